From an optimization exercise on the open Yosys and OpenROAD flow, aimed at small area and a short achievable clock period; shortcuts taken in it are not production practice.
Function was checked by simulation only, so behaviour that the tests miss may differ from the original.
The runs stand in the order in which they began. Some may have run side by side, so a run need not build on the results above it, and the first need not be the original design.
Some runs may be left out. An edit can pass the tests and still lose a function that they never use.
Power figures rest on the tool's default switching activity, not on a simulated workload.

**flow/constraint.sdc**
```tcl
create_clock -name core_clock -period 5.0 [get_ports {clk}]
set_input_delay 1.0000 -clock core_clock [delete_from_list [all_inputs] [get_ports {clk}]]
set_output_delay 1.0000 -clock core_clock [all_outputs]
set_load 0.01 [all_outputs]
```
**flow/run.sh**
```bash
#!/bin/bash
# synth_recipe.tcl (not shown) runs the flow's synth.tcl, then flattens the netlist and writes it again
# the make line also repeats each setting of config.mk as NAME=value (left out here)
make -C /OpenROAD-flow-scripts/flow DESIGN_CONFIG=/design/flow/config.mk WORK_HOME=/design/flow/orfs CLKGATE_MAP_FILE= SYNTH_SCRIPT=/design/flow/synth_recipe.tcl finish
```
**flow/config.mk**
```make
export PLATFORM = sky130hd
export DESIGN_NAME = rv_core_top
export DESIGN_NICKNAME = rv_core_top
export VERILOG_FILES = /design/flow/design.v
export SDC_FILE = /design/flow/constraint.sdc
export NUM_CORES = 4
export LEC_CHECK = 0
export CAP_MARGIN = 20
export CORE_MARGIN = 2
export CORE_UTILIZATION = 45
export PLACE_DENSITY = 0.6
export SLEW_MARGIN = 20
```
**flow/design.v**
```verilog
package rv_pkg;
    typedef logic [32-1:0]        xlen_t;        
    typedef logic [32-1:0]        instr_t;       
    typedef logic [5-1:0]  reg_addr_t;    
    typedef logic [16-1:0] dmem_addr_t;   
    typedef enum logic [2:0] {
        alu_add,
        alu_sub,
        alu_and,
        alu_or,
        alu_xor
    } alu_op_e;
    typedef enum logic [1:0] {
        mem_none,
        mem_load,
        mem_store
    } mem_op_e;
    typedef enum logic [2:0] {
        w_word,
        w_half,
        w_half_u,
        w_byte,
        w_byte_u
    } width_e;
endpackage
`timescale 1ns/1ns
module rv_fetch (
    input  logic           clk,
    input  logic           rst_n,
    input  logic           halt,         
    input  rv_pkg::instr_t imem_data,    
    output rv_pkg::xlen_t  imem_addr,
    output rv_pkg::instr_t instr         
);
    rv_pkg::xlen_t pc;
    always_ff @(posedge clk or negedge rst_n) begin
        if (!rst_n) begin
            pc <= '0;
        end else if (!halt) begin
            pc <= pc + 32'd4;    
        end
    end
    assign imem_addr = pc;
    always_ff @(posedge clk or negedge rst_n) begin
        if (!rst_n) begin
            instr <= '0;               
        end else if (!halt) begin
            instr <= imem_data;
        end
    end
endmodule
`timescale 1ns/1ns
module rv_decode (
    input  logic              clk,
    input  logic              rst_n,
    input  logic              halt,
    input  rv_pkg::instr_t    instr,      
    input  logic              rf_we,      
    input  rv_pkg::reg_addr_t rf_waddr,
    input  rv_pkg::xlen_t     rf_wdata,
    output logic              id_ex_valid,        
    output rv_pkg::reg_addr_t id_ex_rd,
    output logic              id_ex_wb_en,        
    output rv_pkg::alu_op_e   id_ex_alu_op,
    output rv_pkg::xlen_t     id_ex_opnd_a,       
    output rv_pkg::xlen_t     id_ex_opnd_b,       
    output rv_pkg::xlen_t     id_ex_store_data,   
    output rv_pkg::mem_op_e   id_ex_mem_op,
    output rv_pkg::width_e    id_ex_width,
    output logic              id_ex_brk,          
    output logic              id_ex_fin           
);
    logic [6:0]        opcode;
    logic [2:0]        funct3;
    logic [6:0]        funct7;
    rv_pkg::reg_addr_t rd;
    rv_pkg::reg_addr_t rs1;
    rv_pkg::reg_addr_t rs2;
    rv_pkg::xlen_t     imm_i;
    rv_pkg::xlen_t     imm_s;
    rv_pkg::xlen_t     regs [2**5];
    rv_pkg::xlen_t     rs1_data;
    rv_pkg::xlen_t     rs2_data;
    logic              is_reg;
    logic              is_imm;
    logic              is_load;
    logic              is_store;
    logic              is_system;
    rv_pkg::alu_op_e   alu_op_d;
    rv_pkg::mem_op_e   mem_op_d;
    rv_pkg::width_e    width_d;
    assign opcode = instr[6:0];
    assign rd     = instr[11:7];
    assign funct3 = instr[14:12];
    assign rs1    = instr[19:15];
    assign rs2    = instr[24:20];
    assign funct7 = instr[31:25];
    assign imm_i  = {{20{instr[31]}}, instr[31:20]};               
    assign imm_s  = {{20{instr[31]}}, instr[31:25], instr[11:7]};  
    assign is_reg    = (opcode == 7'b011_0011);
    assign is_imm    = (opcode == 7'b001_0011);
    assign is_load   = (opcode == 7'b000_0011);
    assign is_store  = (opcode == 7'b010_0011);
    assign is_system = (opcode == 7'b111_0011);
    always_comb begin
        alu_op_d = rv_pkg::alu_add;    
        if (is_reg || is_imm) begin
            case (funct3)
                3'b000: alu_op_d = (is_reg && funct7[5]) ? rv_pkg::alu_sub
                                                                  : rv_pkg::alu_add;
                3'b100:     alu_op_d = rv_pkg::alu_xor;
                3'b110:      alu_op_d = rv_pkg::alu_or;
                3'b111:     alu_op_d = rv_pkg::alu_and;
                default:        alu_op_d = rv_pkg::alu_add;    
            endcase
        end
    end
    always_comb begin
        case (funct3)
            3'b000:  width_d = rv_pkg::w_byte;
            3'b001:  width_d = rv_pkg::w_half;
            3'b100: width_d = rv_pkg::w_byte_u;
            3'b101: width_d = rv_pkg::w_half_u;
            default:   width_d = rv_pkg::w_word;    
        endcase
    end
    assign mem_op_d = is_load  ? rv_pkg::mem_load  :
                      is_store ? rv_pkg::mem_store : rv_pkg::mem_none;
    always_ff @(posedge clk) begin
        if (!halt && rf_we) begin
            regs[rf_waddr] <= rf_wdata;
        end
    end
    assign rs1_data = (rs1 == '0) ? '0 : regs[rs1];
    assign rs2_data = (rs2 == '0) ? '0 : regs[rs2];
    always_ff @(posedge clk or negedge rst_n) begin
        if (!rst_n) begin
            id_ex_valid  <= 1'b0;
            id_ex_wb_en  <= 1'b0;
            id_ex_mem_op <= rv_pkg::mem_none;
            id_ex_alu_op <= rv_pkg::alu_add;
            id_ex_width  <= rv_pkg::w_word;
            id_ex_brk    <= 1'b0;
            id_ex_fin    <= 1'b0;
        end else if (!halt) begin
            id_ex_valid  <= (instr != '0);                               
            id_ex_wb_en  <= (is_reg || is_imm || is_load) && (rd != '0);
            id_ex_mem_op <= mem_op_d;
            id_ex_alu_op <= alu_op_d;
            id_ex_width  <= width_d;
            id_ex_brk    <= is_system && (funct3 == 3'b000) && (imm_i == 32'd1);
            id_ex_fin    <= is_system && (funct3 == 3'b000) && (imm_i == '0);
        end
    end
    always_ff @(posedge clk) begin
        if (!halt) begin
            id_ex_rd         <= rd;
            id_ex_opnd_a     <= rs1_data;
            id_ex_opnd_b     <= is_reg ? rs2_data : (is_store ? imm_s : imm_i);
            id_ex_store_data <= rs2_data;
        end
    end
endmodule
`timescale 1ns/1ns
module rv_execute (
    input  logic          clk,
    input  logic          rst_n,
    input  logic          halt,
    input  logic              id_ex_valid,
    input  rv_pkg::reg_addr_t id_ex_rd,
    input  logic              id_ex_wb_en,
    input  rv_pkg::alu_op_e   id_ex_alu_op,
    input  rv_pkg::xlen_t     id_ex_opnd_a,
    input  rv_pkg::xlen_t     id_ex_opnd_b,
    input  rv_pkg::xlen_t     id_ex_store_data,
    input  rv_pkg::mem_op_e   id_ex_mem_op,
    input  rv_pkg::width_e    id_ex_width,
    input  logic              id_ex_brk,
    input  logic              id_ex_fin,
    output logic              ex_mem_valid,
    output rv_pkg::reg_addr_t ex_mem_rd,
    output logic              ex_mem_wb_en,
    output rv_pkg::xlen_t     ex_mem_result,      
    output rv_pkg::mem_op_e   ex_mem_mem_op,
    output rv_pkg::width_e    ex_mem_width,
    output logic              ex_mem_brk,
    output logic              ex_mem_fin,
    output rv_pkg::xlen_t store_data_out    
);
    rv_pkg::xlen_t alu_y;
    always_comb begin
        case (id_ex_alu_op)
            rv_pkg::alu_add: alu_y = id_ex_opnd_a + id_ex_opnd_b;    
            rv_pkg::alu_sub: alu_y = id_ex_opnd_a - id_ex_opnd_b;
            rv_pkg::alu_and: alu_y = id_ex_opnd_a & id_ex_opnd_b;
            rv_pkg::alu_or:  alu_y = id_ex_opnd_a | id_ex_opnd_b;
            rv_pkg::alu_xor: alu_y = id_ex_opnd_a ^ id_ex_opnd_b;
            default:         alu_y = '0;
        endcase
    end
    always_ff @(posedge clk or negedge rst_n) begin
        if (!rst_n) begin
            ex_mem_valid  <= 1'b0;
            ex_mem_wb_en  <= 1'b0;
            ex_mem_mem_op <= rv_pkg::mem_none;
            ex_mem_width  <= rv_pkg::w_word;
            ex_mem_brk    <= 1'b0;
            ex_mem_fin    <= 1'b0;
        end else if (!halt) begin
            ex_mem_valid  <= id_ex_valid;
            ex_mem_wb_en  <= id_ex_wb_en;
            ex_mem_mem_op <= id_ex_mem_op;
            ex_mem_width  <= id_ex_width;
            ex_mem_brk    <= id_ex_brk;
            ex_mem_fin    <= id_ex_fin;
        end
    end
    always_ff @(posedge clk) begin
        if (!halt) begin
            ex_mem_rd      <= id_ex_rd;
            ex_mem_result  <= alu_y;               
            store_data_out <= id_ex_store_data;
        end
    end
endmodule
`timescale 1ns/1ns
module rv_memory (
    input  logic               clk,
    input  logic               rst_n,
    input  logic               halt,
    input  logic               ex_mem_valid,
    input  rv_pkg::reg_addr_t  ex_mem_rd,
    input  logic               ex_mem_wb_en,
    input  rv_pkg::xlen_t      ex_mem_result,
    input  rv_pkg::mem_op_e    ex_mem_mem_op,
    input  rv_pkg::width_e     ex_mem_width,
    input  logic               ex_mem_brk,
    input  logic               ex_mem_fin,
    input  rv_pkg::xlen_t      store_data,
    output logic               dmem_read_wrn,    
    output rv_pkg::dmem_addr_t dmem_addr,
    output rv_pkg::xlen_t      dmem_wdata,
    input  rv_pkg::xlen_t      dmem_rdata,
    output logic               mem_wb_valid,
    output rv_pkg::reg_addr_t  mem_wb_rd,
    output logic               mem_wb_wb_en,
    output rv_pkg::xlen_t      mem_wb_result,     
    output rv_pkg::mem_op_e    mem_wb_mem_op,
    output rv_pkg::width_e     mem_wb_width,
    output logic               mem_wb_brk,
    output logic               mem_wb_fin
);
    logic          is_store;
    logic          is_access;
    rv_pkg::xlen_t store_ext;
    assign is_store  = (ex_mem_mem_op == rv_pkg::mem_store);
    assign is_access = (ex_mem_mem_op != rv_pkg::mem_none);
    always_comb begin
        case (ex_mem_width)
            rv_pkg::w_half, rv_pkg::w_half_u: store_ext = {{16{store_data[15]}}, store_data[15:0]};
            rv_pkg::w_byte, rv_pkg::w_byte_u: store_ext = {{24{store_data[7]}}, store_data[7:0]};
            default:                          store_ext = store_data;
        endcase
    end
    assign dmem_read_wrn = !is_store;
    assign dmem_addr     = is_access ? ex_mem_result[16-1:0] : '0;
    assign dmem_wdata    = is_store ? store_ext : '0;    
    always_ff @(posedge clk or negedge rst_n) begin
        if (!rst_n) begin
            mem_wb_valid  <= 1'b0;
            mem_wb_wb_en  <= 1'b0;
            mem_wb_mem_op <= rv_pkg::mem_none;
            mem_wb_width  <= rv_pkg::w_word;
            mem_wb_brk    <= 1'b0;
            mem_wb_fin    <= 1'b0;
        end else if (!halt) begin
            mem_wb_valid  <= ex_mem_valid;
            mem_wb_wb_en  <= ex_mem_wb_en;
            mem_wb_mem_op <= ex_mem_mem_op;
            mem_wb_width  <= ex_mem_width;
            mem_wb_brk    <= ex_mem_brk;
            mem_wb_fin    <= ex_mem_fin;
        end
    end
    always_ff @(posedge clk) begin
        if (!halt) begin
            mem_wb_rd     <= ex_mem_rd;
            mem_wb_result <= (ex_mem_mem_op == rv_pkg::mem_load) ? dmem_rdata    
                                                                 : ex_mem_result;
        end
    end
endmodule
`timescale 1ns/1ns
module rv_writeback (
    input  logic              mem_wb_valid,
    input  rv_pkg::reg_addr_t mem_wb_rd,
    input  logic              mem_wb_wb_en,
    input  rv_pkg::xlen_t     mem_wb_result,
    input  rv_pkg::mem_op_e   mem_wb_mem_op,
    input  rv_pkg::width_e    mem_wb_width,
    input  logic              mem_wb_brk,
    input  logic              mem_wb_fin,
    output logic              rf_we,
    output rv_pkg::reg_addr_t rf_waddr,
    output rv_pkg::xlen_t     rf_wdata,
    output logic              instr_retired,
    output logic              breakpoint_fired,
    output logic              finish_exec
);
    rv_pkg::xlen_t load_ext;
    rv_pkg::xlen_t wb_data;
    always_comb begin
        case (mem_wb_width)
            rv_pkg::w_half:   load_ext = {{16{mem_wb_result[15]}}, mem_wb_result[15:0]};
            rv_pkg::w_half_u: load_ext = {16'd0, mem_wb_result[15:0]};
            rv_pkg::w_byte:   load_ext = {{24{mem_wb_result[7]}}, mem_wb_result[7:0]};
            rv_pkg::w_byte_u: load_ext = {24'd0, mem_wb_result[7:0]};
            default:          load_ext = mem_wb_result;    
        endcase
    end
    assign wb_data = (mem_wb_mem_op == rv_pkg::mem_load) ? load_ext : mem_wb_result;
    assign rf_we    = mem_wb_valid && mem_wb_wb_en;
    assign rf_waddr = rf_we ? mem_wb_rd : '0;
    assign rf_wdata = rf_we ? wb_data : '0;
    assign instr_retired    = mem_wb_valid;
    assign breakpoint_fired = mem_wb_valid && mem_wb_brk;
    assign finish_exec      = mem_wb_valid && mem_wb_fin;
endmodule
`timescale 1ns/1ns
module rv_core_top (
    input  logic               clk,
    input  logic               rst_n,
    input  logic               halt,               
    output rv_pkg::xlen_t      imem_addr,
    input  rv_pkg::instr_t     imem_data,
    output logic               dmem_read_wrn,
    output rv_pkg::dmem_addr_t dmem_addr,
    output rv_pkg::xlen_t      dmem_wdata,
    input  rv_pkg::xlen_t      dmem_rdata,
    output logic               instr_retired,
    output logic               breakpoint_fired,
    output logic               finish_exec
);
    rv_pkg::instr_t    instr;         
    rv_pkg::xlen_t     store_data;    
    logic              rf_we;         
    rv_pkg::reg_addr_t rf_waddr;
    rv_pkg::xlen_t     rf_wdata;
    logic              id_ex_valid;
    rv_pkg::reg_addr_t id_ex_rd;
    logic              id_ex_wb_en;
    rv_pkg::alu_op_e   id_ex_alu_op;
    rv_pkg::xlen_t     id_ex_opnd_a;
    rv_pkg::xlen_t     id_ex_opnd_b;
    rv_pkg::xlen_t     id_ex_store_data;
    rv_pkg::mem_op_e   id_ex_mem_op;
    rv_pkg::width_e    id_ex_width;
    logic              id_ex_brk;
    logic              id_ex_fin;
    logic              ex_mem_valid;
    rv_pkg::reg_addr_t ex_mem_rd;
    logic              ex_mem_wb_en;
    rv_pkg::xlen_t     ex_mem_result;
    rv_pkg::mem_op_e   ex_mem_mem_op;
    rv_pkg::width_e    ex_mem_width;
    logic              ex_mem_brk;
    logic              ex_mem_fin;
    logic              mem_wb_valid;
    rv_pkg::reg_addr_t mem_wb_rd;
    logic              mem_wb_wb_en;
    rv_pkg::xlen_t     mem_wb_result;
    rv_pkg::mem_op_e   mem_wb_mem_op;
    rv_pkg::width_e    mem_wb_width;
    logic              mem_wb_brk;
    logic              mem_wb_fin;
    rv_fetch rv_fetch_i (
        .clk       (clk),
        .rst_n     (rst_n),
        .halt      (halt),
        .imem_data (imem_data),
        .imem_addr (imem_addr),
        .instr     (instr)
    );
    rv_decode rv_decode_i (
        .clk      (clk),
        .rst_n    (rst_n),
        .halt     (halt),
        .instr    (instr),
        .rf_we    (rf_we),
        .rf_waddr (rf_waddr),
        .rf_wdata (rf_wdata),
        .id_ex_valid     (id_ex_valid),
        .id_ex_rd        (id_ex_rd),
        .id_ex_wb_en     (id_ex_wb_en),
        .id_ex_alu_op    (id_ex_alu_op),
        .id_ex_opnd_a    (id_ex_opnd_a),
        .id_ex_opnd_b    (id_ex_opnd_b),
        .id_ex_store_data(id_ex_store_data),
        .id_ex_mem_op    (id_ex_mem_op),
        .id_ex_width     (id_ex_width),
        .id_ex_brk       (id_ex_brk),
        .id_ex_fin       (id_ex_fin)
    );
    rv_execute rv_execute_i (
        .clk            (clk),
        .rst_n          (rst_n),
        .halt           (halt),
        .id_ex_valid     (id_ex_valid),
        .id_ex_rd        (id_ex_rd),
        .id_ex_wb_en     (id_ex_wb_en),
        .id_ex_alu_op    (id_ex_alu_op),
        .id_ex_opnd_a    (id_ex_opnd_a),
        .id_ex_opnd_b    (id_ex_opnd_b),
        .id_ex_store_data(id_ex_store_data),
        .id_ex_mem_op    (id_ex_mem_op),
        .id_ex_width     (id_ex_width),
        .id_ex_brk       (id_ex_brk),
        .id_ex_fin       (id_ex_fin),
        .ex_mem_valid     (ex_mem_valid),
        .ex_mem_rd        (ex_mem_rd),
        .ex_mem_wb_en     (ex_mem_wb_en),
        .ex_mem_result    (ex_mem_result),
        .ex_mem_mem_op    (ex_mem_mem_op),
        .ex_mem_width     (ex_mem_width),
        .ex_mem_brk       (ex_mem_brk),
        .ex_mem_fin       (ex_mem_fin),
        .store_data_out (store_data)
    );
    rv_memory rv_memory_i (
        .clk           (clk),
        .rst_n         (rst_n),
        .halt          (halt),
        .ex_mem_valid     (ex_mem_valid),
        .ex_mem_rd        (ex_mem_rd),
        .ex_mem_wb_en     (ex_mem_wb_en),
        .ex_mem_result    (ex_mem_result),
        .ex_mem_mem_op    (ex_mem_mem_op),
        .ex_mem_width     (ex_mem_width),
        .ex_mem_brk       (ex_mem_brk),
        .ex_mem_fin       (ex_mem_fin),
        .store_data    (store_data),
        .dmem_read_wrn (dmem_read_wrn),
        .dmem_addr     (dmem_addr),
        .dmem_wdata    (dmem_wdata),
        .dmem_rdata    (dmem_rdata),
        .mem_wb_valid     (mem_wb_valid),
        .mem_wb_rd        (mem_wb_rd),
        .mem_wb_wb_en     (mem_wb_wb_en),
        .mem_wb_result    (mem_wb_result),
        .mem_wb_mem_op    (mem_wb_mem_op),
        .mem_wb_width     (mem_wb_width),
        .mem_wb_brk       (mem_wb_brk),
        .mem_wb_fin       (mem_wb_fin)
    );
    rv_writeback rv_writeback_i (
        .mem_wb_valid     (mem_wb_valid),
        .mem_wb_rd        (mem_wb_rd),
        .mem_wb_wb_en     (mem_wb_wb_en),
        .mem_wb_result    (mem_wb_result),
        .mem_wb_mem_op    (mem_wb_mem_op),
        .mem_wb_width     (mem_wb_width),
        .mem_wb_brk       (mem_wb_brk),
        .mem_wb_fin       (mem_wb_fin),
        .rf_we            (rf_we),
        .rf_waddr         (rf_waddr),
        .rf_wdata         (rf_wdata),
        .instr_retired    (instr_retired),
        .breakpoint_fired (breakpoint_fired),
        .finish_exec      (finish_exec)
    );
endmodule
```
==> results.sh, run 1 <==
export IMPL_routedWlPerCell_um=32.5
export IMPL_worst_slew_pin_slew_ns=1.08
export IMPL_cp_endpoint="rv_execute_i.ex_mem_result[28]$_DFFE_PN_"
export IMPL_p_leak_nw=23.7
export IMPL_synth_top_area_frac=0.584
export IMPL_ys_async_sr_fraction=0.0695
export IMPL_clk_latency_ns=0.80
export IMPL_synth_area_leaders="edfxtp_1 (58%), mux4_2 (19%), dfrtp_1 (3.6%)"
export IMPL_placementRows=137
export IMPL_r2r_start="rv_decode_i.id_ex_opnd_b[5]$_DFFE_PN_"
export IMPL_use_met2=0.418
export IMPL_hold_path_class="input pin to asynchronous set/reset pin"
export IMPL_cp_startpoint="rv_decode_i.id_ex_opnd_b[5]$_DFFE_PN_"
export IMPL_layout_drive_gt1_share=0.283
export IMPL_hold_buffers=0
export IMPL_viasPerCell=6.34
export IMPL_top_usage_layer="met2"
export IMPL_reg2regPathDepth=13
export IMPL_yosys_warnings=5
export IMPL_grt_ovfl_total=0
export IMPL_placeableCoreArea_um2=140000
export IMPL_status="timing/DRC/antenna clean"
export IMPL_grt_max_degree=114
export IMPL_synth_common_cells="edfxtp_1 (1,231), mux4_2 (522), a21oi_1 (166)"
export IMPL_drt_first_pass_iters=6
export IMPL_rsz0062_at_grt="false"
export IMPL_required_ns=5.54
export IMPL_yosysSeqAreaShare=0.621
export IMPL_synth_area_um2=63300
export IMPL_numClockSinks=1323
export IMPL_syn_inst=3642
export IMPL_drtIter0Drc=4243
export IMPL_cts_buffer_depth=3
export IMPL_grtUsageMet1=0.364
export IMPL_io_buffer_count=148
export IMPL_worstSetupEndpointType="register"
export IMPL_cts_resized=0
export IMPL_cap_violations=0
export IMPL_drc=0
export IMPL_utilization=0.520
export IMPL_antenna_left=0
export IMPL_yosysMostFrequentCell="edfxtp_1"
export IMPL_max_slew_margin=0.276
export IMPL_drt_wl_total_um=189000
export IMPL_die_area_um2=144000
export IMPL_fin_skew_ns=0.0275
export IMPL_hpwl_um=115000
export IMPL_cts_setup_buffers=0
export IMPL_fin_nets=3994
export IMPL_period_needed_ns=4.37
export IMPL_grt_pass1_wl_um=267000
export IMPL_grt_usage=0.264
export IMPL_r2r_end="rv_execute_i.ex_mem_result[28]$_DFFE_PN_"
export IMPL_slowest_delay_ns=0.61
export IMPL_synth_seq_cells=1323
export IMPL_crit_chain="or4_4, nor4_4, a31oi_1, xnor2_1, ha_1, a21oi_1, nand2_1, o21ai_0, nor3b_1, o2111ai_1, a2111oi_0, mux2i_1, nand2_1"
export IMPL_critPathLaunchType="register"
export IMPL_die_w_um=379
export IMPL_place_area_um2=67900
export IMPL_syn_avg_cell_area_um2=17.4
export IMPL_clock_fmax_mhz=229
export IMPL_syn_to_final_growth_pct=14.7
export IMPL_critPathKind="register to register"
export IMPL_die_h_um=379
export IMPL_antenna_found_initial=8
export IMPL_htree_levels=4
export IMPL_cts_tree="built"
export IMPL_hold_violations=0
export IMPL_setup_viol=0
export IMPL_ff2ff_setup_slack_ns=0.63
export IMPL_peakVddDrop_mv=0.361
export IMPL_numCtsBuffers=143
export IMPL_synth_edf_count=1231
export IMPL_crit_slowest_cell="or4_4"
export IMPL_power_density_nw_per_um2=376
export IMPL_gp_congestion=0.909
export IMPL_start_util=0.453
export IMPL_fin_crit_sh=0.874
export IMPL_cp_max_fo=7
export IMPL_synth_cell_types=72
export IMPL_clk_pin_slew_worst_paths_ns=0.07
export IMPL_first_global_vias=36400
export IMPL_slew_violations=0
export IMPL_synth_top_area_cell="edfxtp_1"
export IMPL_grtUsageMet3=0.0672
export IMPL_ys_flop_type="edfxtp_1"
export IMPL_io_pins=151
export IMPL_vias=36900
export IMPL_clockRootBuffer="clkbuf_16"
export IMPL_final_area_um2=72600
export IMPL_cp_common_cell="nand2_1"
export IMPL_cp_data_arrival_time_ns=4.91
[power by group]
| part | internal (mW) | total (mW) | switching [mW] |
|---|---|---|---|
| logic | 1.71 | 3.81 | 2.11 |
| clock network | 6.12 | 10.6 | 4.48 |
| registers | 12.5 | 12.9 | 0.424 |
| total | 20.3 | 27.3 | 7.01 |
[how the worst min path moves through the flow]
stage                                                           from                                   endpoint  slack [ns]  cells after the start
after floorplan                    rv_decode_i.id_ex_rd[0]$_DFFE_PN_        rv_execute_i.ex_mem_rd[0]$_DFFE_PN_        0.40                      0
after global placement             rv_decode_i.id_ex_rd[2]$_DFFE_PN_        rv_execute_i.ex_mem_rd[2]$_DFFE_PN_        0.40                      0
after detailed placement  rv_decode_i.id_ex_store_data[16]$_DFFE_PN_  rv_execute_i.store_data_out[16]$_DFFE_PN_        0.40                      0
after CTS                                                      rst_n           rv_fetch_i.instr[27]$_DFFE_PN0N_        0.34                      1
after global routing                                           rst_n              rv_fetch_i.pc[26]$_DFFE_PN0N_        0.39                      1
final                                                          rst_n    rv_memory_i.mem_wb_width[0]$_DFFE_PN0N_        0.35                      1
[kinds of logic (layout without fill, tap and decap cells)]
logic type,Yosys count,count (layout),share of synthesized area
compound gates,478,478,0.0501
xor+xnor,86,86,0.0119
fa+ha+maj,98,98,0.0195
buf+inv,340,640,0.0230
flops,1323,1323,0.621
mux,818,818,0.236
other cells,1,3,0.0000593
simple gates,498,498,0.0390
[per-stage QoR]
| stage | hold WS, ns | power [mW] | setup TNS, ns | worst slack [ns] | cells |
|---|---|---|---|---|---|
| 2_1_floorplan | 0.400 | 15.5 | -0.00248 | -0.00248 | 3643 |
| 3_3_place_gp | 0.402 | 16.9 | 0 | 0.628 | 5558 |
| 3_5_place_dp | 0.405 | 16.9 | 0 | 0.683 | 5560 |
| 4_1_cts | 0.339 | 27.5 | 0 | 0.590 | 5819 |
| 5_1_grt | 0.387 | 28.2 | 0 | 0.323 | 5819 |
| 6_report | 0.353 | 27.3 | 0 | 0.628 | 5820 |
[routing by layer]
metal / part of all wire / up-vias
met1: 0.40 / 19500
li1: - / 15300
met4: 0.026 / 0
met3: 0.098 / 283
met5: 0 / -
met2: 0.48 / 1793
[registers in the layout (all words and copies together) (netlist names), 2 cells and up]
register	flops
rv_execute_i.store_data_out	32
rv_fetch_i.pc	30
rv_execute_i.ex_mem_rd	5
rv_decode_i.id_ex_rd	5
rv_decode_i.id_ex_alu_op	3
rv_memory_i.mem_wb_width	3
rv_decode_i.id_ex_width	3
rv_fetch_i.instr	32
rv_decode_i.id_ex_mem_op	2
rv_memory_i.mem_wb_rd	5
rv_decode_i.id_ex_opnd_a	32
rv_execute_i.ex_mem_width	3
rv_decode_i.regs	1024
rv_decode_i.id_ex_store_data	32
rv_memory_i.mem_wb_mem_op	2
rv_execute_i.ex_mem_mem_op	2
rv_execute_i.ex_mem_result	32
rv_memory_i.mem_wb_result	32
rv_decode_i.id_ex_opnd_b	32
[critical path: cells and delay by family, from the launching register on]
kind            cells  cell delay (ns)
mux                 1             0.25
fa+ha+maj           1             0.40
flops               1             0.44
xor+xnor            1             0.15
compound gates      5             1.33
simple gates        5             1.53
[layout by cell type (no fill, tap or decap), drive strengths merged, types with 8 or more instances in the layout]
cell,count
a211o,13
a211oi,45
a21o,17
a21oi,166
a221oi,16
a22o,30
a31oi,8
a32o,9
and2,21
and3,28
buf,146
bufinv,14
clkbuf,178
clkdlybuf4s50,146
clkinv,54
dfrtp,92
edfxtp,1231
ha,97
inv,96
mux2,148
mux2i,148
mux4,522
nand2,114
nand3,37
nand4,14
nor2,156
nor2b,55
nor3,31
nor4,10
o211ai,14
o21a,18
o21ai,55
o221ai,25
o22ai,27
xnor2,62
xor2,24
[area by class of cell]
class | instances | area, µm²
repair buffers | 292 | 3030
clock inverters | 81 | 856
well taps | 1876 | 2350
multi-input cells | 1980 | 22900
clock buffers | 178 | 3780
flip-flops and latches | 1323 | 39300
fillers | 11300 | 67000
inverters | 89 | 338
diodes | 1 | 2.50
==> run 2: changes to the inputs <==
==> flow/design.v (replaced) <==
package rv_pkg;
    typedef logic [32-1:0]        xlen_t;        
    typedef logic [32-1:0]        instr_t;       
    typedef logic [5-1:0]  reg_addr_t;    
    typedef logic [16-1:0] dmem_addr_t;   
    typedef enum logic [2:0] {
        alu_add,
        alu_sub,
        alu_and,
        alu_or,
        alu_xor
    } alu_op_e;
    typedef enum logic [1:0] {
        mem_none,
        mem_load,
        mem_store
    } mem_op_e;
    typedef enum logic [2:0] {
        w_word,
        w_half,
        w_half_u,
        w_byte,
        w_byte_u
    } width_e;
endpackage
`timescale 1ns/1ns
module rv_core_top (
    input  logic        clk,
    input  logic        rst_n,
    input  logic        halt,
    output logic [31:0] imem_addr,
    input  logic [31:0] imem_data,
    output logic        dmem_read_wrn,
    output logic [15:0] dmem_addr,
    output logic [31:0] dmem_wdata,
    input  logic [31:0] dmem_rdata,
    output logic        instr_retired,
    output logic        breakpoint_fired,
    output logic        finish_exec
);
    localparam logic [2:0] C_NONE  = 3'b000;    
    localparam logic [2:0] C_OTHER = 3'b001;    
    localparam logic [2:0] C_FIN   = 3'b010;    
    localparam logic [2:0] C_BRK   = 3'b011;    
    localparam logic [2:0] C_REG   = 3'b100;
    localparam logic [2:0] C_IMM   = 3'b101;
    localparam logic [2:0] C_LOAD  = 3'b110;
    localparam logic [2:0] C_STORE = 3'b111;
    wire run = !halt;
    logic [31:2] pc;
    always_ff @(posedge clk or negedge rst_n) begin
        if (!rst_n)   pc <= '0;
        else if (run) pc <= pc + 30'd1;
    end
    assign imem_addr = {pc, 2'b00};
    logic [2:0] cls_f;
    always_comb begin
        case (imem_data[6:0])
            7'b011_0011: cls_f = C_REG;
            7'b001_0011: cls_f = C_IMM;
            7'b000_0011: cls_f = C_LOAD;
            7'b010_0011: cls_f = C_STORE;
            7'b111_0011: begin
                if (imem_data[14:12] == 3'b000 && imem_data[31:20] == 12'd1)      cls_f = C_BRK;
                else if (imem_data[14:12] == 3'b000 && imem_data[31:20] == 12'd0) cls_f = C_FIN;
                else                                                               cls_f = C_OTHER;
            end
            default:     cls_f = (imem_data == 32'd0) ? C_NONE : C_OTHER;
        endcase
    end
    logic [2:0]  cls_d;
    logic [31:7] ir;
    always_ff @(posedge clk or negedge rst_n) begin
        if (!rst_n)   cls_d <= C_NONE;
        else if (run) cls_d <= cls_f;
    end
    always_ff @(posedge clk) begin
        if (run) ir <= imem_data[31:7];
    end
    logic [31:0] regs [1:31];
    wire [4:0] rs1 = ir[19:15];
    wire [4:0] rs2 = ir[24:20];
    logic [31:0] rs1_data, rs2_data;
    always_comb begin
        rs1_data = '0;
        rs2_data = '0;
        for (int k = 1; k < 32; k++) begin
            rs1_data = rs1_data | ({32{rs1 == k[4:0]}} & regs[k]);
            rs2_data = rs2_data | ({32{rs2 == k[4:0]}} & regs[k]);
        end
    end
    logic [2:0]  cls_e;
    logic [31:0] opa, opr2;
    logic [11:0] imm_e;
    logic [2:0]  f3_e;
    logic [4:0]  rd_e;
    logic        sub_e;
    always_ff @(posedge clk or negedge rst_n) begin
        if (!rst_n)   cls_e <= C_NONE;
        else if (run) cls_e <= cls_d;
    end
    always_ff @(posedge clk) begin
        if (run) begin
            opa   <= rs1_data;
            opr2  <= rs2_data;
            imm_e <= (cls_d == C_STORE) ? {ir[31:25], ir[11:7]} : ir[31:20];
            f3_e  <= ir[14:12];
            rd_e  <= ir[11:7];
            sub_e <= (cls_d == C_REG) && (ir[14:12] == 3'b000) && ir[30];
        end
    end
    wire [31:0] opb  = (cls_e == C_REG) ? opr2 : {{20{imm_e[11]}}, imm_e};
    wire [31:0] sum  = opa + (opb ^ {32{sub_e}}) + {31'd0, sub_e};
    wire [31:0] lgc  = f3_e[1] ? (f3_e[0] ? (opa & opb) : (opa | opb)) : (opa ^ opb);
    wire        use_lgc = (cls_e == C_REG || cls_e == C_IMM) && f3_e[2] && (f3_e[1] || !f3_e[0]);
    wire [31:0] alu_y = use_lgc ? lgc : sum;
    wire        is_mem_e   = (cls_e == C_LOAD) || (cls_e == C_STORE);
    wire        is_store_e = (cls_e == C_STORE);
    logic [31:0] st_ext;
    always_comb begin
        case (f3_e[1:0])
            2'b00:   st_ext = {{24{opr2[7]}}, opr2[7:0]};
            2'b01:   st_ext = {{16{opr2[15]}}, opr2[15:0]};
            default: st_ext = opr2;
        endcase
    end
    logic [2:0]  cls_m;
    logic [31:0] res_m;
    logic [2:0]  f3_m;
    logic [4:0]  rd_m;
    always_ff @(posedge clk or negedge rst_n) begin
        if (!rst_n) begin
            cls_m         <= C_NONE;
            dmem_read_wrn <= 1'b1;
            dmem_addr     <= '0;
            dmem_wdata    <= '0;
        end else if (run) begin
            cls_m         <= cls_e;
            dmem_read_wrn <= !is_store_e;
            dmem_addr     <= is_mem_e ? sum[15:0] : 16'd0;
            dmem_wdata    <= is_store_e ? st_ext : 32'd0;
        end
    end
    always_ff @(posedge clk) begin
        if (run) begin
            res_m <= alu_y;
            f3_m  <= f3_e;
            rd_m  <= rd_e;
        end
    end
    logic [31:0] ld_ext;
    always_comb begin
        case (f3_m)
            3'b000:  ld_ext = {{24{dmem_rdata[7]}}, dmem_rdata[7:0]};
            3'b001:  ld_ext = {{16{dmem_rdata[15]}}, dmem_rdata[15:0]};
            3'b100:  ld_ext = {24'd0, dmem_rdata[7:0]};
            3'b101:  ld_ext = {16'd0, dmem_rdata[15:0]};
            default: ld_ext = dmem_rdata;
        endcase
    end
    wire        we_m    = (cls_m == C_REG) || (cls_m == C_IMM) || (cls_m == C_LOAD);
    wire [31:0] wdata_m = (cls_m == C_LOAD) ? ld_ext : res_m;
    for (genvar k = 1; k < 32; k++) begin : g_rf
        always_ff @(posedge clk) begin
            if (we_m && rd_m == k) regs[k] <= wdata_m;
        end
    end
    always_ff @(posedge clk or negedge rst_n) begin
        if (!rst_n) begin
            instr_retired    <= 1'b0;
            breakpoint_fired <= 1'b0;
            finish_exec      <= 1'b0;
        end else if (run) begin
            instr_retired    <= (cls_m != C_NONE);
            breakpoint_fired <= (cls_m == C_BRK);
            finish_exec      <= (cls_m == C_FIN);
        end
    end
endmodule
==> run 2 against run 1 <==
Against the previous run: still clean; clock-buffer cell count decreased by 17; synthesized cell count is 4.2% higher; routed wire length up 28%; core utilization is 0.97 points higher; maximum frequency fell by 2.0%; combinational power down 15%; critical endpoint is now res_m[29]$_DFFE_PN_; register-to-register slack got worse by 0.09 ns; setup slack got worse by 0.089 ns; largest power group unchanged.
==> results.sh, run 2 <==
export IMPL_die_area_um2=122000
export IMPL_placeableCoreArea_um2=118000
export IMPL_drt_first_pass_iters=14
export IMPL_max_slew_margin=0.137
export IMPL_ff2ff_setup_slack_ns=0.54
export IMPL_synth_area_leaders="edfxtp_1 (64%), a22oi_1 (8.6%), dfrtp_1 (4.2%)"
export IMPL_p_sw_frac=0.263
export IMPL_cts_tree="built"
export IMPL_period_needed_ns=4.46
export IMPL_first_global_vias=40000
export IMPL_hpwl_um=136000
export IMPL_hold_ws_ns=0.328
export IMPL_power_mw=25.4
export IMPL_die_h_um=349
export IMPL_drt_wl_total_um=242000
export IMPL_start_util=0.453
export IMPL_antenna_left=0
export IMPL_grt_pass1_wl_um=326000
export IMPL_rsz0062_at_grt="false"
export IMPL_numClockSinks=1233
export IMPL_grt_ovfl_total=0
export IMPL_cap_violations=0
export IMPL_numCtsBuffers=130
export IMPL_largest_register="regs"
export IMPL_critPathKind="register to register"
export IMPL_required_ns=5.46
export IMPL_largest_reg_flops=992
export IMPL_worst_slew_pin_slew_ns=1.29
export IMPL_hold_path_class="input pin to asynchronous set/reset pin"
export IMPL_slew_violations=0
export IMPL_cp_max_fo=11
export IMPL_p_int_mw=18.7
export IMPL_synth_edf_count=1142
export IMPL_hold_buffers=0
export IMPL_critPathLaunchType="register"
export IMPL_clk_pin_slew_worst_paths_ns=0.06
export IMPL_clockRootBuffer="clkbuf_16"
export IMPL_clk_latency_ns=0.76
export IMPL_setup_viol=0
export IMPL_placementRows=126
export IMPL_layout_drive_gt1_share=0.126
export IMPL_synth_area_um2=53500
export IMPL_seqPwrFrac=0.490
export IMPL_io_buffer_count=148
export IMPL_clock_fmax_mhz=224
export IMPL_tns_ns=0
export IMPL_htree_levels=4
export IMPL_peakVddDrop_mv=0.253
export IMPL_p_switching_mw=6.69
export IMPL_cp_data_arrival_time_ns=4.92
export IMPL_drc=0
export IMPL_gp_congestion=0.967
export IMPL_fin_nets=4161
export IMPL_p_clk_frac=0.382
export IMPL_layout_commonest_cell="edfxtp_1"
export IMPL_synth_common_cells="edfxtp_1 (1,142), a22oi_1 (612), clkbuf_1 (235)"
export IMPL_yosys_warnings=2
export IMPL_status="timing/DRC/antenna clean"
export IMPL_synth_top_area_cell="edfxtp_1"
export IMPL_p_comb_frac=0.128
export IMPL_fin_crit_sh=0.892
export IMPL_ys_async_sr_fraction=0.0738
export IMPL_power_density_nw_per_um2=406
export IMPL_syn_avg_cell_area_um2=14.1
export IMPL_synth_cell_types=65
export IMPL_synth_seq_cells=1233
export IMPL_antenna_found_initial=15
export IMPL_yosysSeqAreaShare=0.683
export IMPL_ys_flop_type="edfxtp_1"
export IMPL_fin_skew_ns=0.0345
export IMPL_hold_violations=0
export IMPL_vias=43200
export IMPL_syn_inst=3794
export IMPL_grt_max_degree=88
export IMPL_layout_common_cells="edfxtp_1 (1,142), a22oi_1 (612), nand2_1 (174)"
export IMPL_cts_setup_buffers=0
export IMPL_viasPerCell=7.64
export IMPL_placedCellCount=5401
export IMPL_synth_top_area_frac=0.641
export IMPL_drtIter0Drc=10700
export IMPL_cts_buffer_depth=3
export IMPL_io_pins=151
export IMPL_syn_to_final_growth_pct=16.9
export IMPL_grt_usage=0.389
export IMPL_yosysMostFrequentCell="edfxtp_1"
export IMPL_worstSetupEndpointType="register"
export IMPL_routedWlPerCell_um=42.8
export IMPL_die_w_um=349
export IMPL_finalNonFillerCells=5658
export IMPL_p_leak_nw=20.9
## run 2: logic make-up after synthesis
logic type	Yosys count	share of synthesized area
flops	1233	0.683
other cells	1	0.0000701
buf+inv	331	0.0234
compound gates	1250	0.178
xor+xnor	88	0.0144
mux	39	0.00774
fa+ha+maj	96	0.0226
simple gates	756	0.0706
## run 2: worst paths after layout
kind,startpoint,to,depth (start not counted)
max,cls_e[1]$_DFFE_PN0N_,res_m[29]$_DFFE_PN_,15
min,rst_n,pc[21]$_DFFE_PN0N_,1
max reg2reg,cls_e[1]$_DFFE_PN0N_,res_m[29]$_DFFE_PN_,15
min reg2reg,rd_e[4]$_DFFE_PN_,rd_m[4]$_DFFE_PN_,0
max in group asynchronous,rst_n,dmem_wdata[23]$_DFFE_PN0N_,2
min in group core_clock,rd_e[4]$_DFFE_PN_,rd_m[4]$_DFFE_PN_,0
## run 2: through the flow
stage	area, µm²	worst slack (ns)	utilization
final	62600	0.539	0.530
after global routing	62500	0.196	0.529
after CTS	62400	0.125	0.529
after detailed placement	58300	0.153	0.494
after global placement	58200	0.176	0.493
after floorplan	53500	0.494	-
## run 2: worst max-delay path, stage by stage, from the launching register on
cell and delay (ns):
dfrtp_1 0.47, nor3b_4 0.38, buf_4 0.30, mux2i_1 0.42, xnor2_1 0.11, ha_1 0.45
nand4_1 0.21, nor3_1 0.18, buf_4 0.17, nand4_1 0.11, o311ai_2 0.45, o21ai_2 0.21
o21ai_1 0.32, a31oi_1 0.15, xor2_1 0.16, o21ai_1 0.07
## run 2: layout make-up
type                       instances  area, µm²
antenna                           23       57.6
fill                            9695      55500
sequential                      1233      36600
inverter                          79        304
tap                             1536       1920
multi-input combinational       2231      16600
clock buffer                     161       3500
clock inverter                    72        663
timing repair buffer             323       2970
## run 2: layer usage
layer  GRT usage  part of all wire  up-vias
met3       0.181              0.17     1389
met2       0.554              0.41     4844
met4       0.243             0.082       16
met1       0.478              0.33    20900
met5     0.00160           0.00055        -
li1            -                 -    16100
## run 2: power groups by stage
stage               registers [mW]  logic [mW]  clock network, mW
floorplan                     12.6        1.60                  0
finish                        12.5        3.25               9.70
global route                  12.5        3.38               10.1
global placement              12.7        2.99                  0
detailed placement            12.7        3.03                  0
CTS                           12.5        3.03               9.69
## run 2: what timing repair did
| action | 4_1_cts | 5_1_grt |
|---|---|---|
| endpoints found under the setup margin | 0 | 3 |
| hold endpoints to repair | 0 | 0 |
| resized for setup | 0 | 2 |
==> run 3: changes to the inputs <==
--- a/flow/design.v
+++ b/flow/design.v
@@ -50,6 +50,6 @@
     logic [31:2] pc;
     always_ff @(posedge clk or negedge rst_n) begin
-        if (!rst_n)   pc <= '0;
-        else if (run) pc <= pc + 30'd1;
+        if (!rst_n) pc <= '0;
+        else        pc <= pc + {29'd0, run};
     end
     assign imem_addr = {pc, 2'b00};
@@ -71,4 +71,5 @@
     logic [2:0]  cls_d;
     logic [31:7] ir;
+    logic [31:1] s1oh, s2oh;
     always_ff @(posedge clk or negedge rst_n) begin
         if (!rst_n)   cls_d <= C_NONE;
@@ -76,9 +77,13 @@
     end
     always_ff @(posedge clk) begin
-        if (run) ir <= imem_data[31:7];
+        if (run) begin
+            ir  <= imem_data[31:7];
+            for (int k = 1; k < 32; k++) begin
+                s1oh[k] <= (imem_data[19:15] == k[4:0]);
+                s2oh[k] <= (imem_data[24:20] == k[4:0]);
+            end
+        end
     end
     logic [31:0] regs [1:31];
-    wire [4:0] rs1 = ir[19:15];
-    wire [4:0] rs2 = ir[24:20];
     logic [31:0] rs1_data, rs2_data;
     always_comb begin
@@ -86,17 +91,29 @@
         rs2_data = '0;
         for (int k = 1; k < 32; k++) begin
-            rs1_data = rs1_data | ({32{rs1 == k[4:0]}} & regs[k]);
-            rs2_data = rs2_data | ({32{rs2 == k[4:0]}} & regs[k]);
+            rs1_data = rs1_data | ({32{s1oh[k]}} & regs[k]);
+            rs2_data = rs2_data | ({32{s2oh[k]}} & regs[k]);
         end
     end
     logic [2:0]  cls_e;
     logic [31:0] opa, opr2;
-    logic [11:0] imm_e;
+    logic [31:0] opb;        
     logic [2:0]  f3_e;
     logic [4:0]  rd_e;
     logic        sub_e;
-    always_ff @(posedge clk or negedge rst_n) begin
-        if (!rst_n)   cls_e <= C_NONE;
-        else if (run) cls_e <= cls_d;
+    logic        lgc_e;      
+    logic [1:0]  lop_e;      
+    logic        mem_e;      
+    logic        st_e;       
+    wire is_alu_d = (cls_d == C_REG) || (cls_d == C_IMM);
+    always_ff @(posedge clk or negedge rst_n) begin
+        if (!rst_n) begin
+            cls_e <= C_NONE;
+            mem_e <= 1'b0;
+            st_e  <= 1'b0;
+        end else if (run) begin
+            cls_e <= cls_d;
+            mem_e <= (cls_d == C_LOAD) || (cls_d == C_STORE);
+            st_e  <= (cls_d == C_STORE);
+        end
     end
     always_ff @(posedge clk) begin
@@ -104,17 +121,26 @@
             opa   <= rs1_data;
             opr2  <= rs2_data;
-            imm_e <= (cls_d == C_STORE) ? {ir[31:25], ir[11:7]} : ir[31:20];
+            opb   <= (cls_d == C_REG) ? (rs2_data ^ {32{ir[30] && ir[14:12] == 3'b000}})
+                                      : {{20{ir[31]}}, (cls_d == C_STORE) ? {ir[31:25], ir[11:7]} : ir[31:20]};
             f3_e  <= ir[14:12];
             rd_e  <= ir[11:7];
             sub_e <= (cls_d == C_REG) && (ir[14:12] == 3'b000) && ir[30];
-        end
-    end
-    wire [31:0] opb  = (cls_e == C_REG) ? opr2 : {{20{imm_e[11]}}, imm_e};
-    wire [31:0] sum  = opa + (opb ^ {32{sub_e}}) + {31'd0, sub_e};
-    wire [31:0] lgc  = f3_e[1] ? (f3_e[0] ? (opa & opb) : (opa | opb)) : (opa ^ opb);
-    wire        use_lgc = (cls_e == C_REG || cls_e == C_IMM) && f3_e[2] && (f3_e[1] || !f3_e[0]);
-    wire [31:0] alu_y = use_lgc ? lgc : sum;
-    wire        is_mem_e   = (cls_e == C_LOAD) || (cls_e == C_STORE);
-    wire        is_store_e = (cls_e == C_STORE);
+            lgc_e <= is_alu_d && ir[14] && (ir[13] || !ir[12]);
+            lop_e <= ir[13:12];
+        end
+    end
+    logic [31:0] sum;
+    logic [31:0] g0, p0, g1, p1, g2, p2, g3, p3, g4, p4, g5, p5;
+    rv_ks_pg         u_pg (.a(opa), .b(opb), .cin(sub_e), .g(g0), .p(p0));
+    rv_ks_lvl #(1)   u_l1 (.gi(g0), .pi(p0), .go(g1), .po(p1));
+    rv_ks_lvl #(2)   u_l2 (.gi(g1), .pi(p1), .go(g2), .po(p2));
+    rv_ks_lvl #(4)   u_l3 (.gi(g2), .pi(p2), .go(g3), .po(p3));
+    rv_ks_lvl #(8)   u_l4 (.gi(g3), .pi(p3), .go(g4), .po(p4));
+    rv_ks_lvl #(16)  u_l5 (.gi(g4), .pi(p4), .go(g5), .po(p5));
+    rv_ks_sum        u_sm (.p(opa ^ opb), .g(g5), .cin(sub_e), .s(sum));
+    wire [31:0] lgc  = lop_e[1] ? (lop_e[0] ? (opa & opb) : (opa | opb)) : (opa ^ opb);
+    wire [31:0] alu_y = lgc_e ? lgc : sum;
+    wire        is_mem_e   = mem_e;
+    wire        is_store_e = st_e;
     logic [31:0] st_ext;
     always_comb begin
@@ -129,7 +155,10 @@
     logic [2:0]  f3_m;
     logic [4:0]  rd_m;
+    logic [3:0]  weh_m;      
+    logic [7:0]  wel_m;      
     always_ff @(posedge clk or negedge rst_n) begin
         if (!rst_n) begin
             cls_m         <= C_NONE;
+            weh_m         <= 4'd0;
             dmem_read_wrn <= 1'b1;
             dmem_addr     <= '0;
@@ -137,4 +166,5 @@
         end else if (run) begin
             cls_m         <= cls_e;
+            weh_m         <= ((cls_e == C_REG) || (cls_e == C_IMM) || (cls_e == C_LOAD)) ? (4'b1 << rd_e[4:3]) : 4'd0;
             dmem_read_wrn <= !is_store_e;
             dmem_addr     <= is_mem_e ? sum[15:0] : 16'd0;
@@ -147,4 +177,5 @@
             f3_m  <= f3_e;
             rd_m  <= rd_e;
+            wel_m <= 8'b1 << rd_e[2:0];
         end
     end
@@ -159,9 +190,8 @@
         endcase
     end
-    wire        we_m    = (cls_m == C_REG) || (cls_m == C_IMM) || (cls_m == C_LOAD);
     wire [31:0] wdata_m = (cls_m == C_LOAD) ? ld_ext : res_m;
     for (genvar k = 1; k < 32; k++) begin : g_rf
         always_ff @(posedge clk) begin
-            if (we_m && rd_m == k) regs[k] <= wdata_m;
+            if (weh_m[k / 8] && wel_m[k % 8]) regs[k] <= wdata_m;
         end
     end
@@ -178,2 +208,36 @@
     end
 endmodule
+module rv_ks_pg (
+    input  logic [31:0] a,
+    input  logic [31:0] b,
+    input  logic        cin,
+    output logic [31:0] g,
+    output logic [31:0] p
+);
+    assign p = a ^ b;
+    assign g = {a[31:1] & b[31:1], (a[0] & b[0]) | ((a[0] ^ b[0]) & cin)};
+endmodule
+module rv_ks_lvl #(parameter int D = 1) (
+    input  logic [31:0] gi,
+    input  logic [31:0] pi,
+    output logic [31:0] go,
+    output logic [31:0] po
+);
+    for (genvar k = 0; k < 32; k++) begin : g_bit
+        if (k >= D) begin : g_op
+            assign go[k] = gi[k] | (pi[k] & gi[k - D]);
+            assign po[k] = pi[k] & pi[k - D];
+        end else begin : g_pass
+            assign go[k] = gi[k];
+            assign po[k] = pi[k];
+        end
+    end
+endmodule
+module rv_ks_sum (
+    input  logic [31:0] p,
+    input  logic [31:0] g,
+    input  logic        cin,
+    output logic [31:0] s
+);
+    assign s = p ^ {g[30:0], cin};
+endmodule
--- a/flow/config.mk
+++ b/flow/config.mk
@@ -8,5 +8,8 @@
 export CAP_MARGIN = 20
 export CORE_MARGIN = 2
-export CORE_UTILIZATION = 45
-export PLACE_DENSITY = 0.6
+export CORE_UTILIZATION = 40
+export PLACE_DENSITY = 0.55
+export SETUP_SLACK_MARGIN = 2.5
 export SLEW_MARGIN = 20
+export SYNTH_HIERARCHICAL = 1
+export SYNTH_MINIMUM_KEEP_SIZE = 0
==> run 3 against run 2 <==
Against the previous run: still clean; hold slack lost 0.014 ns; synthesized cell count grew 6.1%; total power grew 2.3%; global-route usage shrank 3.4 points; sequential power is essentially flat; register-to-register slack gained 1.9 ns; sequential share of layout area shrank 0.82 points; maximum frequency grew 76%; core utilization shrank 5.6 points; final area grew 8.6%; clock-buffer cell count grew 13; largest power group unchanged; highest routed layer unchanged.
==> results.sh, run 3 <==
export IMPL_worstSetupEndpointType="register"
export IMPL_die_area_um2=147000
export IMPL_layout_commonest_cell="edfxtp_1"
export IMPL_io_buffer_count=148
export IMPL_crit_slowest_cell="a21oi_4"
export IMPL_htree_levels=4
export IMPL_slew_violations=0
export IMPL_period_needed_ns=2.54
export IMPL_required_ns=5.49
export IMPL_hold_ws_ns=0.314
export IMPL_yosys_warnings=8
export IMPL_max_slew_margin=0.181
export IMPL_syn_avg_cell_area_um2=14.3
export IMPL_critical_path_buf_inv_count=3
export IMPL_cp_common_cell="buf_4"
export IMPL_antenna_found_initial=6
export IMPL_setup_viol=0
export IMPL_first_global_vias=42700
export IMPL_slowest_delay_ns=0.63
export IMPL_numClockSinks=1320
export IMPL_clk_pin_slew_worst_paths_ns=0.06
export IMPL_hold_path_class="input pin to asynchronous set/reset pin"
export IMPL_drtIter0Drc=10500
export IMPL_grt_usage=0.356
export IMPL_routedWlPerCell_um=42.6
export IMPL_grt_ovfl_total=0
export IMPL_crit_chain="clkdlybuf4s50_1, nor4b_2, nor3_4, buf_4, buf_4, a21oi_4"
export IMPL_worst_slew_pin_slew_ns=1.23
export IMPL_die_h_um=384
export IMPL_placeableCoreArea_um2=143000
export IMPL_grt_max_degree=152
export IMPL_hold_violations=0
export IMPL_die_w_um=384
export IMPL_p_leak_nw=23.9
export IMPL_syn_inst=4027
export IMPL_fin_nets=4444
export IMPL_clock_fmax_mhz=394
export IMPL_largest_reg_flops=992
export IMPL_drc=0
export IMPL_drt_first_pass_iters=12
export IMPL_antenna_left=0
export IMPL_layout_drive_gt1_share=0.148
export IMPL_place_ws_ns=1.24
export IMPL_clk_latency_ns=0.81
export IMPL_start_util=0.402
export IMPL_cap_violations=0
export IMPL_layout_common_cells="edfxtp_1 (1,223), a22oi_1 (581), a22o_1 (184)"
export IMPL_drt_wl_total_um=269000
export IMPL_syn_to_final_growth_pct=17.9
export IMPL_cp_data_arrival_time_ns=3.03
export IMPL_peakVddDrop_mv=0.328
export IMPL_cts_buffer_depth=3
export IMPL_hpwl_um=145000
export IMPL_hold_buffers=0
export IMPL_worst_slack_ns=2.46
export IMPL_tns_ns=0
export IMPL_cpLargestDelayFamily="buffers and inverters"
export IMPL_rsz0062_at_grt="true"
export IMPL_numCtsBuffers=141
export IMPL_largest_register="regs"
export IMPL_grt_pass1_wl_um=358000
export IMPL_io_pins=151
export IMPL_placementRows=139
export IMPL_power_density_nw_per_um2=383
export IMPL_fin_skew_ns=0.0322
export IMPL_synth_area_um2=57600
export IMPL_gp_congestion=0.958
export IMPL_status="timing/DRC/antenna clean"
export IMPL_critPathKind="input pin to register"
export IMPL_critPathLaunchType="input pin"
export IMPL_fin_crit_sh=0.508
export IMPL_cts_tree="built"
export IMPL_cp_max_fo=31
export IMPL_vias=45400
export IMPL_power_mw=26.0
export IMPL_clockRootBuffer="clkbuf_16"
export IMPL_viasPerCell=7.20
==> run 3: routing by layer <==
| metal | global-route usage | wire length (µm) |
|---|---|---|
| met5 | 0 | 69 |
| met4 | 0.199 | 18600 |
| met3 | 0.171 | 46100 |
| met2 | 0.512 | 112000 |
| met1 | 0.437 | 91900 |
==> run 3: worst reg2reg max path, cell delays in order, from the launching register on <==
cell      delay, ns
edfxtp_1       0.38
buf_6          0.29
buf_4          0.33
a22oi_1        0.21
nand4_1        0.12
nor2_1         0.42
nand2_1        0.19
a221o_1        0.34
==> run 3: cell type report <==
type	count	area [µm²]
Timing Repair inverter	1	5.00
Multi-Input combinational cell	2344	17800
Antenna cell	12	30.0
Sequential cell	1320	39200
Tap cell	1903	2380
Clock inverter	86	777
Clock buffer	174	3870
Timing Repair Buffer	376	3580
Inverter	96	364
Fill cell	12500	75400
==> run 3: path summary, 6_finish.rpt <==
path | start | end | slack, ns | cells past startpoint
setup reg to reg | s2oh[17]$_DFFE_PN_ | opb[12]$_DFFE_PN_ | 2.46 | 7
setup / recovery | dmem_rdata[7] | regs[29][11]$_DFFE_PP_ | 2.46 | 6
hold / removal | rst_n | pc[22]$_DFF_PN0_ | 0.31 | 1
max in group asynchronous | rst_n | dmem_wdata[19]$_DFFE_PN0N_ | 3.68 | 2
hold reg to reg | ir[10]$_DFFE_PN_ | rd_e[3]$_DFFE_PN_ | 0.46 | 0
min in group core_clock | ir[10]$_DFFE_PN_ | rd_e[3]$_DFFE_PN_ | 0.46 | 0
==> run 3: where the power goes <==
group / switching (mW) / total, mW / internal [mW]
clock network: 4.53 / 10.7 / 6.18
registers: 0.131 / 12.5 / 12.4
logic: 1.97 / 2.73 / 0.759
==> run 3: timing repair <==
item,4_1_cts,5_1_grt
setup buffers,68,23
setup endpoints to repair,1027,718
gates cloned,18,1
pin swaps,27,29
gates resized for setup,205,102
hold endpoints to repair,0,0
==> run 3: metrics by stage <==
step	util	cell area, µm²	instances
6_report	0.474	67900	6312
4_1_cts	0.469	67200	6276
3_5_place_dp	0.430	61600	5930
3_3_place_gp	0.429	61500	5928
2_1_floorplan	-	57900	4028
5_1_grt	0.474	67900	6300
==> run 4: changes to the inputs <==
--- a/flow/design.v
+++ b/flow/design.v
@@ -131,6 +131,6 @@
     end
     logic [31:0] sum;
-    logic [31:0] g0, p0, g1, p1, g2, p2, g3, p3, g4, p4, g5, p5;
-    rv_ks_pg         u_pg (.a(opa), .b(opb), .cin(sub_e), .g(g0), .p(p0));
+    logic [31:0] px, g0, p0, g1, p1, g2, p2, g3, p3, g4, p4, g5, p5;
+    rv_ks_pg         u_pg (.a(opa), .b(opb), .cin(sub_e), .g(g0), .p(p0), .px(px));
     rv_ks_lvl #(1)   u_l1 (.gi(g0), .pi(p0), .go(g1), .po(p1));
     rv_ks_lvl #(2)   u_l2 (.gi(g1), .pi(p1), .go(g2), .po(p2));
@@ -138,5 +138,5 @@
     rv_ks_lvl #(8)   u_l4 (.gi(g3), .pi(p3), .go(g4), .po(p4));
     rv_ks_lvl #(16)  u_l5 (.gi(g4), .pi(p4), .go(g5), .po(p5));
-    rv_ks_sum        u_sm (.p(opa ^ opb), .g(g5), .cin(sub_e), .s(sum));
+    rv_ks_sum        u_sm (.p(px), .g(g5), .s(sum));
     wire [31:0] lgc  = lop_e[1] ? (lop_e[0] ? (opa & opb) : (opa | opb)) : (opa ^ opb);
     wire [31:0] alu_y = lgc_e ? lgc : sum;
@@ -153,5 +153,8 @@
     logic [2:0]  cls_m;
     logic [31:0] res_m;
-    logic [2:0]  f3_m;
+    logic        ld_m;       
+    logic        lb_m;       
+    logic        lh_m;       
+    logic        lu_m;       
     logic [4:0]  rd_m;
     logic [3:0]  weh_m;      
@@ -175,20 +178,20 @@
         if (run) begin
             res_m <= alu_y;
-            f3_m  <= f3_e;
+            ld_m  <= (cls_e == C_LOAD);
+            lb_m  <= (cls_e == C_LOAD) && (f3_e[1:0] == 2'b00);
+            lh_m  <= (cls_e == C_LOAD) && (f3_e[1:0] == 2'b01);
+            lu_m  <= f3_e[2];
             rd_m  <= rd_e;
             wel_m <= 8'b1 << rd_e[2:0];
         end
     end
-    logic [31:0] ld_ext;
-    always_comb begin
-        case (f3_m)
-            3'b000:  ld_ext = {{24{dmem_rdata[7]}}, dmem_rdata[7:0]};
-            3'b001:  ld_ext = {{16{dmem_rdata[15]}}, dmem_rdata[15:0]};
-            3'b100:  ld_ext = {24'd0, dmem_rdata[7:0]};
-            3'b101:  ld_ext = {16'd0, dmem_rdata[15:0]};
-            default: ld_ext = dmem_rdata;
-        endcase
-    end
-    wire [31:0] wdata_m = (cls_m == C_LOAD) ? ld_ext : res_m;
+    wire        ext7  = !lu_m && dmem_rdata[7];
+    wire        ext15 = !lu_m && dmem_rdata[15];
+    logic [31:0] wdata_m;
+    always_comb begin
+        wdata_m[7:0]   = ld_m ? dmem_rdata[7:0] : res_m[7:0];
+        wdata_m[15:8]  = lb_m ? {8{ext7}} : ld_m ? dmem_rdata[15:8] : res_m[15:8];
+        wdata_m[31:16] = lb_m ? {16{ext7}} : lh_m ? {16{ext15}} : ld_m ? dmem_rdata[31:16] : res_m[31:16];
+    end
     for (genvar k = 1; k < 32; k++) begin : g_rf
         always_ff @(posedge clk) begin
@@ -213,8 +216,10 @@
     input  logic        cin,
     output logic [31:0] g,
-    output logic [31:0] p
-);
-    assign p = a ^ b;
-    assign g = {a[31:1] & b[31:1], (a[0] & b[0]) | ((a[0] ^ b[0]) & cin)};
+    output logic [31:0] p,
+    output logic [31:0] px
+);
+    assign px = a ^ b;
+    assign g  = {a[30:0] & b[30:0], cin};
+    assign p  = {px[30:0], 1'b0};
 endmodule
 module rv_ks_lvl #(parameter int D = 1) (
@@ -237,7 +242,6 @@
     input  logic [31:0] p,
     input  logic [31:0] g,
-    input  logic        cin,
     output logic [31:0] s
 );
-    assign s = p ^ {g[30:0], cin};
-endmodule
+    assign s = p ^ g;
+endmodule
--- a/flow/config.mk
+++ b/flow/config.mk
@@ -9,6 +9,8 @@
 export CORE_MARGIN = 2
 export CORE_UTILIZATION = 40
+export CTS_CLUSTER_DIAMETER = 80
+export CTS_CLUSTER_SIZE = 24
 export PLACE_DENSITY = 0.55
-export SETUP_SLACK_MARGIN = 2.5
+export SETUP_SLACK_MARGIN = 2.6
 export SLEW_MARGIN = 20
 export SYNTH_HIERARCHICAL = 1
==> run 4 against run 3 <==
Against the previous run: largest power group unchanged; non-clock buffer count rose by 23; hold slack improved by 0.098 ns; setup slack better by 0.020 ns; still clean on timing, DRC and antenna; critical path type is now register to register; largest cell class unchanged.
==> results.sh, run 4 <==
export IMPL_hold_violations=0
export IMPL_fin_skew_ns=0.0433
export IMPL_power_mw=21.5
export IMPL_grt_pass1_wl_um=348000
export IMPL_p_leak_nw=22.6
export IMPL_routedWlPerCell_um=42.6
export IMPL_p_clk_frac=0.298
export IMPL_hold_path_class="input pin to asynchronous set/reset pin"
export IMPL_p_switching_mw=5.67
export IMPL_synth_area_um2=58000
export IMPL_die_h_um=385
export IMPL_p_sw_frac=0.264
export IMPL_slowest_delay_ns=0.66
export IMPL_setup_viol=0
export IMPL_worst_slew_pin_slew_ns=1.24
export IMPL_htree_levels=3
export IMPL_drt_wl_total_um=262000
export IMPL_layout_drive_gt1_share=0.136
export IMPL_hold_buffers=0
export IMPL_period_needed_ns=2.52
export IMPL_tns_ns=0
export IMPL_hpwl_um=140000
export IMPL_rsz0062_at_grt="true"
export IMPL_antenna_found_initial=8
export IMPL_critPathLaunchType="register"
export IMPL_largest_reg_flops=992
export IMPL_cts_tree="built"
export IMPL_syn_to_final_growth_pct=13.2
export IMPL_syn_avg_cell_area_um2=14.3
export IMPL_placeableCoreArea_um2=144000
export IMPL_drtIter0Drc=10100
export IMPL_io_buffer_count=148
export IMPL_power_density_nw_per_um2=327
export IMPL_io_pins=151
export IMPL_peakVddDrop_mv=0.239
export IMPL_syn_inst=4072
export IMPL_drc=0
export IMPL_fin_crit_sh=0.504
export IMPL_place_area_um2=61600
export IMPL_fin_nets=4381
export IMPL_placementRows=139
export IMPL_grt_ovfl_total=0
export IMPL_reg2regPathDepth=4
export IMPL_ff2ff_setup_slack_ns=2.48
export IMPL_slew_violations=0
export IMPL_yosys_warnings=8
export IMPL_clk_pin_slew_worst_paths_ns=0.10
export IMPL_placedCellCount=5939
export IMPL_numClockSinks=1321
export IMPL_numCtsBuffers=69
export IMPL_cap_violations=0
export IMPL_r2r_start="s1oh[9]$_DFFE_PN_"
export IMPL_crit_chain="buf_6, a222oi_1, nand3_1, or4_4"
export IMPL_vias=44600
export IMPL_antenna_left=0
export IMPL_grt_usage=0.343
export IMPL_p_comb_frac=0.121
export IMPL_fillerInstances=12600
export IMPL_first_global_vias=41600
export IMPL_final_area_um2=65700
export IMPL_die_w_um=385
export IMPL_cts_buffer_depth=3
export IMPL_gp_congestion=0.921
export IMPL_crit_slowest_cell="or4_4"
export IMPL_max_slew_margin=0.172
export IMPL_clock_fmax_mhz=397
export IMPL_cp_data_arrival_time_ns=2.93
export IMPL_grt_max_degree=149
export IMPL_layout_common_cells="edfxtp_1 (1,224), a22oi_1 (583), a22o_1 (182), buf_4 (182), a221oi_1 (145)"
export IMPL_hold_ws_ns=0.412
export IMPL_largest_register="regs"
export IMPL_die_area_um2=148000
export IMPL_clk_latency_ns=0.72
export IMPL_required_ns=5.40
export IMPL_drt_first_pass_iters=8
export IMPL_viasPerCell=7.26
export IMPL_layout_commonest_cell="edfxtp_1"
export IMPL_start_util=0.404
export IMPL_seqPwrFrac=0.581
export IMPL_critPathKind="register to register"
export IMPL_p_int_mw=15.8
export IMPL_status="timing/DRC/antenna clean"
export IMPL_r2r_end="opa[8]$_DFFE_PN_"
export IMPL_finalNonFillerCells=6150
export IMPL_worstSetupEndpointType="register"
export IMPL_clockRootBuffer="clkbuf_16"
export IMPL_cp_max_fo=32
[run 4: critical path, delay by kind of cell, from the launching register on]
family | cells | cell delay (ns)
simple gates | 2 | 0.81
compound gates | 1 | 0.65
flops | 1 | 0.39
buf+inv | 1 | 0.31
[run 4: routing by layer]
metal / GRT usage / up-vias / routed length [µm]
li1: - / 16800 / -
met1: 0.426 / 22100 / 89800
met2: 0.501 / 4500 / 110000
met3: 0.136 / 1257 / 41500
met4: 0.207 / 12 / 20500
met5: 0 / - / 154
[run 4: repair_timing]
action                     CTS  global route
resized for setup          328           171
cloned                       0             3
pin swaps                   29            39
setup endpoints to repair  289           129
setup buffers               73            34
[run 4: how the worst max path moves through the flow]
| stage | slack, ns | to | cells past startpoint | from |
|---|---|---|---|---|
| final | 2.48 | opa[8]$_DFFE_PN_ | 4 | s1oh[9]$_DFFE_PN_ |
| after global routing | 2.48 | res_m[31]$_DFFE_PN_ | 9 | opa[0]$_DFFE_PN_ |
| after CTS | 2.57 | imem_addr[17] | 1 | pc[17]$_DFF_PN0_ |
| after detailed placement | 1.82 | regs[6][15]$_DFFE_PP_ | 3 | dmem_rdata[15] |
| after global placement | 1.87 | regs[28][15]$_DFFE_PP_ | 3 | dmem_rdata[15] |
| after floorplan | -0.66 | pc[26]$_DFF_PN0_ | 8 | halt |
[run 4: cell type report]
class | instances | area [µm²] | share of cell area
antenna | 9 | 22.5 | 0.000343
clock buffer | 78 | 1850 | 0.0281
clock inverter | 14 | 145 | 0.00221
inverter | 112 | 424 | 0.00645
multi-input combinational | 2314 | 17800 | 0.272
sequential | 1321 | 39200 | 0.596
tap | 1903 | 2380 | 0.0362
timing repair buffer | 399 | 3860 | 0.0588
[run 4: power groups by stage]
stage	Combinational (mW)	Clock (mW)	Sequential (mW)
after global placement	2.20	0	12.7
after floorplan	1.14	0	12.7
after global routing	2.59	6.72	12.5
after CTS	2.35	6.39	12.5
final	2.59	6.40	12.5
after detailed placement	2.21	0	12.7
[run 4: through the flow]
step	util	worst slack (ns)
global route	0.457	2.48
CTS	0.451	2.57
detailed placement	0.428	1.82
floorplan	-	-0.661
finish	0.457	2.48
global placement	0.428	1.87
==> run 5: changes to the inputs <==
--- a/flow/design.v
+++ b/flow/design.v
@@ -194,7 +194,20 @@
         wdata_m[31:16] = lb_m ? {16{ext7}} : lh_m ? {16{ext15}} : ld_m ? dmem_rdata[31:16] : res_m[31:16];
     end
+    logic [3:0]  weh_w;
+    logic [7:0]  wel_w;
+    logic [31:0] wdata_w;
+    always_ff @(posedge clk or negedge rst_n) begin
+        if (!rst_n)   weh_w <= 4'd0;
+        else if (run) weh_w <= weh_m;
+    end
+    always_ff @(posedge clk) begin
+        if (run) begin
+            wel_w   <= wel_m;
+            wdata_w <= wdata_m;
+        end
+    end
     for (genvar k = 1; k < 32; k++) begin : g_rf
         always_ff @(posedge clk) begin
-            if (weh_m[k / 8] && wel_m[k % 8]) regs[k] <= wdata_m;
+            if (weh_w[k / 8] && wel_w[k % 8]) regs[k] <= wdata_w;
         end
     end
==> run 5 against run 4 <==
Against the previous run: via count grew 2.6%; clock power grew 8.9%; first-iteration DRC count grew 4.7%; die area grew 3.1%; critical path depth shrank 2; critical endpoint is now regs[14][29]$_DFFE_PP_.
==> results.sh, run 5 <==
export IMPL_grt_max_degree=131
export IMPL_utilization=0.458
export IMPL_gp_congestion=0.963
export IMPL_clockRootBuffer="clkbuf_16"
export IMPL_required_ns=5.35
export IMPL_cap_violations=0
export IMPL_yosys_warnings=8
export IMPL_die_h_um=391
export IMPL_clock_fmax_mhz=379
export IMPL_hold_violations=0
export IMPL_peakVddDrop_mv=0.231
export IMPL_viasPerCell=7.24
export IMPL_drt_wl_total_um=274000
export IMPL_largest_register="regs"
export IMPL_period_needed_ns=2.64
export IMPL_hold_ws_ns=0.331
export IMPL_status="timing/DRC/antenna clean"
export IMPL_numClockSinks=1365
export IMPL_cp_max_fo=17
export IMPL_fin_nets=4516
export IMPL_fin_skew_ns=0.0441
export IMPL_io_pins=151
export IMPL_fin_crit_sh=0.528
export IMPL_cp_data_arrival_time_ns=2.99
export IMPL_critPathLaunchType="register"
export IMPL_slew_violations=0
export IMPL_p_leak_nw=23.7
export IMPL_cts_buffer_depth=3
export IMPL_worstSetupEndpointType="register"
export IMPL_cts_tree="built"
export IMPL_first_global_vias=43100
export IMPL_placedCellCount=6043
export IMPL_hold_buffers=0
export IMPL_io_buffer_count=148
export IMPL_htree_levels=3
export IMPL_die_w_um=391
export IMPL_vias=45800
export IMPL_drt_first_pass_iters=12
export IMPL_die_area_um2=153000
export IMPL_clk_pin_slew_worst_paths_ns=0.10
export IMPL_start_util=0.404
export IMPL_grt_usage=0.348
export IMPL_rsz0062_at_grt="true"
export IMPL_finalNonFillerCells=6323
export IMPL_drc=0
export IMPL_largest_reg_flops=992
export IMPL_clk_latency_ns=0.74
export IMPL_placementRows=141
export IMPL_max_slew_margin=0.181
export IMPL_placeableCoreArea_um2=148000
export IMPL_numCtsBuffers=73
export IMPL_hpwl_um=153000
export IMPL_synth_area_um2=59900
export IMPL_routedWlPerCell_um=43.3
export IMPL_syn_inst=4145
export IMPL_tns_ns=0
export IMPL_layout_commonest_cell="edfxtp_1"
export IMPL_grt_ovfl_total=0
export IMPL_grt_pass1_wl_um=364000
export IMPL_drtIter0Drc=10500
export IMPL_antenna_left=0
export IMPL_layout_drive_gt1_share=0.154
export IMPL_critPathKind="register to register"
export IMPL_setup_viol=0
export IMPL_layout_common_cells="edfxtp_1 (1,264), a22oi_1 (590), buf_4 (223)"
export IMPL_hold_path_class="input pin to asynchronous set/reset pin"
export IMPL_worst_slew_pin_slew_ns=1.23
export IMPL_antenna_found_initial=9
export IMPL_syn_avg_cell_area_um2=14.4
export IMPL_syn_to_final_growth_pct=13.4
export IMPL_power_density_nw_per_um2=335
==> run 5: final cells by class <==
type,count,area [µm²]
inverter,110,417
antenna,8,20.0
fill,13000,80300
tap,1930,2410
multi-input combinational,2348,18000
clock inverter,27,320
timing repair buffer,454,4330
clock buffer,81,1920
sequential,1365,40500
==> run 5: worst paths after layout <==
path | from | endpoint | cells past startpoint | slack, ns
min in group core_clock | wel_m[6]$_SDFFCE_PN0N_ | wel_w[6]$_DFFE_PN_ | 0 | 0.43
worst min-delay path | rst_n | dmem_wdata[29]$_DFFE_PN0N_ | 1 | 0.33
worst max-delay path | weh_w[1]$_DFFE_PN0N_ | regs[14][29]$_DFFE_PP_ | 2 | 2.36
worst max register to register | weh_w[1]$_DFFE_PN0N_ | regs[14][29]$_DFFE_PP_ | 2 | 2.36
max in group asynchronous | rst_n | cls_d[1]$_DFFE_PN0N_ | 2 | 3.74
worst min register to register | wel_m[6]$_SDFFCE_PN0N_ | wel_w[6]$_DFFE_PN_ | 0 | 0.43
==> run 5: metal layers <==
metal  track usage  share of wire  vias up
met3         0.151           0.17     1293
met2         0.499           0.41     4664
met4         0.201          0.076       22
met5       0.00319         0.0013        -
met1         0.435           0.34    22600
li1              -              -    17200
==> run 5: what timing repair did <==
| action | 4_1_cts | 5_1_grt |
|---|---|---|
| cloned | 3 | 2 |
| hold endpoints to repair | 0 | 0 |
| setup buffers | 131 | 18 |
| pin swaps | 37 | 24 |
| gates resized for setup | 342 | 143 |
| endpoints found under the setup margin | 513 | 333 |
==> run 5: through the flow <==
stage                     setup slack (ns)  power (mW)  area [µm²]
final                                 2.36        22.7       67900
after global routing                  2.49        23.1       67900
after CTS                             2.49        22.4       67100
after detailed placement              1.68        15.5       63200
after global placement               0.453        15.5       63200
after floorplan                      -1.38        14.4       59900
==> run 5: critical path, stage by stage, from the launching register on <==
cell     delay [ns]
dfrtp_1        0.66
and2_2         0.98
buf_4          0.59
==> run 5: power breakdown <==
part	total, mW	internal [mW]	switching [mW]
registers	13.1	12.8	0.297
logic	2.66	0.871	1.79
clock network	6.97	2.99	3.98
total	22.7	16.7	6.06
==> run 6: changes to the inputs <==
--- a/flow/design.v
+++ b/flow/design.v
@@ -86,13 +86,26 @@
     end
     logic [31:0] regs [1:31];
-    logic [31:0] rs1_data, rs2_data;
-    always_comb begin
-        rs1_data = '0;
-        rs2_data = '0;
-        for (int k = 1; k < 32; k++) begin
-            rs1_data = rs1_data | ({32{s1oh[k]}} & regs[k]);
-            rs2_data = rs2_data | ({32{s2oh[k]}} & regs[k]);
-        end
-    end
+    logic [255:0] rf_grp [4];
+    logic [7:0]   s1_grp [4];
+    logic [7:0]   s2_grp [4];
+    logic [31:0]  rs1_n  [4];
+    logic [31:0]  rs2_n  [4];
+    for (genvar gi = 0; gi < 4; gi++) begin : g_rd
+        for (genvar j = 0; j < 8; j++) begin : g_w
+            if (gi * 8 + j == 0) begin : g_x0
+                assign rf_grp[gi][j*32 +: 32] = 32'd0;
+                assign s1_grp[gi][j] = 1'b0;
+                assign s2_grp[gi][j] = 1'b0;
+            end else begin : g_xn
+                assign rf_grp[gi][j*32 +: 32] = regs[gi * 8 + j];
+                assign s1_grp[gi][j] = s1oh[gi * 8 + j];
+                assign s2_grp[gi][j] = s2oh[gi * 8 + j];
+            end
+        end
+        rv_rd8 u_rd1 (.sel(s1_grp[gi]), .d(rf_grp[gi]), .yn(rs1_n[gi]));
+        rv_rd8 u_rd2 (.sel(s2_grp[gi]), .d(rf_grp[gi]), .yn(rs2_n[gi]));
+    end
+    wire [31:0] rs1_data = ~(rs1_n[0] & rs1_n[1] & rs1_n[2] & rs1_n[3]);
+    wire [31:0] rs2_data = ~(rs2_n[0] & rs2_n[1] & rs2_n[2] & rs2_n[3]);
     logic [2:0]  cls_e;
     logic [31:0] opa, opr2;
@@ -259,2 +272,14 @@
     assign s = p ^ g;
 endmodule
+module rv_rd8 (
+    input  logic [7:0]   sel,
+    input  logic [255:0] d,
+    output logic [31:0]  yn
+);
+    always_comb begin
+        yn = '1;
+        for (int j = 0; j < 8; j += 2) begin
+            yn = yn & ~(({32{sel[j]}} & d[j*32 +: 32]) | ({32{sel[j+1]}} & d[(j+1)*32 +: 32]));
+        end
+    end
+endmodule
--- a/flow/config.mk
+++ b/flow/config.mk
@@ -8,8 +8,8 @@
 export CAP_MARGIN = 20
 export CORE_MARGIN = 2
-export CORE_UTILIZATION = 40
+export CORE_UTILIZATION = 48
 export CTS_CLUSTER_DIAMETER = 80
 export CTS_CLUSTER_SIZE = 24
-export PLACE_DENSITY = 0.55
+export PLACE_DENSITY = 0.6
 export SETUP_SLACK_MARGIN = 2.6
 export SLEW_MARGIN = 20
==> run 6 against run 5 <==
Against the previous run: still clean on timing, DRC and antenna; critical path depth up 4; routed wire length down 32%; final cell count decreased by 4.3%; global-route usage decreased by 6.6 points; clock-buffer cell count increased by 2; total power decreased by 5.4%; sequential power is essentially flat; clock power shrank 8.9%; setup slack gained 0.22 ns; synthesized cell count is 1.3% higher; area after synthesis up 0.84%; critical endpoint is now opb[23]$_DFFE_PN_; largest cell class unchanged.
==> results.sh, run 6 <==
export IMPL_die_h_um=359
export IMPL_hold_path_class="input pin to asynchronous set/reset pin"
export IMPL_clk_pin_slew_worst_paths_ns=0.10
export IMPL_drt_wl_total_um=186000
export IMPL_antenna_left=0
export IMPL_setup_viol=0
export IMPL_p_clk_frac=0.296
export IMPL_numClockSinks=1365
export IMPL_placeableCoreArea_um2=125000
export IMPL_place_ws_ns=1.74
export IMPL_io_pins=151
export IMPL_peakVddDrop_mv=0.220
export IMPL_drc=0
export IMPL_ff2ff_setup_slack_ns=2.58
export IMPL_htree_levels=3
export IMPL_layout_commonest_cell="edfxtp_1"
export IMPL_syn_to_final_growth_pct=10.2
export IMPL_critPathLaunchType="register"
export IMPL_p_comb_frac=0.098
export IMPL_fin_nets=4539
export IMPL_r2r_end="opb[23]$_DFFE_PN_"
export IMPL_worstSetupEndpointType="register"
export IMPL_io_buffer_count=148
export IMPL_seqPwrFrac=0.606
export IMPL_die_w_um=359
export IMPL_routedWlPerCell_um=30.8
export IMPL_cp_max_fo=32
export IMPL_cts_tree="built"
export IMPL_period_needed_ns=2.42
export IMPL_top_usage_layer="met2"
export IMPL_slew_violations=0
export IMPL_grt_usage=0.281
export IMPL_p_leak_nw=23.5
export IMPL_largest_reg_flops=992
export IMPL_hold_buffers=0
export IMPL_reg2regPathDepth=6
export IMPL_drtIter0Drc=5637
export IMPL_cts_buffer_depth=3
export IMPL_critPathKind="register to register"
export IMPL_hold_ws_ns=0.306
export IMPL_grtUsageMet1=0.404
export IMPL_power_density_nw_per_um2=323
export IMPL_antenna_found_initial=5
export IMPL_numCtsBuffers=69
export IMPL_hpwl_um=116000
export IMPL_syn_avg_cell_area_um2=14.4
export IMPL_layout_common_cells="edfxtp_1 (1,264), a22oi_1 (1,025), and4_1 (256)"
export IMPL_required_ns=5.41
export IMPL_use_met2=0.443
export IMPL_layout_drive_gt1_share=0.0995
export IMPL_p_switching_mw=5.26
export IMPL_placementRows=130
export IMPL_yosys_warnings=18
export IMPL_cp_data_arrival_time_ns=2.83
export IMPL_grt_max_degree=137
export IMPL_vias=40000
export IMPL_rsz0062_at_grt="true"
export IMPL_drt_first_pass_iters=8
export IMPL_largest_register="regs"
export IMPL_worst_slack_ns=2.58
export IMPL_clock_fmax_mhz=413
export IMPL_max_slew_margin=0.208
export IMPL_p_int_mw=16.2
export IMPL_tns_ns=0
export IMPL_fin_skew_ns=0.0328
export IMPL_power_mw=21.5
export IMPL_viasPerCell=6.60
export IMPL_syn_inst=4199
export IMPL_first_global_vias=36800
export IMPL_grt_ovfl_total=0
export IMPL_utilization=0.531
export IMPL_synth_area_um2=60400
export IMPL_start_util=0.482
export IMPL_grt_pass1_wl_um=262000
export IMPL_clockRootBuffer="clkbuf_16"
export IMPL_hold_violations=0
export IMPL_grtUsageMet3=0.0687
export IMPL_p_sw_frac=0.245
export IMPL_clk_latency_ns=0.69
export IMPL_r2r_start="s2oh[26]$_DFFE_PN_"
export IMPL_gp_congestion=1.01
export IMPL_worst_slew_pin_slew_ns=1.19
export IMPL_status="timing/DRC/antenna clean"
export IMPL_antennaDiodeCount=0
export IMPL_die_area_um2=129000
export IMPL_fin_crit_sh=0.484
export IMPL_cap_violations=0
-- run 6: metal layers --
metal	share of wire	up-vias
li1	-	17200
met1	0.41	20400
met2	0.46	2173
met3	0.12	180
met4	0.014	2
met5	0.000054	-
-- run 6: worst max-delay path by stage --
stage	startpoint	endpoint	slack, ns	cells past startpoint
2_1_floorplan	halt	pc[20]$_DFF_PN0_	-1.62	8
3_3_place_gp	halt	s1oh[28]$_DFFE_PN_	1.79	4
3_5_place_dp	halt	s1oh[24]$_DFFE_PN_	1.74	4
4_1_cts	dmem_read_wrn$_DFFE_PN1N_	dmem_read_wrn	2.39	1
5_1_grt	opa[6]$_DFFE_PN_	res_m[29]$_DFFE_PN_	2.51	9
6_report	s2oh[26]$_DFFE_PN_	opb[23]$_DFFE_PN_	2.58	6
-- run 6: worst max-delay path, cell delays in order, from the launching register on --
cell and delay [ns]:
edfxtp_1 0.42, buf_4 0.31, a22oi_1 0.28, and4_1 0.36, nand4_1 0.37, xnor2_1 0.26
o21ai_0 0.09
-- run 6: layout make-up --
| cell class | count | area, µm² |
|---|---|---|
| Timing Repair Buffer | 357 | 3170 |
| Multi-Input combinational cell | 2476 | 18400 |
| Inverter | 106 | 402 |
| Tap cell | 1650 | 2060 |
| Fill cell | 10400 | 58700 |
| Sequential cell | 1365 | 40500 |
| Clock buffer | 83 | 1820 |
| Clock inverter | 14 | 156 |
-- run 6: power by group through the flow --
stage	Clock [mW]	Combinational (mW)	Sequential, mW
after detailed placement	0	1.80	13.4
after global placement	0	1.79	13.4
after floorplan	0	1.15	13.3
final	6.35	2.11	13.0
after global routing	6.82	2.23	13.1
after CTS	6.43	1.89	13.1
-- run 6: timing repair --
item	4_1_cts	5_1_grt
pin swaps	5	52
setup endpoints to repair	183	149
cloned	0	1
setup buffers	50	56
resized for setup	160	58
-- run 6: per-stage QoR --
| step | instances | cell area (µm²) |
|---|---|---|
| 6_report | 6051 | 66500 |
| 3_5_place_dp | 5826 | 63000 |
| 5_1_grt | 6051 | 66500 |
| 3_3_place_gp | 5826 | 63000 |
| 4_1_cts | 5973 | 65600 |
| 2_1_floorplan | 4274 | 60700 |
==> run 7: changes to the inputs <==
--- a/flow/config.mk
+++ b/flow/config.mk
@@ -8,8 +8,8 @@
 export CAP_MARGIN = 20
 export CORE_MARGIN = 2
-export CORE_UTILIZATION = 48
+export CORE_UTILIZATION = 55
 export CTS_CLUSTER_DIAMETER = 80
 export CTS_CLUSTER_SIZE = 24
-export PLACE_DENSITY = 0.6
+export PLACE_DENSITY = 0.65
 export SETUP_SLACK_MARGIN = 2.6
 export SLEW_MARGIN = 20
==> run 7 against run 6 <==
Against the previous run: maximum frequency decreased by 0.10%; area after synthesis unchanged; clock power increased by 3.9%; core utilization increased by 7.6 points; final area decreased by 0.59%; register-to-register slack about the same; clock skew increased by 0.0016 ns; critical endpoint is now opb[29]$_DFFE_PN_; largest cell class unchanged.
==> results.sh, run 7 <==
export IMPL_p_leak_nw=23.5
export IMPL_grt_max_degree=139
export IMPL_cp_endpoint="opb[29]$_DFFE_PN_"
export IMPL_die_area_um2=112000
export IMPL_die_w_um=335
export IMPL_grt_usage=0.316
export IMPL_grt_ovfl_total=0
export IMPL_r2r_end="opb[29]$_DFFE_PN_"
export IMPL_first_global_vias=37100
export IMPL_antenna_found_initial=11
export IMPL_synth_area_um2=60400
export IMPL_slew_violations=0
export IMPL_start_util=0.555
export IMPL_place_area_um2=62700
export IMPL_peakVddDrop_mv=0.242
export IMPL_numClockSinks=1365
export IMPL_fin_skew_ns=0.0344
export IMPL_rsz0062_at_grt="true"
export IMPL_htree_levels=3
export IMPL_finalNonFillerCells=5794
export IMPL_viasPerCell=6.91
export IMPL_placedCellCount=5585
export IMPL_clock_fmax_mhz=413
export IMPL_critPathLaunchType="register"
export IMPL_status="timing/DRC/antenna clean"
export IMPL_worst_slew_pin_slew_ns=1.22
export IMPL_final_area_um2=66100
export IMPL_worst_slack_ns=2.58
export IMPL_clk_latency_ns=0.69
export IMPL_period_needed_ns=2.42
export IMPL_cp_max_fo=32
export IMPL_syn_avg_cell_area_um2=14.4
export IMPL_place_ws_ns=2.01
export IMPL_cp_startpoint="s2oh[25]$_DFFE_PN_"
export IMPL_grt_pass1_wl_um=258000
export IMPL_die_h_um=335
export IMPL_power_density_nw_per_um2=328
export IMPL_drt_wl_total_um=182000
export IMPL_drt_first_pass_iters=8
export IMPL_slowest_delay_ns=0.41
export IMPL_gp_congestion=0.961
export IMPL_hold_path_class="input pin to asynchronous set/reset pin"
export IMPL_layout_common_cells="edfxtp_1 (1,264), a22oi_1 (1,027), and4_1 (256)"
export IMPL_clk_pin_slew_worst_paths_ns=0.10
export IMPL_largest_reg_flops=992
export IMPL_io_buffer_count=148
export IMPL_routedWlPerCell_um=31.5
export IMPL_crit_chain="buf_4, a22oi_1, and4_1, nand4_1, xnor2_1, o21ai_0"
export IMPL_cp_data_arrival_time_ns=2.91
export IMPL_clockRootBuffer="clkbuf_16"
export IMPL_yosys_warnings=18
export IMPL_syn_inst=4199
export IMPL_vias=40100
export IMPL_cap_violations=0
export IMPL_hpwl_um=114000
export IMPL_cts_buffer_depth=3
export IMPL_syn_to_final_growth_pct=9.51
export IMPL_max_slew_margin=0.190
export IMPL_fin_crit_sh=0.485
export IMPL_crit_slowest_cell="and4_1"
export IMPL_drtIter0Drc=5929
export IMPL_placeableCoreArea_um2=109000
export IMPL_drc=0
export IMPL_power_mw=21.7
export IMPL_fin_nets=4513
export IMPL_cts_tree="built"
export IMPL_antenna_left=0
export IMPL_largest_register="regs"
export IMPL_r2r_start="s2oh[25]$_DFFE_PN_"
export IMPL_placementRows=121
export IMPL_setup_viol=0
export IMPL_tns_ns=0
export IMPL_reg2regPathDepth=6
export IMPL_ff2ff_setup_slack_ns=2.58
export IMPL_io_pins=151
export IMPL_worstSetupEndpointType="register"
export IMPL_layout_drive_gt1_share=0.0891
export IMPL_required_ns=5.48
export IMPL_hold_ws_ns=0.409
export IMPL_utilization=0.607
export IMPL_layout_commonest_cell="edfxtp_1"
export IMPL_numCtsBuffers=70
export IMPL_critPathKind="register to register"
export IMPL_hold_violations=0
run 7: cell type report:
type | instances | area (µm²)
timing repair buffer | 330 | 2960
inverter | 106 | 402
fill | 8344 | 42700
multi-input combinational | 2476 | 18300
clock buffer | 87 | 1940
tap | 1414 | 1770
clock inverter | 14 | 193
antenna | 2 | 5.00
sequential | 1365 | 40500
run 7: worst min path at each step:
stage,to,slack [ns],depth (start not counted)
floorplan,lu_m$_DFFE_PN_,0.40,0
finish,dmem_wdata[21]$_DFFE_PN0N_,0.41,1
detailed placement,wel_w[0]$_DFFE_PN_,0.40,0
global route,wel_w[5]$_DFFE_PN_,0.43,0
global placement,wel_w[4]$_DFFE_PN_,0.40,0
CTS,dmem_wdata[30]$_DFFE_PN0N_,0.42,1
run 7: timing repair:
item                       in CTS  in global routing
setup endpoints to repair     117                 70
resized for setup             125                 36
pin swaps                       7                 40
setup buffers                  39                 46
hold buffers                    0                  0
cloned                          0                  1
run 7: per-layer routing:
layer  vias up  track usage  wire [µm]
li1      17100            -          -
met1     20300        0.464      73000
met2      2400        0.482      82400
met3       218       0.0824      23600
met4         0       0.0533       3320
met5         -            0          0
run 7: critical path: cells and delay by family, from the launching register on:
family	cells	cell delay, ns
xor gates and xnor gates	1	0.22
buffers and inverters	1	0.28
AOI/OAI and AO/OA	2	0.50
DFF	1	0.38
and+or+nand+nor	2	0.77
run 7: where the power goes:
part / switching [mW] / leakage (nW) / internal (mW)
clock network: 3.69 / 1.04 / 2.92
registers: 0.244 / 12.9 / 12.8
logic: 1.36 / 9.58 / 0.732
==> run 8: changes to the inputs <==
--- a/flow/config.mk
+++ b/flow/config.mk
@@ -8,9 +8,9 @@
 export CAP_MARGIN = 20
 export CORE_MARGIN = 2
-export CORE_UTILIZATION = 55
+export CORE_UTILIZATION = 48
 export CTS_CLUSTER_DIAMETER = 80
 export CTS_CLUSTER_SIZE = 24
-export PLACE_DENSITY = 0.65
-export SETUP_SLACK_MARGIN = 2.6
+export PLACE_DENSITY = 0.6
+export SETUP_SLACK_MARGIN = 2.7
 export SLEW_MARGIN = 20
 export SYNTH_HIERARCHICAL = 1
==> run 8 against run 7 <==
Against the previous run: sequential share of layout area decreased by 0.60 points; register-to-register slack improved by 0.04 ns; critical path type is now register to output pin; sequential cell count unchanged; routed wire length increased by 2.6%; area after synthesis unchanged; final area increased by 0.99%; clock power decreased by 3.8%; largest cell class unchanged; combinational power increased by 3%; maximum frequency increased by 1.1%; largest power group unchanged.
==> results.sh, run 8 <==
export IMPL_seqCellArea_um2=40500
export IMPL_placementRows=130
export IMPL_crit_slowest_cell="dfstp_2"
export IMPL_grt_pass1_wl_um=262000
export IMPL_layout_commonest_cell="edfxtp_1"
export IMPL_p_leak_nw=23.8
export IMPL_period_needed_ns=2.40
export IMPL_worst_slew_pin_slew_ns=1.17
export IMPL_status="timing/DRC/antenna clean"
export IMPL_hpwl_um=116000
export IMPL_required_ns=4.00
export IMPL_grt_usage=0.282
export IMPL_fin_nets=4591
export IMPL_first_global_vias=37000
export IMPL_syn_inst=4199
export IMPL_drt_wl_total_um=187000
export IMPL_fillerInstances=10400
export IMPL_fin_crit_sh=0.479
export IMPL_start_util=0.482
export IMPL_setup_viol=0
export IMPL_worstSetupEndpointType="output pin"
export IMPL_tns_ns=0
export IMPL_drtIter0Drc=5432
export IMPL_largest_register="regs"
export IMPL_multiInputGateArea_um2=18500
export IMPL_peakVddDrop_mv=0.221
export IMPL_die_h_um=359
export IMPL_placedCellCount=5826
export IMPL_power_mw=21.5
export IMPL_viasPerCell=6.58
export IMPL_utilization=0.533
export IMPL_critPathKind="register to output pin"
export IMPL_cpLargestDelayFamily="flip-flops"
export IMPL_numClockSinks=1365
export IMPL_slowest_delay_ns=0.56
export IMPL_max_slew_margin=0.223
export IMPL_antenna_found_initial=6
export IMPL_cts_tree="built"
export IMPL_crit_chain="buf_2"
export IMPL_io_buffer_count=148
export IMPL_layout_common_cells="edfxtp_1 (1,264), a22oi_1 (1,024), and4_1 (256)"
export IMPL_yosys_warnings=18
export IMPL_critPathLaunchType="register"
export IMPL_drt_first_pass_iters=7
export IMPL_largest_reg_flops=992
export IMPL_fin_skew_ns=0.0353
export IMPL_numCtsBuffers=69
export IMPL_htree_levels=3
export IMPL_die_w_um=359
export IMPL_synth_area_um2=60400
export IMPL_cp_data_arrival_time_ns=1.40
export IMPL_grt_max_degree=137
export IMPL_layout_drive_gt1_share=0.130
export IMPL_clock_fmax_mhz=417
export IMPL_clk_pin_slew_worst_paths_ns=0.10
export IMPL_clockRootBuffer="clkbuf_16"
export IMPL_drc=0
export IMPL_routedWlPerCell_um=30.6
export IMPL_gp_congestion=1.01
export IMPL_cap_violations=0
export IMPL_grt_ovfl_total=0
export IMPL_placeableCoreArea_um2=125000
export IMPL_vias=40100
export IMPL_slew_violations=0
export IMPL_antenna_left=0
export IMPL_io_pins=151
export IMPL_cts_buffer_depth=3
export IMPL_critical_path_buf_inv_count=1
export IMPL_clk_latency_ns=0.68
export IMPL_syn_avg_cell_area_um2=14.4
export IMPL_cp_max_fo=2
export IMPL_hold_path_class="input pin to asynchronous set/reset pin"
export IMPL_finalNonFillerCells=6104
export IMPL_hold_violations=0
export IMPL_syn_to_final_growth_pct=10.6
export IMPL_hold_buffers=0
export IMPL_rsz0062_at_grt="true"
export IMPL_die_area_um2=129000
export IMPL_hold_ws_ns=0.311
export IMPL_power_density_nw_per_um2=323
[run 8: cell count changes in the layout (fill, tap and decap cells not counted), sizes merged]
cell,before,now
clkdlybuf4s15,35,0
clkinv,4,2
diode,2,1
buf,184,345
dlygate4sd2,46,0
inv,113,116
clkbuf,88,83
bufinv,2,1
[run 8: report_power, final]
part           switching [mW]  total (mW)  leakage [nW]  internal (mW)
Sequential              0.251        13.0          12.9           12.8
Combinational            1.38        2.16          9.93          0.779
Clock                    3.65        6.35         0.969           2.70
[run 8: layout make-up]
class,count,area share
flip-flops and latches,1365,0.607
multi-input cells,2476,0.277
repair buffers,409,0.0495
well taps,1650,0.0309
clock buffers,83,0.0273
inverters,106,0.00602
clock inverters,14,0.00234
diodes,1,0.0000375
[run 8: per-stage QoR]
| step | area (µm²) | setup slack [ns] |
|---|---|---|
| 6_report | 66800 | 2.60 |
| 5_1_grt | 66800 | 2.56 |
| 4_1_cts | 65900 | 2.46 |
| 3_5_place_dp | 63000 | 1.74 |
| 3_3_place_gp | 63000 | 1.79 |
| 2_1_floorplan | 60700 | -1.62 |
[run 8: final timing paths]
check                                                from                         end  slack, ns  cells past startpoint
worst max-delay path            dmem_read_wrn$_DFFE_PN1N_               dmem_read_wrn       2.60                      1
worst min-delay path                                rst_n  dmem_wdata[21]$_DFFE_PN0N_       0.31                      2
min in group core_clock            wel_m[3]$_SDFFCE_PP0N_          wel_w[3]$_DFFE_PN_       0.43                      0
max in group asynchronous                           rst_n             pc[8]$_DFF_PN0_       4.09                      2
worst min register to register     wel_m[3]$_SDFFCE_PP0N_          wel_w[3]$_DFFE_PN_       0.43                      0
worst max register to register           opa[5]$_DFFE_PN_         res_m[26]$_DFFE_PN_       2.62                      9
[run 8: routing by layer]
| layer | track usage | share of wire | vias up |
|---|---|---|---|
| li1 | - | - | 17300 |
| met1 | 0.406 | 0.40 | 20500 |
| met2 | 0.444 | 0.46 | 2209 |
| met3 | 0.0680 | 0.12 | 180 |
| met4 | 0.0439 | 0.014 | 2 |
| met5 | 0 | 0.000054 | - |
[run 8: repair_timing]
action                                  in CTS  in global routing
setup buffers                              109                 50
pin swaps                                   55                 57
cloned                                       0                  1
gates resized for setup                    390                 53
endpoints found under the setup margin     239                298
==> run 9: changes to the inputs <==
--- a/flow/config.mk
+++ b/flow/config.mk
@@ -12,5 +12,5 @@
 export CTS_CLUSTER_SIZE = 24
 export PLACE_DENSITY = 0.6
-export SETUP_SLACK_MARGIN = 2.7
+export SETUP_SLACK_MARGIN = 2.8
 export SLEW_MARGIN = 20
 export SYNTH_HIERARCHICAL = 1
==> run 9 against run 8 <==
Against the previous run: still clean; clock skew rose by 0.0013 ns; global-route usage rose by 0.12 points; total power grew 0.15%; clock power about the same; sequential cell count unchanged; sequential share of layout area down 0.39 points; first-iteration DRC count rose by 1.3%; critical endpoint is now res_m[26]$_DFFE_PN_; largest power group unchanged.
==> results.sh, run 9 <==
export IMPL_die_w_um=359
export IMPL_syn_avg_cell_area_um2=14.4
export IMPL_cp_common_cell="a21o_1"
export IMPL_power_mw=21.6
export IMPL_worst_slew_pin_slew_ns=1.16
export IMPL_fin_crit_sh=0.475
export IMPL_cts_tree="built"
export IMPL_crit_chain="ha_4, a21o_1, a21o_1, a21o_1, a21o_1, a21o_1, xor2_1, inv_1, o21ai_1"
export IMPL_clock_fmax_mhz=421
export IMPL_r2r_end="res_m[26]$_DFFE_PN_"
export IMPL_numClockSinks=1365
export IMPL_r2r_start="opa[7]$_DFFE_PN_"
export IMPL_antenna_left=0
export IMPL_power_density_nw_per_um2=321
export IMPL_drtIter0Drc=5504
export IMPL_p_leak_nw=24.0
export IMPL_period_needed_ns=2.38
export IMPL_final_area_um2=67200
export IMPL_start_util=0.482
export IMPL_clk_pin_slew_worst_paths_ns=0.10
export IMPL_vias=40400
export IMPL_numCtsBuffers=69
export IMPL_cp_endpoint="res_m[26]$_DFFE_PN_"
export IMPL_layout_common_cells="edfxtp_1 (1,264), a22oi_1 (1,024), buf_4 (246)"
export IMPL_critPathKind="register to register"
export IMPL_cp_max_fo=4
export IMPL_largest_reg_flops=992
export IMPL_rsz0062_at_grt="true"
export IMPL_drt_wl_total_um=187000
export IMPL_placementRows=130
export IMPL_largest_register="regs"
export IMPL_antennaDiodeCount=0
export IMPL_die_area_um2=129000
export IMPL_cp_startpoint="opa[7]$_DFFE_PN_"
export IMPL_io_pins=151
export IMPL_slew_violations=0
export IMPL_gp_congestion=1.01
export IMPL_yosys_warnings=18
export IMPL_hpwl_um=116000
export IMPL_utilization=0.537
export IMPL_cap_violations=0
export IMPL_hold_buffers=0
export IMPL_clk_latency_ns=0.69
export IMPL_worstSetupEndpointType="register"
export IMPL_slowest_delay_ns=0.49
export IMPL_routedWlPerCell_um=30.6
export IMPL_grt_usage=0.283
export IMPL_hold_path_class="input pin to asynchronous set/reset pin"
export IMPL_synth_area_um2=60400
export IMPL_required_ns=5.40
export IMPL_antenna_found_initial=3
export IMPL_grt_pass1_wl_um=264000
export IMPL_ff2ff_setup_slack_ns=2.62
export IMPL_syn_inst=4199
export IMPL_layout_drive_gt1_share=0.140
export IMPL_setup_viol=0
export IMPL_die_h_um=359
export IMPL_first_global_vias=37200
export IMPL_cts_buffer_depth=3
export IMPL_critPathLaunchType="register"
export IMPL_syn_to_final_growth_pct=11.3
export IMPL_fin_skew_ns=0.0366
export IMPL_max_slew_margin=0.224
export IMPL_hold_violations=0
export IMPL_viasPerCell=6.60
export IMPL_layout_commonest_cell="edfxtp_1"
export IMPL_fin_nets=4615
export IMPL_drt_first_pass_iters=8
export IMPL_htree_levels=3
export IMPL_clockRootBuffer="clkbuf_16"
export IMPL_grt_max_degree=137
export IMPL_cp_data_arrival_time_ns=2.77
export IMPL_peakVddDrop_mv=0.221
export IMPL_reg2regPathDepth=9
export IMPL_drc=0
export IMPL_crit_slowest_cell="edfxtp_1"
export IMPL_placeableCoreArea_um2=125000
export IMPL_place_area_um2=63000
export IMPL_grt_ovfl_total=0
export IMPL_status="timing/DRC/antenna clean"
export IMPL_io_buffer_count=148
==> run 9: worst max-delay path, delay by kind of cell (launching register included) <==
kind | cells | cell delay (ns)
xor+xnor | 1 | 0.16
flops | 1 | 0.49
fa+ha+maj | 1 | 0.27
buf+inv | 1 | 0.06
compound gates | 6 | 1.11
==> run 9: cell type report <==
type | instances | area, µm²
Clock buffer | 83 | 1820
Clock inverter | 14 | 156
Fill cell | 10300 | 58000
Inverter | 106 | 402
Multi-Input combinational cell | 2476 | 18600
Sequential cell | 1365 | 40500
Tap cell | 1650 | 2060
Timing Repair Buffer | 433 | 3680
==> run 9: where the power goes <==
group	leakage [nW]	switching [mW]	internal [mW]	total, mW
clock	0.969	3.65	2.70	6.35
sequential	12.9	0.250	12.8	13.0
combinational	10.1	1.39	0.802	2.19
total	24.0	5.29	16.3	21.6
==> run 9: worst min-delay path by stage <==
stage | from | to | slack [ns] | depth (start not counted)
floorplan | f3_e[2]$_DFFE_PN_ | lu_m$_DFFE_PN_ | 0.40 | 0
global placement | wel_m[4]$_SDFFCE_PN0N_ | wel_w[4]$_DFFE_PN_ | 0.40 | 0
detailed placement | wel_m[6]$_SDFFCE_PN0N_ | wel_w[6]$_DFFE_PN_ | 0.41 | 0
CTS | rst_n | dmem_wdata[26]$_DFFE_PN0N_ | 0.34 | 2
global route | rst_n | dmem_wdata[19]$_DFFE_PN0N_ | 0.36 | 2
finish | rst_n | dmem_wdata[21]$_DFFE_PN0N_ | 0.31 | 2
==> run 9: routing by layer <==
layer / vias up / track usage / routed length [µm]
met1: 20600 / 0.407 / 76400
met3: 222 / 0.0657 / 21200
met4: 0 / 0.0463 / 3200
li1: 17300 / - / -
met2: 2286 / 0.448 / 86700
met5: - / 0 / 0
==> run 9: what timing repair did <==
action                     4_1_cts  5_1_grt
setup buffers                  140       43
resized for setup              450       65
cloned                           1        0
pin swaps                      109       35
setup endpoints to repair      384      257
==> run 9: metrics by stage <==
stage	worst slack (ns)	std cells	hold WS [ns]	setup TNS, ns
2_1_floorplan	-1.62	4274	0.400	-211.86
3_3_place_gp	1.79	5826	0.402	0
3_5_place_dp	1.74	5826	0.406	0
4_1_cts	2.59	6064	0.338	0
5_1_grt	2.56	6127	0.358	0
6_report	2.62	6127	0.312	0
==> run 10: changes to the inputs <==
--- a/flow/config.mk
+++ b/flow/config.mk
@@ -12,5 +12,5 @@
 export CTS_CLUSTER_SIZE = 24
 export PLACE_DENSITY = 0.6
-export SETUP_SLACK_MARGIN = 2.8
+export SETUP_SLACK_MARGIN = 2.9
 export SLEW_MARGIN = 20
 export SYNTH_HIERARCHICAL = 1
==> run 10 against run 9 <==
Against the previous run: clock power grew 3.5%; clock skew shrank 0.0043 ns; sequential share of layout area shrank 0.75 points; area after synthesis is the same; synthesized cell count is the same; sequential power is essentially flat; total power grew 1.4%; critical path type unchanged.
==> results.sh, run 10 <==
export IMPL_grtUsageMet3=0.0756
export IMPL_utilization=0.543
export IMPL_start_util=0.482
export IMPL_cap_violations=0
export IMPL_critPathKind="register to register"
export IMPL_period_needed_ns=2.36
export IMPL_reg2regPathDepth=9
export IMPL_clk_pin_slew_worst_paths_ns=0.10
export IMPL_fin_crit_sh=0.471
export IMPL_syn_inst=4199
export IMPL_layout_drive_gt1_share=0.157
export IMPL_power_mw=21.9
export IMPL_status="timing/DRC/antenna clean"
export IMPL_gp_congestion=0.965
export IMPL_clock_fmax_mhz=424
export IMPL_peakVddDrop_mv=0.214
export IMPL_setup_viol=0
export IMPL_io_pins=151
export IMPL_clk_latency_ns=0.69
export IMPL_cts_buffer_depth=3
export IMPL_drc=0
export IMPL_die_w_um=359
export IMPL_antenna_left=0
export IMPL_antenna_found_initial=13
export IMPL_p_leak_nw=24.4
export IMPL_p_comb_frac=0.106
export IMPL_die_h_um=359
export IMPL_hold_buffers=0
export IMPL_clockRootBuffer="clkbuf_16"
export IMPL_placedCellCount=5834
export IMPL_slew_violations=0
export IMPL_power_density_nw_per_um2=321
export IMPL_layout_commonest_cell="edfxtp_1"
export IMPL_cp_data_arrival_time_ns=2.74
export IMPL_grt_pass1_wl_um=269000
export IMPL_io_buffer_count=148
export IMPL_grt_ovfl_total=0
export IMPL_critPathLaunchType="register"
export IMPL_numClockSinks=1365
export IMPL_top_usage_layer="met2"
export IMPL_syn_avg_cell_area_um2=14.4
export IMPL_p_sw_frac=0.247
export IMPL_p_clk_frac=0.300
export IMPL_p_int_mw=16.5
export IMPL_cp_startpoint="opa[1]$_DFFE_PN_"
export IMPL_numCtsBuffers=71
export IMPL_syn_to_final_growth_pct=12.7
export IMPL_cp_endpoint="res_m[30]$_DFFE_PN_"
export IMPL_grt_max_degree=86
export IMPL_fin_nets=4658
export IMPL_hold_violations=0
export IMPL_die_area_um2=129000
export IMPL_htree_levels=3
export IMPL_synth_area_um2=60400
export IMPL_drtIter0Drc=5463
export IMPL_max_slew_margin=0.241
export IMPL_finalNonFillerCells=6175
export IMPL_largest_reg_flops=992
export IMPL_required_ns=5.39
export IMPL_r2r_start="opa[1]$_DFFE_PN_"
export IMPL_worstSetupEndpointType="register"
export IMPL_cp_max_fo=4
export IMPL_ff2ff_setup_slack_ns=2.64
export IMPL_hpwl_um=116000
export IMPL_yosys_warnings=18
export IMPL_layout_common_cells="edfxtp_1 (1,264), a22oi_1 (1,016), buf_4 (252)"
export IMPL_p_switching_mw=5.40
export IMPL_final_area_um2=68100
export IMPL_routedWlPerCell_um=30.7
export IMPL_seqPwrFrac=0.594
export IMPL_grtUsageMet1=0.413
export IMPL_place_area_um2=63100
export IMPL_worst_slew_pin_slew_ns=1.14
export IMPL_cts_tree="built"
export IMPL_fin_skew_ns=0.0323
export IMPL_r2r_end="res_m[30]$_DFFE_PN_"
export IMPL_grt_usage=0.288
export IMPL_placementRows=130
export IMPL_viasPerCell=6.58
export IMPL_hold_ws_ns=0.280
export IMPL_first_global_vias=38100
export IMPL_drt_wl_total_um=190000
export IMPL_drt_first_pass_iters=6
export IMPL_vias=40600
export IMPL_hold_path_class="input pin to asynchronous set/reset pin"
export IMPL_rsz0062_at_grt="true"
export IMPL_use_met2=0.448
export IMPL_placeableCoreArea_um2=125000
export IMPL_fillerInstances=10200
export IMPL_largest_register="regs"
[run 10: per-stage QoR]
step	TNS [ns]	worst slack (ns)
floorplan	-211.86	-1.62
CTS	0	2.64
detailed placement	0	1.95
global placement	0	1.98
finish	0	2.64
global route	0	2.58
[run 10: power by group through the flow]
stage	clock network [mW]	registers (mW)	logic (mW)
global route	7.06	13.0	2.47
CTS	6.66	13.1	2.03
global placement	0	13.4	1.80
finish	6.57	13.0	2.32
floorplan	0	13.3	1.15
detailed placement	0	13.4	1.81
[run 10: cell type report]
type                            instances  area [µm²]  share of cell area
Sequential cell                      1365       40500               0.595
Tap cell                             1650        2060              0.0303
Timing Repair Buffer                  474        4250              0.0625
Multi-Input combinational cell       2476       18700               0.275
Antenna cell                            3        7.51            0.000110
Clock buffer                           84        1910              0.0281
Inverter                              106         402             0.00590
Clock inverter                         17         205             0.00302
[run 10: critical path, stage by stage, from the launching register on]
cell	delay [ns]
edfxtp_1	0.44
ha_4	0.29
a21o_1	0.18
a21o_1	0.19
a21o_1	0.24
a21o_1	0.26
a21o_1	0.21
xor2_1	0.16
inv_1	0.05
o21ai_1	0.05
[run 10: routing by layer]
layer	up-vias	part of all wire
met5	-	0.00018
met4	6	0.017
met3	224	0.12
met2	2194	0.46
met1	20700	0.40
li1	17400	-
[run 10: timing repair]
item,4_1_cts,5_1_grt
resized for setup,473,134
pin swaps,127,42
setup buffers,161,45
gates cloned,3,0
setup endpoints to repair,347,260
[run 10: worst min path at each step]
| stage | start | to | slack, ns | cells past startpoint |
|---|---|---|---|---|
| floorplan | f3_e[2]$_DFFE_PN_ | lu_m$_DFFE_PN_ | 0.40 | 0 |
| global placement | wel_m[6]$_SDFFCE_PN0N_ | wel_w[6]$_DFFE_PN_ | 0.40 | 0 |
| detailed placement | wel_m[0]$_SDFFCE_PP0N_ | wel_w[0]$_DFFE_PN_ | 0.41 | 0 |
| CTS | rst_n | dmem_wdata[20]$_DFFE_PN0N_ | 0.28 | 1 |
| global route | rst_n | dmem_wdata[20]$_DFFE_PN0N_ | 0.32 | 1 |
| finish | rst_n | dmem_wdata[20]$_DFFE_PN0N_ | 0.28 | 1 |

## port drivers added, routing unchanged
No port has a modelled driver above. Below, the same layouts with a new extraction and two added sets of constraints.
Step 1: set_driving_cell puts a clkbuf_16 on clk and a buf_2 on each other input, an assumption about the parent block.
Step 2, shift: input delay + t, output delay - t, t = (earliest + latest rising clock arrival at the registers) / 2. This alone moves slack from input paths to output paths.
a / b / c = no drivers / after step 1 / after step 2; a / b = the first two.
run	t, ns	setup WS [ns]	hold WS [ns]	worst setup path at the end	latest minus earliest clock arrival (ns)
run 1	0.855	0.628 / 0.623 / 0.628	0.353 / 0.308 / 0.417	register to register	0.035 / 0.035
run 2	0.824	0.539 / 0.539 / 0.539	0.328 / 0.277 / 0.423	register to register	0.034 / 0.034
run 3	0.880	2.459 / 2.438 / 1.627	0.314 / 0.252 / 0.456	input to register	0.037 / 0.036
run 4	0.792	2.479 / 2.479 / 1.984	0.412 / 0.343 / 0.435	input to register	0.046 / 0.046
run 5	0.799	2.361 / 2.361 / 1.970	0.331 / 0.276 / 0.431	input to register	0.046 / 0.046
run 6	0.748	2.579 / 2.524 / 2.002	0.306 / 0.253 / 0.427	input to register	0.036 / 0.036
run 7	0.744	2.576 / 2.568 / 1.982	0.409 / 0.366 / 0.426	input to register	0.041 / 0.042
run 8	0.746	2.603 / 2.524 / 2.010	0.311 / 0.258 / 0.427	input to register	0.037 / 0.037
run 9	0.748	2.624 / 2.552 / 2.123	0.312 / 0.260 / 0.425	input to register	0.037 / 0.036
run 10	0.746	2.644 / 2.603 / 2.279	0.280 / 0.230 / 0.424	input to register	0.033 / 0.032
After both steps every run listed still meets setup and hold. For run 3, which loses most, drivers alone change the setup slack by -0.021 ns; drivers and shift together by -0.832 ns.
